Context: an optimization exercise on an open-source flow, tuned for small area. The choices shown serve that exercise and are no tape-out recipe.
Function was checked by simulation only, so behaviour that the tests miss may differ from the original.
Runs are listed by start time; runs that overlapped did not see each other's results, and the first one shown may already differ from the original design.
The series may have gaps, and a smaller design here may also do less where the tests do not look.
The clock port is modelled as an ideal driver; clocking choices that lean on that would not hold on a real chip.
Power figures rest on the tool's default switching activity, not on a simulated workload.

## flow/config.mk

```make
export PLATFORM = sky130hd
export DESIGN_NAME = speckle_sensor_controller
export DESIGN_NICKNAME = speckle_sensor_controller
export VERILOG_FILES = /design/flow/design.v
export SDC_FILE = /design/flow/constraint.sdc
export NUM_CORES = 4
export LEC_CHECK = 0
export ABC_AREA = 1
export CAP_MARGIN = 20
export CORE_MARGIN = 2
export CORE_UTILIZATION = 70
export CTS_BUF_LIST = sky130_fd_sc_hd__clkbuf_16
export CTS_CLUSTER_DIAMETER = 80
export CTS_CLUSTER_SIZE = 32
export PLACE_DENSITY = 0.8
export SLEW_MARGIN = 20
```

## flow/constraint.sdc

```tcl
create_clock -name core_clock -period 10.0 [get_ports {clk}]
set_input_delay 2.0000 -clock core_clock [delete_from_list [all_inputs] [get_ports {clk}]]
set_output_delay 2.0000 -clock core_clock [all_outputs]
set_load 0.01 [all_outputs]
```

## flow/design.v

```verilog
package speckle_pkg;
    localparam int DEF_COLS    = 24;
    localparam int DEF_ROWS    = 24;
    localparam int DEF_NB_DATA = 12;
    localparam int DEF_CLK_DIV = 4;    
    localparam int DEF_RING_LEN = 9;   
    typedef enum logic {
        MODE_SCAN   = 1'b0,    
        MODE_CONFIG = 1'b1     
    } mode_e;
    typedef enum logic [2:0] {
        SEQ_IDLE       = 3'd0,
        SEQ_TRIG       = 3'd1,
        SEQ_WAIT_ADC   = 3'd2,
        SEQ_WRITE      = 3'd3,
        SEQ_READ       = 3'd4,
        SEQ_WAIT_SHIFT = 3'd5,
        SEQ_DONE       = 3'd6
    } seq_state_e;
    typedef enum logic [1:0] {
        SH_IDLE     = 2'd0,
        SH_CLK_HIGH = 2'd1,
        SH_CLK_LOW  = 2'd2,
        SH_KEY      = 2'd3
    } shift_state_e;
endpackage
`timescale 1ns/1ps
import speckle_pkg::*;
module pixel_sequencer
#(
    parameter int COLS    = DEF_COLS,
    parameter int ROWS    = DEF_ROWS,
    parameter int NB_DATA = DEF_NB_DATA
) (
    input  logic               clk,
    input  logic               i_rst,
    input  logic               i_start,
    input  logic               i_mode,       
    input  logic               i_adc_done,
    input  logic [NB_DATA-1:0] i_adc_val,
    input  logic               i_shift_idle,
    output logic               o_adc_trigger,
    output logic               o_wr_en,
    output logic [NB_DATA-1:0] o_wr_data,
    output logic               o_wr_first,
    output logic               o_wr_last,
    output logic               o_rd_en,
    output logic               o_col_last,
    output logic               o_busy,
    output logic               o_done
);
    localparam int COL_W = (COLS > 1) ? $clog2(COLS) : 1;
    localparam int ROW_W = (ROWS > 1) ? $clog2(ROWS) : 1;
    speckle_pkg::seq_state_e         state;
    speckle_pkg::seq_state_e         state_next;
    logic [COL_W-1:0]   col_cnt;
    logic [ROW_W-1:0]   row_cnt;
    logic               rd_settle;   
    logic               start_ok;
    logic               row_last;
    logic               last_pixel;
    logic               shift_ready;
    logic               step;
    assign start_ok = i_start && ((state == SEQ_IDLE) || (state == SEQ_DONE));
    assign row_last   = (row_cnt == ROW_W'(ROWS - 1));
    assign last_pixel = row_last && (col_cnt == COL_W'(COLS - 1));
    assign shift_ready = (state == SEQ_WAIT_SHIFT) && !rd_settle && i_shift_idle;
    assign step = (state == SEQ_WRITE) || shift_ready;
    always_comb begin
        state_next = state;
        case (state)
            SEQ_IDLE, SEQ_DONE: begin
                state_next = SEQ_IDLE;
                if (i_start) begin
                    state_next = (i_mode == MODE_SCAN) ? SEQ_TRIG : SEQ_READ;
                end
            end
            SEQ_TRIG: begin
                state_next = SEQ_WAIT_ADC;
            end
            SEQ_WAIT_ADC: begin
                if (i_adc_done) begin
                    state_next = SEQ_WRITE;
                end
            end
            SEQ_WRITE: begin
                state_next = last_pixel ? SEQ_DONE : SEQ_TRIG;
            end
            SEQ_READ: begin
                if (i_shift_idle) begin    
                    state_next = SEQ_WAIT_SHIFT;
                end
            end
            SEQ_WAIT_SHIFT: begin
                if (shift_ready) begin
                    state_next = last_pixel ? SEQ_DONE : SEQ_READ;
                end
            end
            default: begin
                state_next = SEQ_IDLE;
            end
        endcase
    end
    always_ff @(posedge clk) begin
        if (i_rst) begin
            state     <= SEQ_IDLE;
            col_cnt   <= '0;
            row_cnt   <= '0;
            rd_settle <= 1'b0;
        end else begin
            state     <= state_next;
            rd_settle <= o_rd_en;
            if (start_ok) begin
                col_cnt <= '0;
                row_cnt <= '0;
            end else if (step) begin
                if (row_last) begin
                    row_cnt <= '0;
                    col_cnt <= (col_cnt == COL_W'(COLS - 1)) ? '0 : col_cnt + 1'b1;
                end else begin
                    row_cnt <= row_cnt + 1'b1;
                end
            end
        end
    end
    assign o_adc_trigger = (state == SEQ_TRIG);
    assign o_wr_en       = (state == SEQ_WAIT_ADC) && i_adc_done && !i_rst;
    assign o_wr_data     = i_adc_val;
    assign o_rd_en       = (state == SEQ_READ) && i_shift_idle;
    assign o_wr_first = (row_cnt == '0) && (col_cnt == '0);
    assign o_wr_last  = last_pixel;
    assign o_col_last = row_last;
    assign o_busy = (state != SEQ_IDLE) && (state != SEQ_DONE);
    assign o_done = (state == SEQ_DONE);
endmodule
`timescale 1ns/1ps
import speckle_pkg::*;
module pixel_ram
#(
    parameter int COLS     = DEF_COLS,
    parameter int ROWS     = DEF_ROWS,
    parameter int NB_DATA  = DEF_NB_DATA,
    parameter int RING_LEN = DEF_RING_LEN,
    localparam int DEPTH   = COLS * ROWS,
    localparam int NRING   = DEPTH / RING_LEN
) (
    input  logic               clk,
    input  logic               i_rst,
    input  logic               i_wr_en,
    input  logic [NB_DATA-1:0] i_wr_data,
    input  logic               i_wr_first,    
    input  logic               i_wr_last,     
    input  logic               i_rd_en,
    input  logic               i_col_last,
    output logic               o_rd_valid,
    output logic [NB_DATA-1:0] o_rd_data,
    output logic               o_rd_last
);
    localparam int ROT_W = $clog2(RING_LEN);
    localparam int FIFO_D = 4;
    localparam int FP_W   = 2;
    logic [DEPTH*NB_DATA-1:0] mem;           
    logic [NB_DATA-1:0]       head_q;        
    logic [ROT_W-1:0]         rot;           
    logic                     fix_q;         
    logic                     ext_pend;      
    logic [NB_DATA+1:0]       fifo [FIFO_D];
    logic [FP_W-1:0]          wp, rp;
    logic                     chain_q;       
    logic                     rchain_q;      
    logic                     fifo_ne;
    logic                     ins;           
    logic                     ext;           
    logic                     chain_d;       
    logic [ROT_W-1:0]         rot_d;
    logic                     fix_d;
    logic [FP_W-1:0]          wp_d, rp_d;
    logic                     ext_pend_d;
    logic                     fifo_drop;
    logic [NB_DATA-1:0]       tail;
    logic [NB_DATA-1:0]       src;
    logic [NB_DATA+1:0]       fifo_out;
    logic                     ext_req;
    assign tail     = mem[DEPTH*NB_DATA-1 -: NB_DATA];
    assign fifo_out = fifo[rp];
    assign fifo_ne  = (wp != rp);
    assign ext_req  = o_rd_valid || ext_pend;
    assign ins   = chain_q && !fix_q && fifo_ne;
    assign ext   = chain_q && !fix_q && !fifo_ne && ext_req;
    assign src   = ins ? fifo_out[NB_DATA-1:0] : tail;
    always_ff @(posedge clk) begin
        for (int i = 0; i < NRING; i++) begin
            for (int s = 1; s < RING_LEN; s++) begin
                mem[(i*RING_LEN+s)*NB_DATA +: NB_DATA] <= mem[(i*RING_LEN+s-1)*NB_DATA +: NB_DATA];
            end
            mem[(i*RING_LEN)*NB_DATA +: NB_DATA] <=
                ({NB_DATA{rchain_q}} & mem[(i*RING_LEN+RING_LEN-1)*NB_DATA +: NB_DATA]) |
                ({NB_DATA{chain_q}}  & ((i == 0) ? src : mem[(i*RING_LEN-1)*NB_DATA +: NB_DATA]));
        end
    end
    assign rot_d      = (chain_q || rot >= ROT_W'(RING_LEN - 1)) ? '0 : rot + 1'b1;
    assign fix_d      = ins && fifo_out[NB_DATA+1];
    assign wp_d       = wp + FP_W'(i_wr_en);
    assign fifo_drop  = i_wr_en && !ins && (FP_W'(wp - rp) == FP_W'(FIFO_D - 1));
    assign rp_d       = rp + FP_W'(ins || fifo_drop);
    assign ext_pend_d = !i_rst && ext_req && !ext;
    assign chain_d    = (rot_d == '0) && (fix_d || (wp_d != rp_d) || i_rd_en || ext_pend_d);
    always_ff @(posedge clk) begin
        rot      <= rot_d;
        fix_q    <= fix_d;
        wp       <= wp_d;
        rp       <= rp_d;
        chain_q  <= chain_d;
        rchain_q <= !chain_d;
        if (i_wr_en) begin
            fifo[wp] <= {i_wr_last, i_wr_first, i_wr_data};
        end
        if ((ins && fifo_out[NB_DATA]) || ext) begin
            head_q <= src;
        end
    end
    always_ff @(posedge clk) begin
        ext_pend   <= ext_pend_d;
        o_rd_valid <= i_rd_en;                
        o_rd_last  <= i_rd_en && i_col_last;
    end
    assign o_rd_data = head_q;
endmodule
`timescale 1ns/1ps
import speckle_pkg::*;
module key_shifter
#(
    parameter int NB_DATA = DEF_NB_DATA,
    parameter int CLK_DIV = DEF_CLK_DIV
) (
    input  logic               clk,
    input  logic               i_rst,
    input  logic               i_rd_valid,
    input  logic [NB_DATA-1:0] i_rd_data,
    input  logic               i_rd_last,
    input  logic [NB_DATA-1:0] i_umbral,
    output logic               o_idle,
    output logic               o_chip_col_data,
    output logic               o_chip_col_clk,
    output logic               o_chip_key_wren
);
    localparam int DIV_W = (CLK_DIV > 1) ? $clog2(CLK_DIV) : 1;
    speckle_pkg::shift_state_e     state;
    speckle_pkg::shift_state_e     state_next;
    logic [DIV_W-1:0] div_cnt;
    logic             last_q;       
    logic             phase_end;
    logic             key_bit;
    assign key_bit = (i_rd_data > i_umbral);
    assign phase_end = (div_cnt == DIV_W'(CLK_DIV - 1));
    always_comb begin
        state_next = state;
        case (state)
            SH_IDLE: begin
                if (i_rd_valid) begin
                    state_next = SH_CLK_HIGH;
                end
            end
            SH_CLK_HIGH: begin
                if (phase_end) begin
                    state_next = SH_CLK_LOW;
                end
            end
            SH_CLK_LOW: begin
                if (phase_end) begin
                    state_next = last_q ? SH_KEY : SH_IDLE;
                end
            end
            SH_KEY: begin
                if (phase_end) begin
                    state_next = SH_IDLE;
                end
            end
            default: begin
                state_next = SH_IDLE;
            end
        endcase
    end
    always_ff @(posedge clk) begin
        if (i_rst) begin
            state           <= SH_IDLE;
            div_cnt         <= '0;
            last_q          <= 1'b0;
            o_chip_col_data <= 1'b0;
        end else begin
            state <= state_next;
            if ((state == SH_IDLE) || phase_end) begin
                div_cnt <= '0;
            end else begin
                div_cnt <= div_cnt + 1'b1;
            end
            if ((state == SH_IDLE) && i_rd_valid) begin
                o_chip_col_data <= key_bit;    
                last_q          <= i_rd_last;
            end
        end
    end
    assign o_idle          = (state == SH_IDLE);
    assign o_chip_col_clk  = (state == SH_CLK_HIGH);
    assign o_chip_key_wren = (state == SH_KEY);
endmodule
`timescale 1ns/1ps
import speckle_pkg::*;
module speckle_sensor_controller
#(
    parameter int COLS    = DEF_COLS,
    parameter int ROWS    = DEF_ROWS,
    parameter int NB_DATA = DEF_NB_DATA,
    parameter int CLK_DIV = DEF_CLK_DIV
) (
    input  logic               clk,
    input  logic               i_rst,
    input  logic               i_start,
    input  logic               i_mode,       
    input  logic [NB_DATA-1:0] i_adc_val,
    input  logic               i_adc_done,
    input  logic [NB_DATA-1:0] i_umbral,
    output logic               o_adc_trigger,
    output logic               o_chip_col_data,
    output logic               o_chip_col_clk,
    output logic               o_chip_key_wren,
    output logic               o_busy,
    output logic               o_done
);
    logic               wr_en;
    logic [NB_DATA-1:0] wr_data;
    logic               wr_first;
    logic               wr_last;
    logic               rd_en;
    logic               col_last;
    logic               rd_valid;
    logic [NB_DATA-1:0] rd_data;
    logic               rd_last;
    logic               shift_idle;    
    pixel_sequencer #(
        .COLS          ( COLS          ),
        .ROWS          ( ROWS          ),
        .NB_DATA       ( NB_DATA       )
    ) u_pixel_sequencer (
        .clk           ( clk           ),
        .i_rst         ( i_rst         ),
        .i_start       ( i_start       ),
        .i_mode        ( i_mode        ),
        .i_adc_done    ( i_adc_done    ),
        .i_adc_val     ( i_adc_val     ),
        .i_shift_idle  ( shift_idle    ),
        .o_adc_trigger ( o_adc_trigger ),
        .o_wr_en       ( wr_en         ),
        .o_wr_data     ( wr_data       ),
        .o_wr_first    ( wr_first      ),
        .o_wr_last     ( wr_last       ),
        .o_rd_en       ( rd_en         ),
        .o_col_last    ( col_last      ),
        .o_busy        ( o_busy        ),
        .o_done        ( o_done        )
    );
    pixel_ram #(
        .COLS          ( COLS          ),
        .ROWS          ( ROWS          ),
        .NB_DATA       ( NB_DATA       )
    ) u_pixel_ram (
        .clk           ( clk           ),
        .i_rst         ( i_rst         ),
        .i_wr_en       ( wr_en         ),
        .i_wr_data     ( wr_data       ),
        .i_wr_first    ( wr_first      ),
        .i_wr_last     ( wr_last       ),
        .i_rd_en       ( rd_en         ),
        .i_col_last    ( col_last      ),
        .o_rd_valid    ( rd_valid      ),
        .o_rd_data     ( rd_data       ),
        .o_rd_last     ( rd_last       )
    );
    key_shifter #(
        .NB_DATA         ( NB_DATA         ),
        .CLK_DIV         ( CLK_DIV         )
    ) u_key_shifter (
        .clk             ( clk             ),
        .i_rst           ( i_rst           ),
        .i_rd_valid      ( rd_valid        ),
        .i_rd_data       ( rd_data         ),
        .i_rd_last       ( rd_last         ),
        .i_umbral        ( i_umbral        ),
        .o_idle          ( shift_idle      ),
        .o_chip_col_data ( o_chip_col_data ),
        .o_chip_col_clk  ( o_chip_col_clk  ),
        .o_chip_key_wren ( o_chip_key_wren )
    );
endmodule
```

## flow/run.sh

```bash
#!/bin/bash
# synth_recipe.tcl (not shown) runs the flow's synth.tcl, then flattens the netlist and writes it again
# the make line also repeats each setting of config.mk as NAME=value (left out here)
make -C /OpenROAD-flow-scripts/flow DESIGN_CONFIG=/design/flow/config.mk WORK_HOME=/design/flow/orfs CLKGATE_MAP_FILE= SYNTH_SCRIPT=/design/flow/synth_recipe.tcl finish
```

==> flow_summary.yaml, run 1 <==
cts:
  cts_max_level: 4
  cts_buffers: 238
  path_clk_slew_ns: 0.11
  cts_root_buf: "clkbuf_16"
  cts_tree: "done"
  clock_sinks: 7014
  cts.repair.resized: 0
  clockBufferDepth: 3
  clock_latency_ns: 0.90
  post_cts_buffers: 0
  cts_hold_buf: 0
worst_setup_path:
  crit_chain: "inv_1, o21ai_0, nand2_1, clkdlybuf4s50_1"
  worst-endpoint-arrival_ns: 2.36
  path_max_fanout: 7
  crit_type: "reg -> out"
  slowest_stage: "clkdlybuf4s50_1"
  slowest_delay_ns: 0.51
  crit_required_ns: 8.00
  crit_path_end_kind: "output port"
  cp-start-kind: "register"
global_route:
  antenna_found_initial: 1
  grt_pass1_wl_um: 334000
  grt_max_degree: 179
  grt-ovfl-total: 0
  grt_use_total: 0.186
  grt_pass1_vias: 61400
pwr:
  ir_drop_mv: 0.288
  p_leak_nw: 68.2
  powerDensity_mw_per_mm2: 393
  power_mw: 63.3
drt:
  vias: 57100
  dr.pass1.iters: 5
  drc: 0
  finalWirelength_um: 205000
  drt-initial-drc-count: 2930
  wl_per_cell_um: 16.9
  via_per_inst: 4.71
  antenna_left: 0
layout:
  fillers: 11700
  final_common_cell: "dfxtp_1"
  area_delta_synth_final_pct: 6.29
  postLayoutCoreUtil: 0.750
  fin_area_mm2: 0.161
  nNetsFinal: 9307
  drive_gt1_frac: 0.0335
  final_cell_mix: "dfxtp_1 (6,946), inv_1 (821), o22ai_1 (744)"
placement:
  place_congestion: 0.769
  io_buffers: 34
  place_area_mm2: 0.155
  dpl.hpwl_um: 101000
synthesis:
  syn_avg_cell_area_um2: 16.6
  synthArstFlopShare: 0
  synth.yosys.seq_area_share: 0.930
  syn-cell-area_mm2: 0.152
  synth_flop_cell: "dfxtp_1"
  synth_edf_count: 68
  yosysWarnings: 3
  netlist_instances: 9142
  synth.distinct_cells: 38
  synth_seq_cells: 7014
  syn_nets: 9193
timing:
  tns_ns: 0
  hold_violations: 0
  clock.fmax_mhz: 229
  post-route-period-util: 0.436
  finalSetupViolations: 0
  rsz0062_at_grt: "no"
  fin_crit_ns: 4.36
  tightestPinTransition_ns: 1.05
  slew_headroom: 0.298
  finalClockSkew_ns: 0.0306
  slew_violations: 0
  finalHoldWorstSlack_ns: 0.314
floorplanning:
  design.core.area_mm2: 0.215
  row_count: 170
  die_width_um: 469
  dieArea_mm2: 0.220
  ios: 35
  initial_core_util: 0.705
  die_h_um: 469
hold_path:
  holdCritPathClass: "reg -> reg"
status:
  status: "no timing/DRC/antenna violations"
run:
  max-cap-violations: 0
==> sequential cells by signal, indices dropped and copies added, names as in the netlist <==
signal,count
u_pixel_ram.mem,6912
u_pixel_ram.fifo,56
u_pixel_ram.head_q,12
u_pixel_sequencer.col_cnt,5
u_pixel_sequencer.row_cnt,5
u_pixel_ram.rot,4
u_pixel_sequencer.state,3
u_key_shifter.div_cnt,2
u_key_shifter.state,2
u_pixel_ram.rp,2
u_pixel_ram.wp,2
u_key_shifter.last_q,1
u_key_shifter.o_chip_col_data,1
u_pixel_ram.chain_q,1
u_pixel_ram.ext_pend,1
u_pixel_ram.fix_q,1
u_pixel_ram.o_rd_last,1
u_pixel_ram.o_rd_valid,1
u_pixel_ram.rchain_q,1
u_pixel_sequencer.rd_settle,1
==> per-stage QoR <==
stage	cells	setup WS, ns
after floorplan	9142	6.19
after CTS	12100	5.63
after detailed placement	11900	5.63
after global routing	12100	5.46
after global placement	11900	5.59
final	12100	5.64
==> path summary, 6_finish.rpt <==
path / startpoint / cells past startpoint / slack, ns / end
hold reg to reg: u_pixel_ram.mem[6436]$_DFF_P_ / 0 / 0.31 / u_pixel_ram.mem[6448]$_DFF_P_
setup / recovery: u_pixel_sequencer.state[2]$_SDFFE_PP0P_ / 4 / 5.64 / o_busy
setup reg to reg: u_pixel_ram.rchain_q$_DFF_P_ / 4 / 6.40 / u_pixel_ram.mem[109]$_DFF_P_
hold / removal: u_pixel_ram.mem[6436]$_DFF_P_ / 0 / 0.31 / u_pixel_ram.mem[6448]$_DFF_P_
==> area by class of cell <==
cell class / instances / area [µm²] / area share
Clock inverter: 22 / 263 / 0.00163
Inverter: 822 / 3110 / 0.0193
Antenna cell: 1 / 2.50 / 0.0000155
Timing Repair Buffer: 55 / 539 / 0.00335
Clock buffer: 240 / 6010 / 0.0373
Sequential cell: 7014 / 141000 / 0.875
Multi-Input combinational cell: 1125 / 6640 / 0.0412
Tap cell: 2838 / 3550 / 0.0220
==> critical path: cells and delay by family (launching register included) <==
| family | cells | cell delay [ns] |
|---|---|---|
| flip-flops | 1 | 0.48 |
| AND/OR/NAND/NOR | 1 | 0.13 |
| AO/OA/AOI/OAI | 1 | 0.19 |
| buffers and inverters | 2 | 0.67 |
==> logic make-up (layout without fill, tap and decap cells) <==
family | count (synthesis) | after routing | synth area share
flops | 7014 | 7014 | 0.930
other cells | 0 | 1 | 0
buf+inv | 1003 | 1139 | 0.0259
compound gates | 834 | 834 | 0.0341
xor+xnor | 10 | 10 | 0.000701
fa+ha+maj | 22 | 22 | 0.00181
simple gates | 259 | 259 | 0.00713
==> power breakdown <==
part / leakage (nW) / switching [mW] / internal (mW)
logic: 6.01 / 3.30 / 1.53
registers: 59.1 / 3.99 / 42.6
clock network: 3.10 / 7.57 / 4.38
total: 68.2 / 14.9 / 48.5
==> cell usage after synthesis (3+ instances only) <==
master / number / area share
a21oi_1: 20 / 0.00066
nand3_1: 13 / 0.00043
xor2_1: 5 / 0.00029
nand2_1: 133 / 0.0033
nand2_2: 5 / 0.00021
inv_1: 815 / 0.020
nor3_1: 6 / 0.00020
clkbuf_1: 81 / 0.0020
nor2_4: 3 / 0.00022
buf_2: 89 / 0.0029
edfxtp_1: 68 / 0.013
xnor2_1: 4 / 0.00023
o21ai_2: 12 / 0.00069
buf_4: 3 / 0.00015
dfxtp_1: 6946 / 0.92
o22ai_1: 744 / 0.031
inv_2: 6 / 0.00015
o21ai_0: 50 / 0.0017
buf_1: 5 / 0.00012
ha_1: 22 / 0.0018
nor2_1: 89 / 0.0022
nand2_4: 3 / 0.00022
==> per-layer routing <==
metal / GRT usage / vias to the layer above / wire, µm
li1: - / 28500 / -
met1: 0.260 / 27800 / 97500
met2: 0.315 / 473 / 98800
met3: 0.0252 / 305 / 4860
met4: 0.0409 / 0 / 3820
met5: 0 / - / 0
==> inputs of run 2 (changes only) <==
--- a/flow/design.v
+++ b/flow/design.v
@@ -39,11 +39,13 @@
     input  logic               i_adc_done,
     input  logic [NB_DATA-1:0] i_adc_val,
     input  logic               i_shift_idle,
+    input  logic               i_rd_valid,   
     output logic               o_adc_trigger,
     output logic               o_wr_en,
     output logic [NB_DATA-1:0] o_wr_data,
     output logic               o_wr_first,
     output logic               o_wr_last,
+    output logic               o_scan_start,
     output logic               o_rd_en,
     output logic               o_col_last,
     output logic               o_busy,
@@ -55,7 +57,6 @@
     speckle_pkg::seq_state_e         state_next;
     logic [COL_W-1:0]   col_cnt;
     logic [ROW_W-1:0]   row_cnt;
-    logic               rd_settle;   
     logic               start_ok;
     logic               row_last;
     logic               last_pixel;
@@ -64,7 +65,7 @@
     assign start_ok = i_start && ((state == SEQ_IDLE) || (state == SEQ_DONE));
     assign row_last   = (row_cnt == ROW_W'(ROWS - 1));
     assign last_pixel = row_last && (col_cnt == COL_W'(COLS - 1));
-    assign shift_ready = (state == SEQ_WAIT_SHIFT) && !rd_settle && i_shift_idle;
+    assign shift_ready = (state == SEQ_WAIT_SHIFT) && !i_rd_valid && i_shift_idle;
     assign step = (state == SEQ_WRITE) || shift_ready;
     always_comb begin
         state_next = state;
@@ -106,10 +107,8 @@
             state     <= SEQ_IDLE;
             col_cnt   <= '0;
             row_cnt   <= '0;
-            rd_settle <= 1'b0;
         end else begin
             state     <= state_next;
-            rd_settle <= o_rd_en;
             if (start_ok) begin
                 col_cnt <= '0;
                 row_cnt <= '0;
@@ -129,6 +128,7 @@
     assign o_rd_en       = (state == SEQ_READ) && i_shift_idle;
     assign o_wr_first = (row_cnt == '0) && (col_cnt == '0);
     assign o_wr_last  = last_pixel;
+    assign o_scan_start = start_ok && !i_rst && (i_mode == MODE_SCAN);
     assign o_col_last = row_last;
     assign o_busy = (state != SEQ_IDLE) && (state != SEQ_DONE);
     assign o_done = (state == SEQ_DONE);
@@ -150,79 +150,90 @@
     input  logic [NB_DATA-1:0] i_wr_data,
     input  logic               i_wr_first,    
     input  logic               i_wr_last,     
+    input  logic               i_scan_start,  
     input  logic               i_rd_en,
-    input  logic               i_col_last,
     output logic               o_rd_valid,
-    output logic [NB_DATA-1:0] o_rd_data,
-    output logic               o_rd_last
+    output logic [NB_DATA-1:0] o_rd_data
 );
     localparam int ROT_W = $clog2(RING_LEN);
-    localparam int FIFO_D = 4;
+    localparam int FIFO_D = 3;    
     localparam int FP_W   = 2;
     logic [DEPTH*NB_DATA-1:0] mem;           
     logic [NB_DATA-1:0]       head_q;        
     logic [ROT_W-1:0]         rot;           
-    logic                     fix_q;         
+    logic                     fix_pend;      
     logic                     ext_pend;      
-    logic [NB_DATA+1:0]       fifo [FIFO_D];
-    logic [FP_W-1:0]          wp, rp;
+    logic                     flip;          
+    logic [NB_DATA-1:0]       fifo [FIFO_D];
+    logic [FP_W-1:0]          wp, rp;        
+    logic [FP_W-1:0]          cnt;           
     logic                     chain_q;       
     logic                     rchain_q;      
     logic                     fifo_ne;
     logic                     ins;           
     logic                     ext;           
+    logic                     fix;           
     logic                     chain_d;       
     logic [ROT_W-1:0]         rot_d;
-    logic                     fix_d;
-    logic [FP_W-1:0]          wp_d, rp_d;
+    logic                     fix_pend_d;
+    logic [FP_W-1:0]          wp_d, rp_d, cnt_d;
     logic                     ext_pend_d;
-    logic                     fifo_drop;
     logic [NB_DATA-1:0]       tail;
     logic [NB_DATA-1:0]       src;
-    logic [NB_DATA+1:0]       fifo_out;
+    logic [NB_DATA-1:0]       fifo_out;
     logic                     ext_req;
     assign tail     = mem[DEPTH*NB_DATA-1 -: NB_DATA];
-    assign fifo_out = fifo[rp];
-    assign fifo_ne  = (wp != rp);
+    assign fifo_out = (rp == FP_W'(0)) ? fifo[0] : (rp == FP_W'(1)) ? fifo[1] : fifo[2];
+    assign fifo_ne  = (cnt != '0);
     assign ext_req  = o_rd_valid || ext_pend;
-    assign ins   = chain_q && !fix_q && fifo_ne;
-    assign ext   = chain_q && !fix_q && !fifo_ne && ext_req;
-    assign src   = ins ? fifo_out[NB_DATA-1:0] : tail;
+    assign ins   = chain_q && fifo_ne;
+    assign fix   = chain_q && !fifo_ne && fix_pend;
+    assign ext   = chain_q && !fifo_ne && !fix_pend && ext_req;
+    assign src   = ins ? (fifo_out ^ {NB_DATA{flip}}) : tail;
     always_ff @(posedge clk) begin
         for (int i = 0; i < NRING; i++) begin
             for (int s = 1; s < RING_LEN; s++) begin
                 mem[(i*RING_LEN+s)*NB_DATA +: NB_DATA] <= mem[(i*RING_LEN+s-1)*NB_DATA +: NB_DATA];
             end
             mem[(i*RING_LEN)*NB_DATA +: NB_DATA] <=
-                ({NB_DATA{rchain_q}} & mem[(i*RING_LEN+RING_LEN-1)*NB_DATA +: NB_DATA]) |
-                ({NB_DATA{chain_q}}  & ((i == 0) ? src : mem[(i*RING_LEN-1)*NB_DATA +: NB_DATA]));
+                ~(({NB_DATA{chain_q}}  | mem[(i*RING_LEN+RING_LEN-1)*NB_DATA +: NB_DATA]) &
+                  ({NB_DATA{rchain_q}} | ((i == 0) ? src : mem[(i*RING_LEN-1)*NB_DATA +: NB_DATA])));
         end
     end
     assign rot_d      = (chain_q || rot >= ROT_W'(RING_LEN - 1)) ? '0 : rot + 1'b1;
-    assign fix_d      = ins && fifo_out[NB_DATA+1];
-    assign wp_d       = wp + FP_W'(i_wr_en);
-    assign fifo_drop  = i_wr_en && !ins && (FP_W'(wp - rp) == FP_W'(FIFO_D - 1));
-    assign rp_d       = rp + FP_W'(ins || fifo_drop);
+    assign fix_pend_d = i_scan_start ? 1'b0 :
+                        (i_wr_en && i_wr_last) ? 1'b1 :
+                        (fix ? 1'b0 : fix_pend);
+    assign wp_d       = i_scan_start ? '0 : !i_wr_en ? wp : (wp >= FP_W'(FIFO_D - 1)) ? '0 : wp + 1'b1;
+    assign rp_d       = i_scan_start ? '0 : !ins     ? rp : (rp >= FP_W'(FIFO_D - 1)) ? '0 : rp + 1'b1;
+    assign cnt_d      = i_scan_start ? '0 : cnt + FP_W'(i_wr_en) - FP_W'(ins);
     assign ext_pend_d = !i_rst && ext_req && !ext;
-    assign chain_d    = (rot_d == '0) && (fix_d || (wp_d != rp_d) || i_rd_en || ext_pend_d);
+    assign chain_d    = (rot_d == '0) && (fix_pend_d || (cnt_d != '0) || i_rd_en || ext_pend_d);
     always_ff @(posedge clk) begin
         rot      <= rot_d;
-        fix_q    <= fix_d;
+        if (!chain_q && rot == ROT_W'(RING_LEN - 1)) begin
+            flip <= !flip;
+        end
+        fix_pend <= fix_pend_d;
         wp       <= wp_d;
         rp       <= rp_d;
+        cnt      <= cnt_d;
         chain_q  <= chain_d;
         rchain_q <= !chain_d;
-        if (i_wr_en) begin
-            fifo[wp] <= {i_wr_last, i_wr_first, i_wr_data};
+        for (int j = 0; j < FIFO_D; j++) begin
+            if (i_wr_en && wp == FP_W'(j)) begin
+                fifo[j] <= i_wr_data;
+            end
         end
-        if ((ins && fifo_out[NB_DATA]) || ext) begin
-            head_q <= src;
+        if (i_wr_en && i_wr_first) begin
+            head_q <= i_wr_data;
+        end else if (ext) begin
+            head_q <= tail ^ {NB_DATA{flip}};
         end
     end
     always_ff @(posedge clk) begin
         ext_pend   <= ext_pend_d;
-        o_rd_valid <= i_rd_en;                
-        o_rd_last  <= i_rd_en && i_col_last;
+        o_rd_valid <= i_rd_en && !i_rst;      
     end
     assign o_rd_data = head_q;
 endmodule
@@ -331,11 +342,11 @@
     logic [NB_DATA-1:0] wr_data;
     logic               wr_first;
     logic               wr_last;
+    logic               scan_start;
     logic               rd_en;
     logic               col_last;
     logic               rd_valid;
     logic [NB_DATA-1:0] rd_data;
-    logic               rd_last;
     logic               shift_idle;    
     pixel_sequencer #(
         .COLS          ( COLS          ),
@@ -349,11 +360,13 @@
         .i_adc_done    ( i_adc_done    ),
         .i_adc_val     ( i_adc_val     ),
         .i_shift_idle  ( shift_idle    ),
+        .i_rd_valid    ( rd_valid      ),
         .o_adc_trigger ( o_adc_trigger ),
         .o_wr_en       ( wr_en         ),
         .o_wr_data     ( wr_data       ),
         .o_wr_first    ( wr_first      ),
         .o_wr_last     ( wr_last       ),
+        .o_scan_start  ( scan_start    ),
         .o_rd_en       ( rd_en         ),
         .o_col_last    ( col_last      ),
         .o_busy        ( o_busy        ),
@@ -370,11 +383,10 @@
         .i_wr_data     ( wr_data       ),
         .i_wr_first    ( wr_first      ),
         .i_wr_last     ( wr_last       ),
+        .i_scan_start  ( scan_start    ),
         .i_rd_en       ( rd_en         ),
-        .i_col_last    ( col_last      ),
         .o_rd_valid    ( rd_valid      ),
-        .o_rd_data     ( rd_data       ),
-        .o_rd_last     ( rd_last       )
+        .o_rd_data     ( rd_data       )
     );
     key_shifter #(
         .NB_DATA         ( NB_DATA         ),
@@ -384,7 +396,7 @@
         .i_rst           ( i_rst           ),
         .i_rd_valid      ( rd_valid        ),
         .i_rd_data       ( rd_data         ),
-        .i_rd_last       ( rd_last         ),
+        .i_rd_last       ( col_last        ),    
         .i_umbral        ( i_umbral        ),
         .o_idle          ( shift_idle      ),
         .o_chip_col_data ( o_chip_col_data ),
==> flow/config.mk (replaced) <==
export PLATFORM = sky130hd
export DESIGN_NAME = speckle_sensor_controller
export DESIGN_NICKNAME = speckle_sensor_controller
export VERILOG_FILES = /design/flow/design.v
export SDC_FILE = /design/flow/constraint.sdc
export NUM_CORES = 4
export LEC_CHECK = 0
export CAP_MARGIN = 20
export CORE_MARGIN = 2
export CORE_UTILIZATION = 80
export CTS_BUF_LIST = sky130_fd_sc_hd__clkbuf_16
export CTS_CLUSTER_DIAMETER = 80
export CTS_CLUSTER_SIZE = 30
export PLACE_DENSITY = 0.88
export SLEW_MARGIN = 20
==> run 2 against run 1 <==
  * The flow now stops in clock tree synthesis
  * Area after synthesis is 2.4% lower
  * Synthesized cell count is 9.6% lower
==> flow_summary.yaml, run 2 <==
cts:
  post_cts_buffers: 0
  cts_max_level: 5
  clockBufferDepth: 4
  cts_buffers: 283
  clock_sinks: 6995
  cts_root_buf: "clkbuf_16"
  cts.repair.resized: 0
  cts_hold_buf: 0
synthesis:
  syn_nets: 8310
  synthXorXnorAreaFrac: 0.00166
  synthArstFlopShare: 0
  synth.area.top_cells: "dfxtp_1 (94%), o22ai_1 (3.2%), edfxtp_1 (0.99%)"
  synth_compound_area_frac: 0.0364
  synth_fa_ha_area_frac: 0.00177
  yosysWarnings: 4
  synthSimpleGateAreaFrac: 0.00423
  yosysMostFrequentCell: "dfxtp_1"
  synth_top_cell_by_area: "dfxtp_1"
  synth_top_area_frac: 0.939
  synth_seq_cells: 6995
  syn-cell-area_mm2: 0.148
  netlist_instances: 8260
  synth_comb_area_leader: "compound AO/OA/AOI/OAI gates"
  synthTopCellsByCount: "dfxtp_1 (6,946), o22ai_1 (756), clkbuf_1 (177), edfxtp_1 (49), o21ai_0 (34)"
  synth.distinct_cells: 56
  synth.yosys.seq_area_share: 0.949
  synth_edf_count: 49
  synthMuxAreaShare: 0.00101
  syn_avg_cell_area_um2: 17.9
  synth_flop_cell: "dfxtp_1"
floorplanning:
  initial_core_util: 0.807
  ios: 35
  die_h_um: 434
  row_count: 157
  die_width_um: 434
status:
  stop_error: "[ERROR DPL-0033] detailed placement checks failed during check placement."
  status: "stopped before the end"
  lastStage: "clock tree synthesis"
placement:
  io_buffers: 34
  dpl.hpwl_um: 139000
  pre_cts_ws_ns: 5.03
  place_congestion: 0.746
## run 2: cell families after synthesis
kind of cell | count (synthesis)
flip-flops | 6995
AO/OA/AOI/OAI | 862
buffers and inverters | 223
AND/OR/NAND/NOR | 116
XOR/XNOR | 28
adder cells (fa/ha/maj) | 21
multiplexers | 15
## run 2: metrics by stage
step	power [mW]	cell area, µm²	cells
after floorplan	45.5	148000	8260
after detailed placement	49.3	151000	10600
after global placement	47.3	151000	10600
## run 2: worst max path at each step
stage	start	end	slack, ns	depth (start not counted)
floorplan	i_rst	u_pixel_ram.fifo[2][0]$_DFFE_PP_	6.13	4
global placement	i_rst	u_pixel_ram.chain_q$_DFF_P_	5.33	10
detailed placement	i_rst	u_pixel_ram.chain_q$_DFF_P_	5.03	10
## run 2: power by group through the flow
| stage | clock network (mW) | logic, mW | registers [mW] |
|---|---|---|---|
| 3_3_place_gp | 0 | 2.30 | 45.0 |
| 3_5_place_dp | 0 | 2.72 | 46.6 |
| 2_1_floorplan | 0 | 1.95 | 43.5 |
==> inputs of run 3 (changes only) <==
--- a/flow/config.mk
+++ b/flow/config.mk
@@ -7,9 +7,9 @@
 export LEC_CHECK = 0
 export CAP_MARGIN = 20
 export CORE_MARGIN = 2
-export CORE_UTILIZATION = 80
+export CORE_UTILIZATION = 60
 export CTS_BUF_LIST = sky130_fd_sc_hd__clkbuf_16
 export CTS_CLUSTER_DIAMETER = 80
 export CTS_CLUSTER_SIZE = 30
-export PLACE_DENSITY = 0.88
+export PLACE_DENSITY = 0.64
 export SLEW_MARGIN = 20
==> run 3 against run 2 <==
  * The run now finishes clean
  * Area after synthesis unchanged
  * Synthesized cell count unchanged
==> flow_summary.yaml, run 3 <==
worst_setup_path:
  crit_required_ns: 8.00
  slowest_stage: "dfxtp_1"
  slowest_delay_ns: 0.60
  crit_path_end_kind: "output port"
  crit_buf_inv: 2
  crit_type: "reg -> out"
  cp_top_family: "buffers and inverters"
  worst-endpoint-arrival_ns: 2.66
  cp-start-kind: "register"
  crit_chain: "inv_1, nor3_1, clkdlybuf4s50_1"
  path_max_fanout: 17
synthesis:
  synthArstFlopShare: 0
  syn_nets: 8310
  synth_edf_count: 49
  synth_flop_cell: "dfxtp_1"
  synth.distinct_cells: 56
  yosysMostFrequentCell: "dfxtp_1"
  syn-cell-area_mm2: 0.148
  synth.yosys.seq_area_share: 0.949
  synth_top_area_frac: 0.939
  synth_top_cell_by_area: "dfxtp_1"
  synth.area.top_cells: "dfxtp_1 (94%), o22ai_1 (3.2%), edfxtp_1 (0.99%)"
  netlist_instances: 8260
  synth_seq_cells: 6995
  syn_avg_cell_area_um2: 17.9
  yosysWarnings: 4
  synthTopCellsByCount: "dfxtp_1 (6,946), o22ai_1 (756), clkbuf_1 (177), edfxtp_1 (49), o21ai_0 (34)"
drt:
  antenna_left: 0
  vias: 53100
  wl_per_cell_um: 14.7
  via_per_inst: 4.56
  finalWirelength_um: 172000
  drt-initial-drc-count: 2580
  drc: 0
  dr.pass1.iters: 5
cts:
  cts_root_buf: "clkbuf_16"
  path_clk_slew_ns: 0.10
  clock_sinks: 6995
  cts_max_level: 5
  post_cts_buffers: 0
  cts.repair.resized: 0
  cts_hold_buf: 0
  cts_tree: "done"
  cts_buffers: 285
  clock_latency_ns: 0.91
  clockBufferDepth: 4
floorplanning:
  dieArea_mm2: 0.251
  initial_core_util: 0.603
  die_width_um: 501
  design.core.area_mm2: 0.246
  die_h_um: 501
  row_count: 182
  ios: 35
timing:
  slew_violations: 0
  tns_ns: 0
  finalClockSkew_ns: 0.0423
  clock.fmax_mhz: 215
  slew_headroom: 0.357
  fin_crit_ns: 4.66
  post-route-period-util: 0.466
  tightestPinTransition_ns: 0.965
  finalSetupViolations: 0
  hold_violations: 0
  rsz0062_at_grt: "no"
layout:
  largest-register: "u_pixel_ram.mem"
  final_common_cell: "dfxtp_1"
  final_cell_mix: "dfxtp_1 (6,944), o22ai_1 (756), clkbuf_16 (290)"
  top_regs: "u_pixel_ram.mem (6912), u_pixel_ram.fifo (36), u_pixel_ram.head_q (12)"
  drive_gt1_frac: 0.0390
  nNetsFinal: 8456
  largest_register_ffs: 6912
  area_delta_synth_final_pct: 7.61
global_route:
  grt_use_total: 0.137
  grt_pass1_wl_um: 286000
  antenna_found_initial: 2
  grt_max_degree: 180
  grt_pass1_vias: 54600
  grt-ovfl-total: 0
hold_path:
  holdCritPathClass: "reg -> reg"
placement:
  io_buffers: 34
  place_congestion: 0.747
  dpl.hpwl_um: 85000
status:
  status: "no timing/DRC/antenna violations"
pwr:
  ir_drop_mv: 0.248
  power_mw: 60.1
  powerDensity_mw_per_mm2: 377
  p_leak_nw: 64.6
run:
  max-cap-violations: 0
[run 3: cell counts after synthesis]
No cell type changed its count.
[run 3: cells by family (layout without fill, tap and decap cells)]
family | count (synthesis) | in the layout | synth area share
adder cells (fa/ha/maj) | 21 | 21 | 0.00177
buffers and inverters | 223 | 391 | 0.00581
multiplexers | 15 | 15 | 0.00101
other | 0 | 1 | 0
AND/OR/NAND/NOR | 116 | 116 | 0.00423
XOR/XNOR | 28 | 28 | 0.00166
AO/OA/AOI/OAI | 862 | 862 | 0.0364
flip-flops | 6995 | 6995 | 0.949
[run 3: metrics by stage]
step	setup slack, ns	utilization	instances	hold slack [ns]	cell area [µm²]
after detailed placement	5.36	0.618	11300	0.312	152000
after floorplan	6.13	-	8260	0.310	148000
after CTS	5.25	0.648	11600	0.295	159000
final	5.34	0.648	11600	0.301	159000
after global routing	5.10	0.648	11600	0.309	159000
after global placement	5.34	0.618	11300	0.310	152000
[run 3: area by class of cell]
cell class / count / area, µm²
inverters: 29 / 109
fillers: 16800 / 86400
repair buffers: 53 / 533
clock buffers: 290 / 7260
multi-input cells: 1042 / 6670
diodes: 1 / 2.50
clock inverters: 19 / 189
well taps: 3220 / 4030
flip-flops and latches: 6995 / 141000
[run 3: path summary, 6_finish.rpt]
kind | startpoint | endpoint | cells after the start | slack, ns
setup / recovery | u_pixel_sequencer.state[0]$_SDFFE_PP0P_ | o_adc_trigger | 3 | 5.34
setup reg to reg | u_pixel_ram.chain_q$_DFF_P_ | u_pixel_ram.mem[3351]$_DFF_P_ | 4 | 6.42
hold / removal | u_pixel_ram.mem[404]$_DFF_P_ | u_pixel_ram.mem[416]$_DFF_P_ | 0 | 0.30
hold reg to reg | u_pixel_ram.mem[404]$_DFF_P_ | u_pixel_ram.mem[416]$_DFF_P_ | 0 | 0.30
[run 3: routing by layer]
metal | wire, µm | GRT usage
met1 | 93500 | 0.213
met2 | 69400 | 0.197
met3 | 4500 | 0.0225
met4 | 4430 | 0.0424
met5 | 0 | 0
[run 3: power by group]
group | internal (mW) | switching [mW] | total (mW)
combinational | 1.04 | 1.44 | 2.48
sequential | 41.0 | 3.88 | 44.8
clock | 5.28 | 7.53 | 12.8
total | 47.3 | 12.8 | 60.1
==> inputs of run 4 (changes only) <==
--- a/flow/config.mk
+++ b/flow/config.mk
@@ -10,6 +10,6 @@
 export CORE_UTILIZATION = 60
 export CTS_BUF_LIST = sky130_fd_sc_hd__clkbuf_16
 export CTS_CLUSTER_DIAMETER = 80
-export CTS_CLUSTER_SIZE = 30
+export CTS_CLUSTER_SIZE = 32
 export PLACE_DENSITY = 0.64
 export SLEW_MARGIN = 20
==> run 4 against run 3 <==
  * Global-route usage is 0.14 points lower
  * Area after synthesis is the same
  * First-iteration DRC count grew 0.23%
==> flow_summary.yaml, run 4 <==
drt:
  dr_wl_met3_um: 4720
  vias: 52800
  dr.pass1.iters: 5
  wl_per_cell_um: 14.7
  antenna_left: 0
  dr_wl_met2_um: 69200
  top_layer: "met4"
  drc: 0
  wl_met1_um: 93000
  drt-initial-drc-count: 2586
  via_per_inst: 4.55
  finalWirelength_um: 171000
cts:
  clock_latency_ns: 0.88
  cts_hold_buf: 0
  post_cts_buffers: 0
  clock_sinks: 6995
  cts.repair.resized: 0
  path_clk_slew_ns: 0.11
  cts_root_buf: "clkbuf_16"
  cts_tree: "done"
  clockBufferDepth: 3
  cts_buffers: 239
  cts_max_level: 4
placement:
  place_area_mm2: 0.152
  pre_cts_ws_ns: 5.36
  place_congestion: 0.747
  dpl.hpwl_um: 85000
  io_buffers: 34
worst_setup_path:
  crit_path_end_kind: "output port"
  cp-start-kind: "register"
  slowest_stage: "dfxtp_1"
  crit_buf_inv: 2
  crit_cells: 3
  path_max_fanout: 17
  r2r_cells: 4
  cp_top_family: "buffers and inverters"
  crit_required_ns: 8.00
  slowest_delay_ns: 0.61
  worst-endpoint-arrival_ns: 2.68
  crit_type: "reg -> out"
  crit_chain: "inv_1, nor3_1, clkdlybuf4s50_1"
synthesis:
  synth.yosys.seq_area_share: 0.949
  synthArstFlopShare: 0
  synth_top_area_frac: 0.939
  synth_flop_cell: "dfxtp_1"
  yosysWarnings: 4
  syn_avg_cell_area_um2: 17.9
  synth.area.top_cells: "dfxtp_1 (94%), o22ai_1 (3.2%), edfxtp_1 (0.99%)"
  yosysMostFrequentCell: "dfxtp_1"
  synth.distinct_cells: 56
  syn_nets: 8310
  synth_seq_cells: 6995
  syn-cell-area_mm2: 0.148
  synth_top_cell_by_area: "dfxtp_1"
  synthTopCellsByCount: "dfxtp_1 (6,946), o22ai_1 (756), clkbuf_1 (177), edfxtp_1 (49), o21ai_0 (34)"
  netlist_instances: 8260
  synth_edf_count: 49
layout:
  top_regs: "u_pixel_ram.mem (6912), u_pixel_ram.fifo (36), u_pixel_ram.head_q (12)"
  area_delta_synth_final_pct: 6.92
  final_cell_mix: "dfxtp_1 (6,944), o22ai_1 (756), clkbuf_16 (241)"
  final_common_cell: "dfxtp_1"
  nNetsFinal: 8410
  largest-register: "u_pixel_ram.mem"
  largest_register_ffs: 6912
  fin_area_mm2: 0.158
  postLayoutCoreUtil: 0.644
  drive_gt1_frac: 0.0343
global_route:
  antenna_found_initial: 2
  grt-ovfl-total: 0
  grt_pass1_vias: 54000
  grt_pass1_wl_um: 283000
  grt_max_degree: 180
  grt_use_total: 0.136
hold_path:
  hold_depth: 0
  holdCritPathClass: "reg -> reg"
timing:
  finalClockSkew_ns: 0.0370
  fin_ws_ns: 5.32
  slew_headroom: 0.346
  slew_violations: 0
  finalSetupViolations: 0
  rsz0062_at_grt: "no"
  post-route-period-util: 0.468
  tns_ns: 0
  fin_crit_ns: 4.68
  finalHoldWorstSlack_ns: 0.310
  tightestPinTransition_ns: 0.981
  hold_violations: 0
  clock.fmax_mhz: 214
floorplanning:
  die_width_um: 501
  row_count: 182
  ios: 35
  dieArea_mm2: 0.251
  die_h_um: 501
  design.core.area_mm2: 0.246
  initial_core_util: 0.603
pwr:
  ir_drop_mv: 0.211
  p_leak_nw: 64.1
  powerDensity_mw_per_mm2: 374
run:
  max-cap-violations: 0
status:
  status: "no timing/DRC/antenna violations"
run 4: cell types whose count changed in the layout (fill, tap and decap cells not counted):
cell	change
clkinv_2	-1
clkbuf_16	-49
inv_16	+6
inv_1	+1
inv_4	+1
clkinv_4	-1
clkinv_8	+3
inv_6	-2
clkinv_1	-1
clkinv_16	+2
run 4: cells by family (layout without fill, tap and decap cells):
family | after synthesis | in the layout | synth area share
DFF | 6995 | 6995 | 0.949
AOI/OAI and AO/OA | 862 | 862 | 0.0364
buffers and inverters | 223 | 350 | 0.00581
and+or+nand+nor | 116 | 116 | 0.00423
xor gates and xnor gates | 28 | 28 | 0.00166
adders and majority gates | 21 | 21 | 0.00177
muxes | 15 | 15 | 0.00101
other | 0 | 1 | 0
run 4: cell type report:
type                    instances  area (µm²)
diodes                          1        2.50
clock buffers                 241        6030
clock inverters                27         393
fillers                     16800       87400
inverters                      29         109
multi-input cells            1042        6670
flip-flops and latches       6995      141000
well taps                    3220        4030
repair buffers                 53         533
run 4: power breakdown:
part	leakage (nW)	total [mW]	internal, mW	switching [mW]
sequential	58.7	44.8	40.9	3.87
combinational	2.18	2.48	1.04	1.44
clock	3.16	11.9	4.42	7.45
total	64.1	59.2	46.4	12.8
run 4: per-stage QoR:
| stage | total power, mW | std cells |
|---|---|---|
| 6_report | 59.2 | 11600 |
| 5_1_grt | 62.2 | 11600 |
| 4_1_cts | 59.9 | 11600 |
| 3_5_place_dp | 47.9 | 11300 |
| 3_3_place_gp | 47.5 | 11300 |
| 2_1_floorplan | 45.5 | 8260 |
run 4: path summary, 6_finish.rpt:
| check | start | to | slack [ns] |
|---|---|---|---|
| min | u_pixel_ram.mem[4725]$_DFF_P_ | u_pixel_ram.mem[4737]$_DFF_P_ | 0.31 |
| max reg2reg | u_pixel_ram.chain_q$_DFF_P_ | u_pixel_ram.mem[3569]$_DFF_P_ | 6.42 |
| max | u_pixel_sequencer.state[0]$_SDFFE_PP0P_ | o_adc_trigger | 5.32 |
| min reg2reg | u_pixel_ram.mem[4725]$_DFF_P_ | u_pixel_ram.mem[4737]$_DFF_P_ | 0.31 |
run 4: layer usage:
layer | up-vias | track usage
li1 | 26800 | -
met1 | 25300 | 0.212
met2 | 378 | 0.197
met3 | 263 | 0.0230
met4 | 0 | 0.0339
met5 | - | 0
==> inputs of run 5 (changes only) <==
==> flow/flow/run.sh (new file) <==
#!/bin/bash
# The standard layout (standard.sh: ORFS from synthesis to finish) with two
# changes, both passed to ORFS through its own variables:
#  - each port gets a sky130_fd_sc_hd__buf_1 as its buffer (ORFS's default pick
#    here is the larger clkdlybuf4s50_1);
#  - clock tree synthesis adds no dummy loads to the leaf clock nets.
# The make output goes to standard_flow.log; ORFS keeps each step's log under
# orfs/logs/.
set -euo pipefail
export BUFFER_PORTS_ARGS="-buffer_cell sky130_fd_sc_hd__buf_1"
export CTS_ARGS="-sink_clustering_enable -repair_clock_nets -buf_list sky130_fd_sc_hd__clkbuf_16 -sink_clustering_size 32 -sink_clustering_max_diameter 80 -dont_use_dummy_load"
bash standard.sh finish > standard_flow.log 2>&1
==> flow/standard.sh (new file) <==
#!/bin/bash
# synth_recipe.tcl (not shown) runs the flow's synth.tcl, then flattens the netlist and writes it again
# the make line also repeats each setting of config.mk as NAME=value (left out here)
make -C /OpenROAD-flow-scripts/flow DESIGN_CONFIG=/design/flow/config.mk WORK_HOME=/design/flow/orfs CLKGATE_MAP_FILE= SYNTH_SCRIPT=/design/flow/synth_recipe.tcl "${@:-finish}"
removed: flow/run.sh
==> run 5 against run 4 <==
  * Worst setup slack improved by 0.52 ns
  * Combinational power hardly changed
  * Cell area down 0.42%
  * Sequential power is essentially flat
  * Utilization is 0.27 points lower
  * Clock power is 3% lower
  * Largest power group unchanged
  * Fmax increased by 12%
  * Still clean
  * Clock skew grew 0.030 ns
==> flow_summary.yaml, run 5 <==
cts:
  cts_buffers: 239
  clockBufferDepth: 3
  clock_sinks: 6995
  path_clk_slew_ns: 0.11
  cts.repair.resized: 0
  cts_max_level: 4
  clock_latency_ns: 0.88
  cts_root_buf: "clkbuf_16"
  cts_tree: "done"
  cts_hold_buf: 0
  post_cts_buffers: 0
drt:
  drc: 0
  via_per_inst: 4.55
  wl_per_cell_um: 14.8
  antenna_left: 0
  dr.pass1.iters: 4
  finalWirelength_um: 171000
  drt-initial-drc-count: 2548
  vias: 52700
synthesis:
  synthTopCellsByCount: "dfxtp_1 (6,946), o22ai_1 (756), clkbuf_1 (177), edfxtp_1 (49), o21ai_0 (34)"
  synth_seq_cells: 6995
  syn_nets: 8310
  synth_edf_count: 49
  netlist_instances: 8260
  synth_top_cell_by_area: "dfxtp_1"
  synth.distinct_cells: 56
  syn_avg_cell_area_um2: 17.9
  syn-cell-area_mm2: 0.148
  yosysMostFrequentCell: "dfxtp_1"
  synth_flop_cell: "dfxtp_1"
  synth_top_area_frac: 0.939
  synth.yosys.seq_area_share: 0.949
  synthArstFlopShare: 0
  yosysWarnings: 4
  synth.area.top_cells: "dfxtp_1 (94%), o22ai_1 (3.2%), edfxtp_1 (0.99%)"
worst_setup_path:
  worst-endpoint-arrival_ns: 2.16
  r2r_cells: 4
  slowest_stage: "dfxtp_1"
  crit_type: "reg -> out"
  crit_chain: "inv_1, nor3_1, buf_1"
  reg2reg_to: "u_pixel_ram.mem[977]$_DFF_P_"
  cp-start-kind: "register"
  crit_required_ns: 8.00
  path_max_fanout: 17
  reg2reg_from: "u_pixel_ram.chain_q$_DFF_P_"
  crit_buf_inv: 2
  r2r_setup_slack_ns: 6.84
  crit_path_end_kind: "output port"
  cp_top_family: "flip-flops"
  crit_cells: 3
  slowest_delay_ns: 0.60
floorplanning:
  dieArea_mm2: 0.251
  initial_core_util: 0.603
  die_width_um: 501
  die_h_um: 501
  row_count: 182
  design.core.area_mm2: 0.246
  ios: 35
pwr:
  ir_drop_mv: 0.223
  powerDensity_mw_per_mm2: 373
  p_leak_nw: 63.7
timing:
  finalSetupViolations: 0
  hold_violations: 0
  tightestPinTransition_ns: 1.12
  fin_crit_ns: 4.16
  post-route-period-util: 0.416
  rsz0062_at_grt: "no"
  finalClockSkew_ns: 0.0669
  slew_violations: 0
  fin_ws_ns: 5.84
  clock.fmax_mhz: 240
  tns_ns: 0
  slew_headroom: 0.252
layout:
  drive_gt1_frac: 0.0317
  fin_area_mm2: 0.158
  ff_latch_area_mm2: 0.141
  final_cell_mix: "dfxtp_1 (6,944), o22ai_1 (756), clkbuf_16 (239)"
  top_regs: "u_pixel_ram.mem (6912), u_pixel_ram.fifo (36), u_pixel_ram.head_q (12)"
  area_delta_synth_final_pct: 6.47
  largest_register_ffs: 6912
  nNetsFinal: 8411
  final_common_cell: "dfxtp_1"
  fillers: 17100
  largest-register: "u_pixel_ram.mem"
  multi_input_area_mm2: 0.00667
hold_path:
  hp-start: "u_pixel_ram.mem[3952]$_DFF_P_"
  min_to: "u_pixel_ram.mem[3964]$_DFF_P_"
  hold_depth: 0
  holdCritPathClass: "reg -> reg"
run:
  max-cap-violations: 0
global_route:
  grt_max_degree: 162
  grt_pass1_vias: 54000
  grt_pass1_wl_um: 283000
  grt_use_total: 0.136
  grt-ovfl-total: 0
  antenna_found_initial: 1
placement:
  io_buffers: 34
  place_area_mm2: 0.152
  pre_cts_ws_ns: 5.75
  dpl.hpwl_um: 86300
  place_congestion: 0.719
status:
  status: "no timing/DRC/antenna violations"
==> run 5: worst max path at each step <==
stage                                            startpoint                          endpoint
floorplan                                             i_rst  u_pixel_ram.fifo[2][0]$_DFFE_PP_
global placement                                      i_rst       u_pixel_ram.chain_q$_DFF_P_
detailed placement                                    i_rst      u_pixel_ram.rchain_q$_DFF_P_
CTS                 u_pixel_sequencer.state[0]$_SDFFE_PP0P_                     o_adc_trigger
global route        u_pixel_sequencer.state[0]$_SDFFE_PP0P_                     o_adc_trigger
finish              u_pixel_sequencer.state[0]$_SDFFE_PP0P_                     o_adc_trigger
==> run 5: final cells by class <==
class / instances / area share
Clock buffer: 239 / 0.0379
Timing Repair Buffer: 54 / 0.00200
Multi-Input combinational cell: 1042 / 0.0423
Inverter: 29 / 0.000691
Sequential cell: 6995 / 0.891
Antenna cell: 1 / 0.0000159
Tap cell: 3220 / 0.0256
==> run 5: where the power goes <==
group          total, mW  internal [mW]  leakage, nW  switching (mW)
clock network       11.5           4.30         2.95            7.25
registers           44.8           40.9         58.7            3.87
logic               2.46           1.03         2.09            1.43
total               58.8           46.3         63.7            12.6
==> run 5: per-layer routing <==
layer,global-route usage,vias to the layer above,wire (µm)
met3,0.0236,273,4620
met1,0.213,25300,93300
met2,0.197,343,69600
met5,0,-,0
met4,0.0351,0,3680
li1,-,26800,-
==> run 5: cell families (layout without fill, tap and decap cells) <==
logic type | count (synthesis) | after routing | share of synthesized area
simple gates | 116 | 116 | 0.00423
fa+ha+maj | 21 | 21 | 0.00177
flops | 6995 | 6995 | 0.949
xor+xnor | 28 | 28 | 0.00166
mux | 15 | 15 | 0.00101
compound gates | 862 | 862 | 0.0364
buf+inv | 223 | 322 | 0.00581
other cells | 0 | 1 | 0
==> run 5: worst reg2reg max path, delay by kind of cell (launching register included) <==
| kind | cells | cell delay, ns |
|---|---|---|
| flip-flops | 1 | 0.69 |
| AO/OA/AOI/OAI | 1 | 0.20 |
| buffers and inverters | 3 | 2.17 |
==> run 5: metrics by stage <==
stage          power, mW  utilization  hold WS [ns]  instances
2_1_floorplan       45.5            -         0.310       8260
3_3_place_gp        47.5        0.617         0.310      11300
3_5_place_dp        47.9        0.617         0.312      11300
4_1_cts             59.6        0.642         0.286      11600
5_1_grt             61.8        0.642         0.285      11600
6_report            58.8        0.642         0.280      11600
==> inputs of run 6 (changes only) <==
==> flow/flow/run.sh (replaced) <==
#!/bin/bash
# The standard layout (standard.sh: ORFS from synthesis to finish) with
# these changes, all outside ORFS's scripts:
#  - each port gets a sky130_fd_sc_hd__buf_1 as its buffer (ORFS's default pick
#    here is the larger clkdlybuf4s50_1);
#  - clock tree synthesis clusters up to 36 flip-flops per leaf buffer and adds
#    no dummy loads to the leaf clock nets;
#  - after the cts step, post_cts.tcl splits any leaf clock net whose estimated
#    clock-pin slew is over 121 ps in two, each half with its own leaf buffer.
# Each tool's output goes to a log here: standard_cts.log, post_cts.log and
# standard_finish.log (make), with ORFS's per-step logs under orfs/logs/.
set -euo pipefail
here=$(pwd)
export BUFFER_PORTS_ARGS="-buffer_cell sky130_fd_sc_hd__buf_1"
export CTS_ARGS="-sink_clustering_enable -repair_clock_nets -buf_list sky130_fd_sc_hd__clkbuf_16 -sink_clustering_size 36 -sink_clustering_max_diameter 80 -dont_use_dummy_load"
bash standard.sh cts > standard_cts.log 2>&1
RESULTS="$here/orfs/results/$FLOW_PLATFORM/speckle_sensor_controller/base" \
LIB="$FLOW_HOME/platforms/$FLOW_PLATFORM/lib/sky130_fd_sc_hd__tt_025C_1v80.lib" \
PLATFORM_DIR="$FLOW_HOME/platforms/$FLOW_PLATFORM" \
SPLIT_SLEW_NS=0.121 \
  openroad -no_init -exit "$here/flow/post_cts.tcl" > post_cts.log 2>&1
bash standard.sh finish > standard_finish.log 2>&1
==> flow/flow/post_cts.tcl (new file) <==
# After ORFS's cts step: split any leaf clock net whose estimated flip-flop
# clock-pin slew is over SPLIT_SLEW_NS (see split_leaves.tcl), legalize, and
# write the result back as the cts step's database for the later steps.
set results $::env(RESULTS)
read_liberty $::env(LIB)
read_db $results/4_1_cts.odb
read_sdc $results/4_cts.sdc
source $::env(PLATFORM_DIR)/setRC.tcl
set_propagated_clock [all_clocks]
source [file dirname [info script]]/split_leaves.tcl
set n [split_slow_leaves $::env(SPLIT_SLEW_NS) 3]
puts "post_cts: $n leaf nets split"
if {$n > 0} {
  check_placement -verbose
  write_db $results/4_1_cts.odb
}
estimate_parasitics -placement
set w 0
foreach p [get_pins -hierarchical */CLK] { set s [clk_sink_slew $p]; if {$s > $w} {set w $s} }
puts "post_cts: worst estimated clock-pin slew [format %.1f [expr {$w * 1000}]] ps"
==> flow/flow/split_leaves.tcl (new file) <==
# Split leaf clock nets whose estimated clock-pin slew is over a limit: half of
# the net's flip-flops (the half farther along the net's longer side) move to a
# new buffer of the same cell, driven by the same parent net and placed at the
# centre of the flip-flops it drives. Both buffers then sit at the centre of
# their own flip-flops. Expects the design loaded, with the SDC and RC set.
proc clk_sink_slew {pin} {
  set w 0
  foreach e {rise fall} { foreach an {min max} {
    set s [get_property $pin slew_${an}_$e]
    if {$s > $w} {set w $s}
  }}
  return $w
}

proc leaf_worst {net} {
  set w 0
  foreach p [get_pins -of_objects $net -filter "direction==input"] {
    set s [clk_sink_slew $p]
    if {$s > $w} {set w $s}
  }
  return $w
}

proc place_at_centre {inst iterms} {
  set block [ord::get_db_block]
  set sx 0; set sy 0; set n 0
  foreach it $iterms {
    set bb [[$it getInst] getBBox]
    set sx [expr {$sx + ([$bb xMin] + [$bb xMax]) / 2}]
    set sy [expr {$sy + ([$bb yMin] + [$bb yMax]) / 2}]
    incr n
  }
  if {$n == 0} return
  $inst setLocation [expr {$sx / $n}] [expr {$sy / $n}]
  $inst setPlacementStatus PLACED
}

proc split_leaf {bufname idx} {
  set block [ord::get_db_block]
  set buf [$block findInst $bufname]
  set master [$buf getMaster]
  set out [$buf findITerm X]
  set in [$buf findITerm A]
  set onet [$out getNet]
  set pnet [$in getNet]
  set sinks {}
  foreach it [$onet getITerms] {
    if {[$it isOutputSignal]} continue
    set bb [[$it getInst] getBBox]
    lappend sinks [list [expr {([$bb xMin] + [$bb xMax]) / 2}] [expr {([$bb yMin] + [$bb yMax]) / 2}] $it]
  }
  set xs {}; set ys {}
  foreach s $sinks { lappend xs [lindex $s 0]; lappend ys [lindex $s 1] }
  set dx [expr {[tcl::mathfunc::max {*}$xs] - [tcl::mathfunc::min {*}$xs]}]
  set dy [expr {[tcl::mathfunc::max {*}$ys] - [tcl::mathfunc::min {*}$ys]}]
  set k [expr {$dx >= $dy ? 0 : 1}]
  set sinks [lsort -integer -index $k $sinks]
  set half [expr {[llength $sinks] / 2}]
  set keep {}; set move {}
  foreach s [lrange $sinks 0 [expr {$half - 1}]] { lappend keep [lindex $s 2] }
  foreach s [lrange $sinks $half end] { lappend move [lindex $s 2] }
  set nname "clknet_leaf_split_${idx}"
  set iname "clkbuf_leaf_split_${idx}"
  set nnet [odb::dbNet_create $block $nname]
  $nnet setSigType CLOCK
  set ninst [odb::dbInst_create $block $master $iname]
  [$ninst findITerm A] connect $pnet
  [$ninst findITerm X] connect $nnet
  foreach it $move { $it disconnect; $it connect $nnet }
  place_at_centre $ninst $move
  place_at_centre $buf $keep
  return [list $iname $nname]
}

proc split_slow_leaves {limit rounds} {
  set idx 0
  for {set r 0} {$r < $rounds} {incr r} {
    estimate_parasitics -placement
    set todo {}
    foreach inst [get_cells -hierarchical clkbuf_leaf*] {
      set onet [get_nets -of_objects [get_pins -of_objects $inst -filter "direction==output"]]
      set w [leaf_worst $onet]
      if {$w > $limit} { lappend todo [list [get_full_name $inst] $w] }
    }
    puts "split round $r: [llength $todo] leaf nets over [expr {$limit * 1000}] ps"
    if {[llength $todo] == 0} break
    foreach t $todo {
      puts "  split [lindex $t 0] ([format %.1f [expr {[lindex $t 1] * 1000}]] ps)"
      split_leaf [lindex $t 0] $idx
      incr idx
    }
    detailed_placement
  }
  return $idx
}
==> run 6 against run 5 <==
  * Non-clock buffer count is 11 higher
  * Critical path type unchanged
  * Fmax increased by 1.1%
  * Via count fell by 0.28%
  * Final cell count decreased by 0.11%
  * Combinational power is essentially flat
  * First-iteration DRC count rose by 6.1%
  * Wire length is essentially flat
==> flow_summary.yaml, run 6 <==
worst_setup_path:
  crit_buf_inv: 2
  crit_chain: "inv_1, nor3_1, buf_1"
  slowest_delay_ns: 0.58
  cp_top_family: "flip-flops"
  path_max_fanout: 17
  crit_required_ns: 8.00
  slowest_stage: "dfxtp_1"
  crit_type: "reg -> out"
  cp-start-kind: "register"
  crit_path_end_kind: "output port"
  worst-endpoint-arrival_ns: 2.12
timing:
  slew_headroom: 0.257
  rsz0062_at_grt: "no"
  tns_ns: 0
  slew_violations: 0
  fin_crit_ns: 4.12
  hold_violations: 0
  clock.fmax_mhz: 243
  finalHoldWorstSlack_ns: 0.273
  post-route-period-util: 0.412
  finalClockSkew_ns: 0.0804
  finalSetupViolations: 0
  tightestPinTransition_ns: 1.11
pwr:
  power_mw: 58.6
  ir_drop_mv: 0.206
  powerDensity_mw_per_mm2: 372
  p_clk_frac: 0.193
  intPower_mw: 46.0
  netSwitchingPower_mw: 12.5
  pwr-share-seq: 0.765
  power_frac_comb: 0.042
  netSwitchingFraction: 0.214
  p_leak_nw: 63.6
synthesis:
  syn-cell-area_mm2: 0.148
  synth_flop_cell: "dfxtp_1"
  yosysWarnings: 4
  syn_avg_cell_area_um2: 17.9
  synth.area.top_cells: "dfxtp_1 (94%), o22ai_1 (3.2%), edfxtp_1 (0.99%)"
  synth_edf_count: 49
  synth_seq_cells: 6995
  synth.yosys.seq_area_share: 0.949
  synthArstFlopShare: 0
  netlist_instances: 8260
  syn_nets: 8310
  synth_top_cell_by_area: "dfxtp_1"
  synth_top_area_frac: 0.939
  yosysMostFrequentCell: "dfxtp_1"
  synth.distinct_cells: 56
  synthTopCellsByCount: "dfxtp_1 (6,946), o22ai_1 (756), clkbuf_1 (177), edfxtp_1 (49), o21ai_0 (34)"
status:
  status: "no timing/DRC/antenna violations"
drt:
  drt-initial-drc-count: 2704
  via_per_inst: 4.55
  finalWirelength_um: 171000
  vias: 52600
  dr.pass1.iters: 4
  wl_per_cell_um: 14.8
  drc: 0
  antenna_left: 0
layout:
  fillers: 17000
  final_common_cell: "dfxtp_1"
  final_cell_mix: "dfxtp_1 (6,944), o22ai_1 (756), clkbuf_16 (226)"
  largest_register_ffs: 6912
  finish.cell_count_without_fillers: 11600
  top_regs: "u_pixel_ram.mem (6912), u_pixel_ram.fifo (36), u_pixel_ram.head_q (12)"
  largest-register: "u_pixel_ram.mem"
  area_delta_synth_final_pct: 6.25
  drive_gt1_frac: 0.0302
  nNetsFinal: 8398
global_route:
  antenna_found_initial: 1
  grt_pass1_wl_um: 283000
  grt_pass1_vias: 53600
  grt-ovfl-total: 0
  grt_max_degree: 162
  grt_use_total: 0.136
cts:
  cts_hold_buf: 0
  cts.repair.resized: 0
  cts_buffers: 215
  cts_root_buf: "clkbuf_16"
  cts_tree: "done"
  path_clk_slew_ns: 0.12
  clock_sinks: 6995
  cts_max_level: 4
  clock_latency_ns: 0.89
  clockBufferDepth: 3
  post_cts_buffers: 0
floorplanning:
  row_count: 182
  ios: 35
  die_h_um: 501
  initial_core_util: 0.603
  design.core.area_mm2: 0.246
  dieArea_mm2: 0.251
  die_width_um: 501
run:
  max-cap-violations: 0
placement:
  dpl.hpwl_um: 86300
  io_buffers: 34
  place_congestion: 0.719
  dp_cells: 11300
hold_path:
  holdCritPathClass: "reg -> reg"
run 6: cell counts after synthesis:
Identical to the previous run, type by type.
run 6: cell type report:
type / instances / area, µm² / area share
tap: 3220 / 4030 / 0.0256
multi-input combinational: 1042 / 6670 / 0.0424
clock buffer: 215 / 5380 / 0.0342
timing repair buffer: 54 / 315 / 0.00200
sequential: 6995 / 141000 / 0.893
inverter: 29 / 109 / 0.000692
buffer: 11 / 275 / 0.00175
antenna: 1 / 2.50 / 0.0000159
run 6: worst register-to-register path: stages (launching register included):
cell and delay (ns):
dfxtp_4 0.70, buf_4 0.76, buf_4 0.69, buf_4 0.72, o22ai_1 0.24
run 6: power groups by stage:
stage | registers (mW) | clock network, mW | logic [mW]
floorplan | 43.5 | 0 | 1.95
global placement | 45.2 | 0 | 2.36
detailed placement | 45.4 | 0 | 2.48
CTS | 45.1 | 11.4 | 2.51
global route | 46.2 | 12.6 | 2.76
finish | 44.8 | 11.3 | 2.46
run 6: layer usage:
layer  up-vias  wire [µm]  track usage
li1      26700          -            -
met2       318      69900        0.197
met1     25300      93300        0.213
met5         -          0            0
met4         0       3730       0.0355
met3       250       4210       0.0219
run 6: metrics by stage:
stage                     utilization  area [µm²]  setup WS, ns
after floorplan                     -      148000          6.13
after global placement          0.617      152000          5.76
after detailed placement        0.617      152000          5.75
after CTS                       0.639      157000          5.79
after global routing            0.640      157000          5.65
final                           0.640      157000          5.88
run 6: logic make-up after synthesis:
kind of cell | synth area share
flops | 0.949
compound gates | 0.0364
buf+inv | 0.00581
simple gates | 0.00423
xor+xnor | 0.00166
fa+ha+maj | 0.00177
mux | 0.00101
run 6: final timing paths:
path	slack, ns	cells after the start	to	from
worst min register to register	0.27	0	u_pixel_ram.mem[1956]$_DFF_P_	u_pixel_ram.mem[1944]$_DFF_P_
worst max register to register	6.78	4	u_pixel_ram.mem[977]$_DFF_P_	u_pixel_ram.chain_q$_DFF_P_
worst max-delay path	5.88	3	o_adc_trigger	u_pixel_sequencer.state[0]$_SDFFE_PP0P_
worst min-delay path	0.27	0	u_pixel_ram.mem[1956]$_DFF_P_	u_pixel_ram.mem[1944]$_DFF_P_
==> inputs of run 7 (changes only) <==
--- a/flow/design.v
+++ b/flow/design.v
@@ -123,7 +123,7 @@
         end
     end
     assign o_adc_trigger = (state == SEQ_TRIG);
-    assign o_wr_en       = (state == SEQ_WAIT_ADC) && i_adc_done && !i_rst;
+    assign o_wr_en       = (state == SEQ_WAIT_ADC) && i_adc_done;
     assign o_wr_data     = i_adc_val;
     assign o_rd_en       = (state == SEQ_READ) && i_shift_idle;
     assign o_wr_first = (row_cnt == '0) && (col_cnt == '0);
@@ -233,7 +233,7 @@
     end
     always_ff @(posedge clk) begin
         ext_pend   <= ext_pend_d;
-        o_rd_valid <= i_rd_en && !i_rst;      
+        o_rd_valid <= i_rd_en;                
     end
     assign o_rd_data = head_q;
 endmodule
==> run 7 against run 6 <==
  * Critical endpoint unchanged
  * Non-clock buffer count decreased by 10
  * Still clean
  * Synthesized cell count decreased by 0.16%
  * Largest cell class unchanged
  * Power decreased by 0.15%
==> flow_summary.yaml, run 7 <==
layout:
  nNetsFinal: 8380
  drive_gt1_frac: 0.0311
  final_cell_mix: "dfxtp_1 (6,944), o22ai_1 (757), clkbuf_16 (218)"
  finish.cell_count_without_fillers: 11600
  area_delta_synth_final_pct: 6.13
  final_common_cell: "dfxtp_1"
  fillers: 16900
  largest_register_ffs: 6912
  top_regs: "u_pixel_ram.mem (6912), u_pixel_ram.fifo (36), u_pixel_ram.head_q (12)"
  largest-register: "u_pixel_ram.mem"
synthesis:
  synth_top_area_frac: 0.939
  synth_flop_cell: "dfxtp_1"
  yosysWarnings: 4
  syn_avg_cell_area_um2: 18.0
  netlist_instances: 8247
  yosysMostFrequentCell: "dfxtp_1"
  syn-cell-area_mm2: 0.148
  synthArstFlopShare: 0
  synthTopCellsByCount: "dfxtp_1 (6,946), o22ai_1 (757), clkbuf_1 (181), edfxtp_1 (49), o21ai_0 (34)"
  synth_edf_count: 49
  syn_nets: 8297
  synth.yosys.seq_area_share: 0.949
  synth_seq_cells: 6995
  synth_top_cell_by_area: "dfxtp_1"
  synth.area.top_cells: "dfxtp_1 (94%), o22ai_1 (3.2%), edfxtp_1 (0.99%)"
  synth.distinct_cells: 54
global_route:
  grt_pass1_vias: 53400
  grt_pass1_wl_um: 285000
  grt_max_degree: 165
  grt_use_total: 0.137
  grt-ovfl-total: 0
  antenna_found_initial: 3
cts:
  post_cts_buffers: 0
  clock_sinks: 6995
  cts_tree: "done"
  cts_hold_buf: 0
  path_clk_slew_ns: 0.12
  cts_max_level: 4
  cts_root_buf: "clkbuf_16"
  clock_latency_ns: 0.90
  cts_buffers: 216
  cts.repair.resized: 0
  clockBufferDepth: 3
placement:
  place_congestion: 0.736
  dp_cells: 11300
  dpl.hpwl_um: 86900
  io_buffers: 34
drt:
  finalWirelength_um: 172000
  wl_per_cell_um: 14.9
  antenna_left: 0
  via_per_inst: 4.57
  vias: 52700
  dr.pass1.iters: 5
  drc: 0
  drt-initial-drc-count: 2687
timing:
  clock.fmax_mhz: 238
  slew_violations: 0
  hold_violations: 0
  slew_headroom: 0.253
  fin_crit_ns: 4.21
  rsz0062_at_grt: "no"
  tightestPinTransition_ns: 1.12
  finalSetupViolations: 0
  finalClockSkew_ns: 0.0668
  tns_ns: 0
  post-route-period-util: 0.421
worst_setup_path:
  crit_buf_inv: 2
  cp-start-kind: "register"
  slowest_delay_ns: 0.69
  crit_path_end_kind: "output port"
  cp_top_family: "flip-flops"
  slowest_stage: "dfxtp_1"
  path_max_fanout: 17
  worst-endpoint-arrival_ns: 2.21
  crit_chain: "inv_1, nor3_1, buf_1"
  crit_type: "reg -> out"
  crit_required_ns: 8.00
hold_path:
  holdCritPathClass: "reg -> reg"
pwr:
  p_leak_nw: 63.5
  powerDensity_mw_per_mm2: 372
  ir_drop_mv: 0.264
floorplanning:
  initial_core_util: 0.603
  row_count: 182
  design.core.area_mm2: 0.246
  dieArea_mm2: 0.251
  die_width_um: 501
  die_h_um: 501
  ios: 35
run:
  max-cap-violations: 0
status:
  status: "no timing/DRC/antenna violations"
==> run 7: changes by cell type in the layout (fill, tap and decap cells not counted), sizes merged, moves of 3 or more <==
cell    previous run  this run
xor2               1        13
nand3b             2         5
or3                5         2
nand4             11         7
nor2              21        13
and3               1         4
mux2               0        12
clkbuf           226       218
xnor2             27        15
a21oi             31        18
==> run 7: worst reg2reg max path: cells and delay by family (launching register included) <==
| kind | cells | cell delay (ns) |
|---|---|---|
| buffers and inverters | 3 | 2.31 |
| DFF | 1 | 0.91 |
| AOI/OAI and AO/OA | 1 | 0.17 |
==> run 7: logic make-up after synthesis <==
family / synth area share
AND/OR/NAND/NOR: 0.00408
multiplexers: 0.00186
adder cells (fa/ha/maj): 0.00177
buffers and inverters: 0.00565
flip-flops: 0.949
AO/OA/AOI/OAI: 0.0360
XOR/XNOR: 0.00166
==> run 7: area by class of cell <==
type / instances / area, µm² / area share
tap: 3220 / 4030 / 0.0256
inverter: 29 / 109 / 0.000693
antenna: 3 / 7.51 / 0.0000478
sequential: 6995 / 141000 / 0.894
timing repair buffer: 53 / 308 / 0.00196
clock buffer: 216 / 5410 / 0.0344
multi-input combinational: 1033 / 6710 / 0.0427
buffer: 2 / 50.0 / 0.000318
==> run 7: routing by layer <==
metal / vias up / global-route usage / wire [µm] / part of all wire
met4: 0 / 0.0391 / 3910 / 0.023
li1: 26700 / - / - / -
met3: 274 / 0.0217 / 4540 / 0.026
met1: 25400 / 0.215 / 94100 / 0.55
met5: - / 0 / 0 / 0
met2: 346 / 0.197 / 69700 / 0.40
==> run 7: worst paths after layout <==
check	start	end	slack, ns	depth (start not counted)
setup / recovery	u_pixel_sequencer.state[0]$_SDFFE_PP0P_	o_adc_trigger	5.79	3
hold / removal	u_pixel_ram.mem[3688]$_DFF_P_	u_pixel_ram.mem[3700]$_DFF_P_	0.26	0
setup reg to reg	u_pixel_ram.chain_q$_DFF_P_	u_pixel_ram.mem[1948]$_DFF_P_	6.39	4
hold reg to reg	u_pixel_ram.mem[3688]$_DFF_P_	u_pixel_ram.mem[3700]$_DFF_P_	0.26	0
==> run 7: report_power, final <==
| part | switching [mW] | total, mW | internal, mW |
|---|---|---|---|
| clock network | 7.16 | 11.1 | 3.95 |
| logic | 1.49 | 2.54 | 1.05 |
| registers | 3.90 | 44.8 | 40.9 |
==> run 7: per-stage QoR <==
step                      total power, mW  hold slack (ns)  cell area [µm²]  utilization  worst slack, ns
after global routing                 61.4            0.260           157000        0.640             5.62
after detailed placement             48.0            0.312           152000        0.617             6.21
after CTS                            59.2            0.264           157000        0.639             5.74
after floorplan                      45.5            0.310           148000            -             6.30
after global placement               47.6            0.310           152000        0.617             6.15
final                                58.5            0.264           157000        0.640             5.79

==> what the ideal ports hide <==
No port has a modelled driver above. Below, the same layouts with a new extraction and two added sets of constraints.
Step 1: set_driving_cell puts a clkbuf_16 on clk and a buf_2 on each other input, an assumption about the parent block.
Step 2 moves the port delays by t, midway between the first and last clock arrival at a register: inputs arrive t later, outputs are due t later. That takes back most of the time a late clock gives input paths.
Three values: ideal, step 1, step 2; two values: the first two.
run | shift t [ns] | slack for setup (ns) | hold slack, ns | latest minus earliest clock arrival (ns)
run 1 | 0.966 | 5.642 / 5.560 / 5.660 | 0.314 / 0.314 / 0.314 | 0.048 / 0.048
run 3 | 0.982 | 5.340 / 5.254 / 5.274 | 0.301 / 0.301 / 0.301 | 0.057 / 0.057
run 4 | 0.952 | 5.321 / 5.239 / 5.313 | 0.310 / 0.309 / 0.309 | 0.057 / 0.057
run 5 | 0.927 | 5.838 / 5.753 / 5.700 | 0.280 / 0.280 / 0.280 | 0.080 / 0.081
run 6 | 0.922 | 5.883 / 5.798 / 5.730 | 0.273 / 0.273 / 0.273 | 0.110 / 0.110
run 7 | 0.923 | 5.790 / 5.704 / 6.202 | 0.264 / 0.264 / 0.264 | 0.132 / 0.132
After both steps setup and hold are still met in every run listed. The setup slack of run 6, which loses most, moves by -0.085 ns with the drivers and by -0.153 ns with both steps.
